Background: an optimization exercise with open tools, aiming at small area. Do not read the settings as production practice. In this exercise RTL edits were held to simulation tests only and were not proved equivalent to the original. Runs are listed by start time; runs that overlapped did not see each other's results, and the first one shown may already differ from the original design. The series may have gaps, and a smaller design here may also do less where the tests do not look. Power and IR drop assume default switching activity.

**flow/run.sh**
```bash
#!/bin/bash
# synth_recipe.tcl (not shown) runs the flow's synth.tcl, then flattens the netlist and writes it again
# the make line also repeats each setting of config.mk as NAME=value (left out here)
make -C /OpenROAD-flow-scripts/flow DESIGN_CONFIG=/design/flow/config.mk WORK_HOME=/design/flow/orfs CLKGATE_MAP_FILE= SYNTH_SCRIPT=/design/flow/synth_recipe.tcl finish
```
**flow/config.mk**
```make
export PLATFORM = sky130hd
export DESIGN_NAME = cam
export DESIGN_NICKNAME = cam
export VERILOG_FILES = /design/flow/design.v
export SDC_FILE = /design/flow/constraint.sdc
export NUM_CORES = 4
export LEC_CHECK = 0
export CAP_MARGIN = 20
export CORE_MARGIN = 2
export CORE_UTILIZATION = 40
export SETUP_SLACK_MARGIN = 0.2
export SLEW_MARGIN = 20
```
**flow/constraint.sdc**
```tcl
create_clock -name core_clock -period 8.0 [get_ports {clk}]
set_input_delay 1.6000 -clock core_clock [delete_from_list [all_inputs] [get_ports {clk}]]
set_output_delay 1.6000 -clock core_clock [all_outputs]
set_load 0.01 [all_outputs]
```
**flow/design.v**
```verilog
module cam #(
    parameter int DATA_WIDTH  = 32,
    parameter int DEPTH       = 32,
    parameter int INDEX_WIDTH = 5
) (
    input  logic                   clk,
    input  logic                   reset,
    input  logic                   read,
    input  logic [INDEX_WIDTH-1:0] read_index,
    input  logic                   write,
    input  logic [INDEX_WIDTH-1:0] write_index,
    input  logic [DATA_WIDTH-1:0]  write_data,
    input  logic                   search,
    input  logic [DATA_WIDTH-1:0]  search_data,
    output logic                   read_valid,
    output logic [DATA_WIDTH-1:0]  read_value,
    output logic                   search_valid,
    output logic [INDEX_WIDTH-1:0] search_index
);
    logic [DATA_WIDTH-1:0] entry_data [DEPTH];
    logic [DEPTH-1:0]      entry_valid;
    logic [DEPTH-1:0]      match;
    always_ff @(posedge clk) begin
        if (!reset) begin
            entry_valid <= '0;
            for (int i = 0; i < DEPTH; i++) begin
                entry_data[i] <= '0;
            end
        end else if (write) begin
            entry_data[write_index]  <= write_data;
            entry_valid[write_index] <= 1'b1;
        end
    end
    always_comb begin
        read_valid = 1'b0;
        read_value = '0;
        if (read) begin
            read_valid = entry_valid[read_index];
            if (entry_valid[read_index]) begin
                read_value = entry_data[read_index];
            end
        end
    end
    always_comb begin
        match = '0;
        for (int i = 0; i < DEPTH; i++) begin
            match[i] = entry_valid[i] && (entry_data[i] == search_data);
        end
    end
    always_comb begin
        search_valid = 1'b0;
        search_index = '0;
        if (search) begin
            for (int i = DEPTH - 1; i >= 0; i--) begin
                if (match[i]) begin
                    search_valid = 1'b1;
                    search_index = INDEX_WIDTH'(i);
                end
            end
        end
    end
endmodule
```
==> results by group, run 1 <==
Route
  – Wirelength per Cell: 38.6 um
  – Detailed Routing Iterations Pass 1: 8
  – WL final: 257000 um
  – Post-route DRC violation count: 0
  – Via count: 41200
  – Antenna viol nets, final: 0
  – DRT iter0 DRCs: 7651
  – Vias/cell: 6.20

Timing
  – Slew margin rel.: 14.3%
  – Final hold vios: 0
  – RSZ-0062 raised after global routing: no
  – TNS Setup: 0 ns
  – Tightest Pin Transition: 1.28 ns
  – Final period util: 96.1%
  – Final min period: 7.69 ns
  – Pins Over Slew Limit: 0
  – Final Setup Violations: 0
  – Worst-case clock skew: 0 ns
  – Min Hold Slack: 0.565 ns
  – Fmax achieved: 0.130 GHz

Synth
  – Syn_nets: 4610
  – Post-synthesis cell type count: 51
  – Synth warnings: 1
  – Share of the synthesized area in the top cell type: 50.9%
  – Flops & latches, synth: 1056
  – Post-synth EDFFs: 1024
  – Cell with the most instances after synthesis: and2_1
  – Main synth FF type: edfxtp_1
  – Leading cell types by total area after synthesis: edfxtp_1 51%, mux4_2 12%, xnor2_1 12%
  – Post-Syn Area per Cell: 13.4 sq um
  – Post-Syn Area: 0.0604 sq mm
  – Sequential area share after synthesis: 51.9%
  – Post-synth top cells: 1026 x and2_1, 1024 x edfxtp_1, 842 x xnor2_1, 330 x mux4_2, 256 x clkbuf_1
  – Async SR Flop Fraction: 0%
  – Post-Syn Instances: 4526
  – Cell taking the most area after synthesis: edfxtp_1

GRT
  – First-pass GRT wire length: 345000 um
  – Grt total ovfl: 0
  – Tot GR Track Use: 33.1%
  – Number of global-route vias before repair: 39200
  – Initial antenna violation count: 59
  – Pin count of the biggest net entering global routing: 68

Floorplanning
  – Core ar.: 0.150 sq mm
  – Die width: 393 um
  – Die Footprint: 0.154 sq mm
  – Initial core utilization: 40.3%
  – IO Pins: 118
  – Site Rows: 142
  – Die height: 393 um

Power and ir drop
  – VDD IR max: 0.000159 V
  – Pwr per Cell Area: 213 mW/mm^2
  – Final Power: 14.4 mW
  – Pleak: 22.1 nW

Place
  – PortBufs: 117
  – DP Wirelength: 182000 um
  – RD Place Congestion: 1.04

Worst setup path
  – CP Data Required Time: 6.40 ns
  – R2R Path End: entry_valid[10]
  – Critical Path Start Type: input pin
  – Worst Reg2Reg Path Length in Cells: 2
  – Crit path from: search_data[23]
  – Crit. End Element: output port
  – Critical Path Fanout Max: 12
  – R2r startpoint: entry_valid[10]
  – Crit-path leading delay family: buffers and inverters
  – WS Path Type: input pin to output port
  – Cell mode on critical path: a31oi_1
  – Critical path buffer and inverter count: 3
  – Max incr delay on CP: 0.63 ns
  – Cell Chain, Critical Path: buf_2 > buf_4 > xnor2_1 > nand4_1 > nor4_1 > nand3_1 > nand2_1 > o21bai_1 > a31oi_1 > o211ai_1 > and3_1 > o21ai_1 > a31oi_1 > clkdlybuf4s50_1
  – Slowest CP cell: clkdlybuf4s50_1
  – R2r setup slk: 7.16 ns
  – Critical Path AT: 6.09 ns

Clocking
  – Clock root buffer: clkbuf_16
  – Post-CTS Setup Bufs: 0
  – H-Tree Depth: 3
  – Clk buf depth: 3
  – CTS sink count: 1056
  – Post-CTS Hold Fix Bufs: 0
  – Clock latency (worst-skew pair): 0.75 ns
  – TritonCTS Buffers: 114
  – Clock transition at path regs: 0.06 ns
  – CTS tree: done
  – Post_cts resized: 0

Run
  – Max cap viols: 0

Status
  – Outcome: finished clean

Hold path
  – Worst min path class: register to register
  – Hold depth: 2
  – Hold EP: entry_valid[5]
  – Hold Startpoint: entry_valid[5]

Final layout
  – Total Nets Final: 4606
  – Fillers: 13500
  – Syn-to-layout area delta: 12.0%
  – Fraction of layout instances using a drive strength above 1: 18.5%
[area by class of cell]
type / count / area (sq um) / share of cell area [%]
sequential: 1056 / 31400 / 46.4
timing repair buffer: 300 / 2440 / 3.61
tap: 2016 / 2520 / 3.73
antenna: 16 / 40.0 / 0.0592
clock buffer: 136 / 3010 / 4.46
inverter: 10 / 37.5 / 0.0555
multi-input combinational: 3040 / 27400 / 40.5
clock inverter: 77 / 802 / 1.19
[metrics by stage]
step / util, % / instance area [sq um] / std cells / worst slack [ns]
6_report: 45.1 / 67700 / 6651 / 0.310
5_1_grt: 45.1 / 67600 / 6637 / 0.393
4_1_cts: 45.1 / 67600 / 6634 / 0.558
3_5_place_dp: 42.5 / 63800 / 6421 / 0.588
3_3_place_gp: 42.5 / 63800 / 6421 / 0.533
2_1_floorplan: - / 60400 / 4526 / 2.70
[power by group]
group / leakage (nW) / switching [mW] / total (mW) / internal [mW]
clock: 1.86 / 2.40 / 5.56 / 3.17
combinational: 10.2 / 1.43 / 2.20 / 0.770
sequential: 10.0 / 0.260 / 6.62 / 6.36
total: 22.1 / 4.09 / 14.4 / 10.3
[sequential cells by signal (all words and copies together) (netlist names)]
| signal | count |
|---|---|
| entry_data | 1024 |
| entry_valid | 32 |
[layer usage]
metal  vias up  part of all wire (%)  GRT usage (%)
met5         -                  0.15              0
met4        46                   6.8           18.7
met3       676                    14           9.28
met2      3265                    43           48.4
met1     21000                    37           44.1
li1      16200                     -              -
[worst min-delay path, stage by stage, from the launching register on]
cell     delay [ns]
dfxtp_1        0.34
a21oi_1        0.12
nor2b_1        0.05
[how the worst max path moves through the flow]
stage / end / slack (ns) / cells after the start
after floorplan: search_index[1] / 2.70 / 10
after global placement: search_index[0] / 0.53 / 13
after detailed placement: search_index[1] / 0.59 / 14
after CTS: search_index[1] / 0.56 / 14
after global routing: search_index[0] / 0.39 / 13
final: search_index[1] / 0.31 / 14
[logic make-up after synthesis]
logic type | synth area share, %
buffers and inverters | 3.60
AO/OA/AOI/OAI | 0.849
XOR/XNOR | 15.0
adder cells (fa/ha/maj) | 0.104
AND/OR/NAND/NOR | 15.6
multiplexers | 12.8
flip-flops | 51.9
[cell usage in the layout, fill, tap and decap left out, types with 33 or more instances in the layout]
cell and count:
and2_1 1026, edfxtp_1 1024, xnor2_1 842, mux4_2 330, nand4_1 215, xor2_1 182, buf_4 169, clkbuf_16 115
nor4_1 74, buf_2 65, nor2_1 53, clkdlybuf4s50_1 47, nand3_1 46, a21oi_1 33
==> run 2, diff against run 1 <==
--- a/flow/design.v
+++ b/flow/design.v
@@ -22,28 +22,24 @@
     logic [DEPTH-1:0]      match;
+    logic [DEPTH-1:0]      rsel;
     always_ff @(posedge clk) begin
-        if (!reset) begin
+        if (!reset)
             entry_valid <= '0;
-            for (int i = 0; i < DEPTH; i++) begin
-                entry_data[i] <= '0;
-            end
-        end else if (write) begin
-            entry_data[write_index]  <= write_data;
+        else if (write)
             entry_valid[write_index] <= 1'b1;
-        end
+    end
+    always_ff @(posedge clk) begin
+        if (write)
+            entry_data[write_index] <= write_data;
     end
     always_comb begin
-        read_valid = 1'b0;
+        for (int i = 0; i < DEPTH; i++)
+            rsel[i] = read && (read_index == INDEX_WIDTH'(i)) && entry_valid[i];
+        read_valid = |rsel;
         read_value = '0;
-        if (read) begin
-            read_valid = entry_valid[read_index];
-            if (entry_valid[read_index]) begin
-                read_value = entry_data[read_index];
-            end
-        end
+        for (int i = 0; i < DEPTH; i++)
+            read_value = read_value | ({DATA_WIDTH{rsel[i]}} & entry_data[i]);
     end
     always_comb begin
-        match = '0;
-        for (int i = 0; i < DEPTH; i++) begin
+        for (int i = 0; i < DEPTH; i++)
             match[i] = entry_valid[i] && (entry_data[i] == search_data);
-        end
     end
==> run 2 against run 1 <==
Effect of this change:
- clock power grew 0.7%
- register-to-register slack got worse by 0.24 ns
- flip-flop and latch count unchanged
- first-iteration DRC count is 41% higher
- global-route usage is 21 points higher
- critical endpoint is now search_index[0]
- clock skew unchanged
- combinational power is about 40% lower
- cell count shrank 13%
- critical path depth increased by 1
- core utilization up 2.3 points
- highest routed layer unchanged
==> results by group, run 2 <==
Power and ir drop
  – Final Power: 13.1 mW (was 14.4 mW)
  – VDD IR max: 0.000185 V (was 0.000159 V)
  – Pwr per Cell Area: 220 mW/mm^2 (was 213 mW/mm^2)
  – Pleak: 19.0 nW (was 22.1 nW)

Worst setup path
  – Crit. End Element: output port (unchanged)
  – Slowest CP cell: clkdlybuf4s50_1 (unchanged)
  – R2r setup slk: 6.92 ns (was 7.16 ns)
  – Cell Chain, Critical Path: buf_2 > buf_4 > xor2_1 > nor4_1 > nand3_1 > buf_4 > or4_1 > a21boi_1 > o21ai_1 > a21oi_1 > a211oi_1 > buf_4 > o21ai_1 > a21oi_1 > clkdlybuf4s50_1 (was buf_2 > buf_4 > xnor2_1 > nand4_1 > nor4_1 > nand3_1 > nand2_1 > o21bai_1 > a31oi_1 > o211ai_1 > and3_1 > o21ai_1 > a31oi_1 > clkdlybuf4s50_1)
  – Max incr delay on CP: 0.60 ns (was 0.63 ns)
  – CP Data Required Time: 6.40 ns (about the same)
  – Cell mode on critical path: buf_4 (was a31oi_1)
  – Critical Path Fanout Max: 18 (was 12)
  – Critical Path AT: 6.27 ns (was 6.09 ns)
  – WS Path Type: input pin to output port (unchanged)
  – Critical Path Start Type: input pin (unchanged)

Synth
  – Main synth FF type: edfxtp_1 (unchanged)
  – Post-Syn Area: 0.0507 sq mm (was 0.0604 sq mm)
  – Cell taking the most area after synthesis: edfxtp_1 (unchanged)
  – Flops & latches, synth: 1056 (unchanged)
  – Async SR Flop Fraction: 0% (unchanged)
  – Post-Syn Instances: 3639 (was 4526)
  – Post-synthesis cell type count: 47 (was 51)
  – Syn_nets: 3722 (was 4610)
  – Cell with the most instances after synthesis: edfxtp_1 (was and2_1)
  – Leading cell types by total area after synthesis: edfxtp_1 61%, xnor2_1 13%, xor2_1 4.8% (was edfxtp_1 51%, mux4_2 12%, xnor2_1 12%)
  – Post-Syn Area per Cell: 13.9 sq um (was 13.4 sq um)
  – Post-synth top cells: 1024 x edfxtp_1, 742 x xnor2_1, 308 x a22oi_1, 280 x nand4_1, 280 x xor2_1 (was 1026 x and2_1, 1024 x edfxtp_1, 842 x xnor2_1, 330 x mux4_2, 256 x clkbuf_1)
  – Synth warnings: 1 (unchanged)
  – Post-synth EDFFs: 1024 (unchanged)
  – Share of the synthesized area in the top cell type: 60.7% (was 50.9%)
  – Sequential area share after synthesis: 62.0% (was 51.9%)

Timing
  – Final hold vios: 0 (unchanged)
  – Setup WS post-layout: 0.135 ns (was 0.310 ns)
  – Slew margin rel.: 11.6% (was 14.3%)
  – Final Setup Violations: 0 (unchanged)
  – Tightest Pin Transition: 1.32 ns (was 1.28 ns)
  – RSZ-0062 raised after global routing: no (unchanged)
  – Fmax achieved: 0.127 GHz (was 0.130 GHz)
  – Final period util: 98.3% (was 96.1%)
  – Worst-case clock skew: 0 ns (unchanged)
  – TNS Setup: 0 ns (unchanged)
  – Pins Over Slew Limit: 0 (unchanged)
  – Final min period: 7.87 ns (was 7.69 ns)

Floorplanning
  – Core ar.: 0.126 sq mm (was 0.150 sq mm)
  – Die width: 360 um (was 393 um)
  – Initial core utilization: 40.3% (about the same)
  – Die height: 360 um (was 393 um)
  – IO Pins: 118 (unchanged)
  – Site Rows: 130 (was 142)
  – Die Footprint: 0.130 sq mm (was 0.154 sq mm)

Clocking
  – H-Tree Depth: 3 (unchanged)
  – Post-CTS Hold Fix Bufs: 0 (unchanged)
  – CTS tree: done (unchanged)
  – TritonCTS Buffers: 117 (was 114)
  – Clock latency (worst-skew pair): 0.77 ns (was 0.75 ns)
  – Post-CTS Setup Bufs: 0 (unchanged)
  – Clk buf depth: 3 (unchanged)
  – Clock root buffer: clkbuf_16 (unchanged)
  – CTS sink count: 1056 (unchanged)
  – Clock transition at path regs: 0.06 ns (about the same)

Place
  – Worst slack at placement: 0.247 ns (was 0.588 ns)
  – RD Place Congestion: 1.17 (was 1.04)
  – PortBufs: 117 (unchanged)
  – Post-DP Area: 0.0557 sq mm (was 0.0638 sq mm)
  – DP Wirelength: 268000 um (was 182000 um)
  – DP Cell Count: 5543 (was 6421)

Route
  – Via count: 43100 (was 41200)
  – Antenna viol nets, final: 0 (unchanged)
  – DRT iter0 DRCs: 10800 (was 7651)
  – Post-route DRC violation count: 0 (unchanged)
  – Vias/cell: 7.45 (was 6.20)
  – Wirelength per Cell: 62.2 um (was 38.6 um)
  – Detailed Routing Iterations Pass 1: 9 (was 8)
  – WL final: 360000 um (was 257000 um)

Final layout
  – Total Nets Final: 4095 (was 4606)
  – Most frequent cells in the layout: 1024 x edfxtp_1, 740 x xnor2_1, 391 x buf_4, 308 x a22oi_1, 280 x nand4_1 (was 1026 x and2_1, 1024 x edfxtp_1, 842 x xnor2_1, 330 x mux4_2, 215 x nand4_1)
  – Fraction of layout instances using a drive strength above 1: 17.1% (was 18.5%)
  – Design area: 0.0596 sq mm (was 0.0677 sq mm)
  – Fillers: 11200 (was 13500)
  – Fin cells: 5790 (was 6651)
  – Biggest register: entry_data (unchanged)
  – Reg area: 0.0314 sq mm (unchanged)
  – Max FFs per register: 1024 (unchanged)
  – Commonest non-fill, non-tap cell in the layout: edfxtp_1 (was and2_1)
  – Syn-to-layout area delta: 17.6% (was 12.0%)
  – Area of the multi-input gates: 0.0181 sq mm (was 0.0274 sq mm)
  – Regs by FF count: entry_data: 1024 flops, entry_valid: 32 flops (unchanged)

GRT
  – Grt total ovfl: 0 (unchanged)
  – Pin count of the biggest net entering global routing: 34 (was 68)
  – Tot GR Track Use: 54.3% (was 33.1%)
  – First-pass GRT wire length: 442000 um (was 345000 um)
  – Initial antenna violation count: 73 (was 59)
  – Number of global-route vias before repair: 37600 (was 39200)

Run
  – Max cap viols: 0 (unchanged)

Hold path
  – Worst min path class: register to register (unchanged)

Status
  – Outcome: finished clean (unchanged)
run 2: layout make-up:
cell class              instances  share of cell area (%)
repair buffers                519                    6.86
well taps                    1650                    3.46
inverters                      13                  0.0819
multi-input cells            2305                    30.4
diodes                         34                   0.143
clock buffers                 148                    5.23
clock inverters                65                    1.15
flip-flops and latches       1056                    52.7
run 2: cell families (layout without fill, tap and decap cells):
family                   Yosys count  count (layout)  share of synthesized area, %
buffers and inverters            278             745                          3.19
flip-flops                      1056            1056                          62.0
other                              0              34                             0
AO/OA/AOI/OAI                    579             579                          8.84
AND/OR/NAND/NOR                  696             696                          8.12
XOR/XNOR                        1026            1026                          17.8
adder cells (fa/ha/maj)            4               4                        0.0988
run 2: worst paths after layout:
kind | endpoint | cells past startpoint | from
setup reg to reg | entry_valid[29] | 2 | entry_valid[29]
hold / removal | entry_valid[2] | 2 | entry_valid[2]
hold reg to reg | entry_valid[2] | 2 | entry_valid[2]
setup / recovery | search_index[0] | 15 | search_data[11]
run 2: critical path, delay by kind of cell:
| kind | cells | cell delay (ns) |
|---|---|---|
| buffers and inverters | 5 | 1.94 |
| AND/OR/NAND/NOR | 3 | 1.52 |
| AO/OA/AOI/OAI | 6 | 1.00 |
| XOR/XNOR | 1 | 0.19 |
run 2: timing repair:
action | CTS | global route
resized for setup | 0 | 1
endpoints found under the setup margin | 0 | 1
endpoints found under the hold margin | 0 | 0
run 2: per-layer routing:
metal | share of wire [%] | GRT usage, % | wire, um
met1 | 34 | 64.6 | 121000
met5 | 0.17 | 0.0370 | 599
met4 | 11 | 44.9 | 39600
met3 | 18 | 30.1 | 64000
met2 | 38 | 70.8 | 135000
run 2: report_power, final:
| group | switching [mW] | leakage (nW) | internal, mW |
|---|---|---|---|
| Combinational | 1.02 | 7.66 | 0.316 |
| Clock | 2.46 | 1.85 | 3.13 |
| Sequential | 0.0637 | 9.48 | 6.14 |
| Total | 3.54 | 19.0 | 9.59 |
run 2: per-stage QoR:
stage / hold slack, ns / utilization [%]
2_1_floorplan: 0.446 / -
3_3_place_gp: 0.555 / 44.2
3_5_place_dp: 0.567 / 44.3
4_1_cts: 0.582 / 47.4
5_1_grt: 0.603 / 47.3
6_report: 0.588 / 47.4
==> run 3, diff against run 2 <==
--- a/flow/design.v
+++ b/flow/design.v
@@ -29,5 +29,13 @@
     end
-    always_ff @(posedge clk) begin
-        if (write)
-            entry_data[write_index] <= write_data;
+    logic [DEPTH-1:0] wsel, whold;
+    always_comb begin
+        for (int i = 0; i < DEPTH; i++) begin
+            wsel[i]  = write && (write_index == INDEX_WIDTH'(i));
+            whold[i] = !write || (write_index != INDEX_WIDTH'(i));
+        end
+    end
+    for (genvar i = 0; i < DEPTH; i++) begin : g_row
+        cam_row #(.W(DATA_WIDTH)) u_row (
+            .clk(clk), .set(wsel[i]), .hold(whold[i]),
+            .d(write_data), .q(entry_data[i]));
     end
@@ -58 +66,13 @@
 endmodule
+module cam_row #(
+    parameter int W = 32
+) (
+    input  logic         clk,
+    input  logic         set,
+    input  logic         hold,
+    input  logic [W-1:0] d,
+    output logic [W-1:0] q
+);
+    always_ff @(posedge clk)
+        q <= ({W{set}} & d) | ({W{hold}} & q);
+endmodule
--- a/flow/config.mk
+++ b/flow/config.mk
@@ -9,4 +9,7 @@
 export CORE_MARGIN = 2
-export CORE_UTILIZATION = 40
+export CORE_UTILIZATION = 65
+export CTS_CLUSTER_DIAMETER = 120
+export CTS_CLUSTER_SIZE = 24
 export SETUP_SLACK_MARGIN = 0.2
 export SLEW_MARGIN = 20
+export SYNTH_HIERARCHICAL = 1
==> run 3 against run 2 <==
Effect of this change:
- the run now fails in 5_1_grt
- synthesized area increased by 2.3%
- synthesized cell count increased by 34%
==> results by group, run 3 <==
Synth
  – Syn_nets: 4972 (was 3722)
  – Post-synthesis cell type count: 52 (was 47)
  – Post-Syn Instances: 4887 (was 3639)
  – Post-synth top cells: 1062 x a22o_1, 1056 x dfxtp_1, 721 x xnor2_1, 308 x a22oi_1, 296 x xor2_1 (was 1024 x edfxtp_1, 742 x xnor2_1, 308 x a22oi_1, 280 x nand4_1, 280 x xor2_1)
  – Post-Syn Area: 0.0518 sq mm (was 0.0507 sq mm)
  – Leading cell types by total area after synthesis: dfxtp_1 41%, a22o_1 18%, xnor2_1 12% (was edfxtp_1 61%, xnor2_1 13%, xor2_1 4.8%)
  – Flops & latches, synth: 1056 (unchanged)
  – Post-synth EDFFs: 0 (was 1024)
  – Cell with the most instances after synthesis: a22o_1 (was edfxtp_1)
  – Synth warnings: 9 (was 1)
  – Post-Syn Area per Cell: 10.6 sq um (was 13.9 sq um)
  – Share of the synthesized area in the top cell type: 40.8% (was 60.7%)
  – Main synth FF type: dfxtp_1 (was edfxtp_1)
  – Sequential area share after synthesis: 40.8% (was 62.0%)
  – Async SR Flop Fraction: 0% (unchanged)
  – Cell taking the most area after synthesis: dfxtp_1 (was edfxtp_1)

Clocking
  – Post-CTS Hold Fix Bufs: 0 (unchanged)
  – H-Tree Depth: 2 (was 3)
  – Clk buf depth: 3 (unchanged)
  – Post_cts resized: 0 (unchanged)
  – TritonCTS Buffers: 49 (was 117)
  – CTS sink count: 1056 (unchanged)
  – Post-CTS Setup Bufs: 0 (unchanged)
  – Clock root buffer: clkbuf_16 (unchanged)

Status
  – Outcome: aborted with a tool error (was finished clean)
  – Error Message: [ERROR GRT-0116] Global routing finished with congestion. Check the congestion regions in the DRC Viewer.
  – Stopping stage: 5_1_grt

Place
  – RD Place Congestion: 1.36 (was 1.17)
  – Worst slack at placement: 0.781 ns (was 0.247 ns)
  – PortBufs: 117 (unchanged)
  – DP Wirelength: 230000 um (was 268000 um)
  – DP Cell Count: 5798 (was 5543)
  – Post-DP Area: 0.0519 sq mm (was 0.0557 sq mm)

Floorplanning
  – Die height: 286 um (was 360 um)
  – Site Rows: 103 (was 130)
  – Initial core utilization: 65.6% (was 40.3%)
  – IO Pins: 118 (unchanged)
  – Die width: 286 um (was 360 um)

GRT
  – Pin count of the biggest net entering global routing: 34
  – Grt total ovfl: 18
  – Number of global-route vias before repair: 52500
  – Tot GR Track Use: 79.5%
  – First-pass GRT wire length: 452000 um
-- run 3: changes by cell type after synthesis, moves of 12 or more --
cell / change
xnor2_1: -21
inv_1: +33
xor2_1: +16
buf_6: +200
nand4_1: -12
a22o_1: +960
dfxtp_1: +1024
a22o_2: +64
edfxtp_1: -1024
nor2_1: -38
nand2_1: +23
-- run 3: power groups by stage --
stage	sequential (mW)	clock, mW	combinational, mW
floorplan	7.13	0	1.96
global placement	7.92	0	3.03
detailed placement	7.93	0	3.07
CTS	7.82	2.80	3.09
-- run 3: worst min path at each step --
stage / to / slack (ns)
floorplan: g_row[12].u_row.q[8] / 0.46
CTS: g_row[12].u_row.q[8] / 0.51
detailed placement: g_row[12].u_row.q[8] / 0.49
global placement: g_row[12].u_row.q[8] / 0.48
-- run 3: per-layer routing --
metal	overflow	track usage, %
met1	0	83.8
met2	8	89.6
met3	0	69.9
met4	10	68.7
met5	0	49.4
-- run 3: kinds of logic after synthesis --
family	share of synthesized area [%]
adder cells (fa/ha/maj)	0.145
AO/OA/AOI/OAI	26.2
buffers and inverters	7.62
flip-flops	40.8
XOR/XNOR	17.3
AND/OR/NAND/NOR	8.01
==> run 4, diff against run 3 <==
--- a/flow/design.v
+++ b/flow/design.v
@@ -22,3 +22,10 @@
     logic [DEPTH-1:0]      match;
-    logic [DEPTH-1:0]      rsel;
+    logic [DEPTH-1:0]      wsel, whold, rsel;
+    always_comb begin
+        for (int i = 0; i < DEPTH; i++) begin
+            wsel[i]  = write && (write_index == INDEX_WIDTH'(i));
+            whold[i] = !wsel[i];
+            rsel[i]  = read && (read_index == INDEX_WIDTH'(i)) && entry_valid[i];
+        end
+    end
     always_ff @(posedge clk) begin
@@ -29,25 +36,15 @@
     end
-    logic [DEPTH-1:0] wsel, whold;
-    always_comb begin
-        for (int i = 0; i < DEPTH; i++) begin
-            wsel[i]  = write && (write_index == INDEX_WIDTH'(i));
-            whold[i] = !write || (write_index != INDEX_WIDTH'(i));
-        end
-    end
     for (genvar i = 0; i < DEPTH; i++) begin : g_row
         cam_row #(.W(DATA_WIDTH)) u_row (
-            .clk(clk), .set(wsel[i]), .hold(whold[i]),
-            .d(write_data), .q(entry_data[i]));
+            .clk(clk), .set(wsel[i]), .hold(whold[i]), .d(write_data),
+            .valid(entry_valid[i]), .key(search_data),
+            .q(entry_data[i]), .match(match[i]));
     end
-    always_comb begin
-        for (int i = 0; i < DEPTH; i++)
-            rsel[i] = read && (read_index == INDEX_WIDTH'(i)) && entry_valid[i];
-        read_valid = |rsel;
-        read_value = '0;
-        for (int i = 0; i < DEPTH; i++)
-            read_value = read_value | ({DATA_WIDTH{rsel[i]}} & entry_data[i]);
-    end
-    always_comb begin
-        for (int i = 0; i < DEPTH; i++)
-            match[i] = entry_valid[i] && (entry_data[i] == search_data);
+    assign read_valid = |rsel;
+    for (genvar j = 0; j < DATA_WIDTH; j++) begin : g_rd
+        logic [DEPTH-1:0] col;
+        for (genvar i = 0; i < DEPTH; i++) begin : g_col
+            assign col[i] = entry_data[i][j];
+        end
+        cam_rdbit #(.N(DEPTH)) u_rd (.sel(rsel), .d(col), .y(read_value[j]));
     end
@@ -73,3 +70,6 @@
     input  logic [W-1:0] d,
-    output logic [W-1:0] q
+    input  logic         valid,
+    input  logic [W-1:0] key,
+    output logic [W-1:0] q,
+    output logic         match
 );
@@ -77,2 +77,33 @@
         q <= ({W{set}} & d) | ({W{hold}} & q);
+    assign match = valid && (q == key);
 endmodule
+module cam_rdbit #(
+    parameter int N = 32    
+) (
+    input  logic [N-1:0] sel,
+    input  logic [N-1:0] d,
+    output logic         y
+);
+    logic [10:0] n;
+    for (genvar g = 0; g < 10; g++) begin : g_aoi
+        cam_aoi222 u_aoi (
+            .a1(sel[3*g]),   .a2(d[3*g]),
+            .b1(sel[3*g+1]), .b2(d[3*g+1]),
+            .c1(sel[3*g+2]), .c2(d[3*g+2]),
+            .y(n[g]));
+    end
+    cam_aoi22 u_aoi22 (.a1(sel[30]), .a2(d[30]), .b1(sel[31]), .b2(d[31]), .y(n[10]));
+    assign y = ~&n;
+endmodule
+module cam_aoi222 (
+    input  logic a1, a2, b1, b2, c1, c2,
+    output logic y
+);
+    assign y = ~((a1 & a2) | (b1 & b2) | (c1 & c2));
+endmodule
+module cam_aoi22 (
+    input  logic a1, a2, b1, b2,
+    output logic y
+);
+    assign y = ~((a1 & a2) | (b1 & b2));
+endmodule
--- a/flow/config.mk
+++ b/flow/config.mk
@@ -9,3 +9,3 @@
 export CORE_MARGIN = 2
-export CORE_UTILIZATION = 65
+export CORE_UTILIZATION = 55
 export CTS_CLUSTER_DIAMETER = 120
==> run 4 against run 3 <==
Effect of this change:
- now clean on timing, DRC and antenna
- synthesized area is 6.2% lower
- synthesized cell count fell by 7.8%
==> results by group, run 4 <==
Place
  – DP Wirelength: 146000 um (was 230000 um)
  – Post-DP Area: 0.0516 sq mm (was 0.0519 sq mm)
  – Worst slack at placement: 0.881 ns (was 0.781 ns)
  – RD Place Congestion: 0.986 (was 1.36)
  – PortBufs: 117 (unchanged)

Worst setup path
  – WS Path Type: input pin to output port
  – R2R Path End: entry_valid[11]
  – CP Data Required Time: 6.40 ns
  – Crit path from: read_index[1]
  – Worst Reg2Reg Path Length in Cells: 2
  – Crit. End Element: output port
  – Critical Path Fanout Max: 32
  – Critical Path Start Type: input pin
  – R2r setup slk: 7.14 ns
  – Critical Path AT: 5.72 ns
  – R2r startpoint: entry_valid[11]

Route
  – WL final: 209000 um
  – Via count: 43200
  – Wirelength per Cell: 36.0 um
  – Vias/cell: 7.42
  – Antenna viol nets, final: 0
  – DRT iter0 DRCs: 7862
  – Post-route DRC violation count: 0
  – Detailed Routing Iterations Pass 1: 10

Final layout
  – Fraction of layout instances using a drive strength above 1: 8.97%
  – Syn-to-layout area delta: 8.85%
  – Most frequent cells in the layout: 1056 x dfxtp_1, 993 x a22o_1, 993 x xor2_1, 320 x a222oi_1, 233 x nor4_1
  – Regs by FF count: g_row.u_row.q: 1024 flops, entry_valid: 32 flops
  – Max FFs per register: 1024
  – Design area: 0.0529 sq mm
  – Commonest non-fill, non-tap cell in the layout: dfxtp_1
  – Fillers: 7585
  – Biggest register: g_row.u_row.q
  – Total Nets Final: 4733

Timing
  – Final min period: 7.32 ns
  – Min Hold Slack: 0.525 ns
  – Worst-case clock skew: 0 ns
  – Pins Over Slew Limit: 0
  – Final hold vios: 0
  – Tightest Pin Transition: 1.17 ns
  – Fmax achieved: 0.137 GHz
  – Setup WS post-layout: 0.677 ns
  – TNS Setup: 0 ns
  – RSZ-0062 raised after global routing: no
  – Slew margin rel.: 21.0%
  – Final Setup Violations: 0
  – Final period util: 91.5%

Synth
  – Post-Syn Area per Cell: 10.8 sq um (was 10.6 sq um)
  – Post-synthesis cell type count: 57 (was 52)
  – Fraction of the mapped netlist area in simple logic gates: 8.87% (was 8.01%)
  – Cell with the most instances after synthesis: dfxtp_1 (was a22o_1)
  – Leading cell types by total area after synthesis: dfxtp_1 43%, a22o_1 18%, xor2_1 18% (was dfxtp_1 41%, a22o_1 18%, xnor2_1 12%)
  – Async SR Flop Fraction: 0% (unchanged)
  – Post-Syn Area: 0.0486 sq mm (was 0.0518 sq mm)
  – Flops & latches, synth: 1056 (unchanged)
  – Post-synth top cells: 1056 x dfxtp_1, 993 x a22o_1, 993 x xor2_1, 320 x a222oi_1, 233 x nor4_1 (was 1062 x a22o_1, 1056 x dfxtp_1, 721 x xnor2_1, 308 x a22oi_1, 296 x xor2_1)
  – Post-synth EDFFs: 0 (unchanged)
  – Syn_nets: 4592 (was 4972)
  – Post-Syn Instances: 4507 (was 4887)
  – Synth warnings: 9 (unchanged)
  – Largest family of logic cells by synthesized area: compound AO/OA/AOI/OAI gates (unchanged)
  – Share of the synthesized area in the top cell type: 43.5% (was 40.8%)
  – Main synth FF type: dfxtp_1 (unchanged)
  – Adder-cell area share of the yosys netlist: 0.154% (was 0.145%)
  – Proportion of synthesized area in mux cells: 0.201% (was 0%)
  – Complex-gate fraction of the synthesized area: 26.8% (was 26.2%)
  – Sequential area share after synthesis: 43.5% (was 40.8%)
  – Cell taking the most area after synthesis: dfxtp_1 (unchanged)
  – Xor-xnor portion of the synthesized cell area: 18.5% (was 17.3%)

Power and ir drop
  – Pleak: 23.0 nW
  – Final Power: 12.6 mW
  – Pwr per Cell Area: 238 mW/mm^2
  – VDD IR max: 0.000211 V

Hold path
  – Hold depth: 1
  – Hold EP: g_row[27].u_row.q[15]
  – Hold Startpoint: g_row[27].u_row.q[15]
  – Worst min path class: register to register

Clocking
  – Clock transition at path regs: 0.09 ns
  – Post-CTS Hold Fix Bufs: 0 (unchanged)
  – Post_cts resized: 0 (unchanged)
  – Clk buf depth: 3 (unchanged)
  – Post-CTS Setup Bufs: 0 (unchanged)
  – Clock latency (worst-skew pair): 0.66 ns
  – H-Tree Depth: 2 (unchanged)
  – CTS tree: done
  – CTS sink count: 1056 (unchanged)
  – TritonCTS Buffers: 49 (unchanged)
  – Clock root buffer: clkbuf_16 (unchanged)

Floorplanning
  – Site Rows: 109 (was 103)
  – Initial core utilization: 55.3% (was 65.6%)
  – IO Pins: 118 (unchanged)
  – Core ar.: 0.0880 sq mm
  – Die width: 301 um (was 286 um)
  – Die Footprint: 0.0908 sq mm
  – Die height: 301 um (was 286 um)

GRT
  – Grt total ovfl: 0
  – Initial antenna violation count: 13
  – Pin count of the biggest net entering global routing: 34
  – Tot GR Track Use: 44.3%
  – First-pass GRT wire length: 295000 um
  – Number of global-route vias before repair: 39400

Run
  – Max cap viols: 0

Status
  – Outcome: finished clean (was aborted with a tool error)
-- run 4: logic make-up after synthesis --
| logic type | after synthesis |
|---|---|
| AO/OA/AOI/OAI | 1442 |
| XOR/XNOR | 1027 |
| adder cells (fa/ha/maj) | 6 |
| buffers and inverters | 250 |
| flip-flops | 1056 |
| multiplexers | 9 |
| AND/OR/NAND/NOR | 717 |
-- run 4: Yosys stat by module, one instance, submodules excluded, excerpt --
module      area [sq um]  flip-flops and latches  cells  copies in the design
cam                 2650                      32    379                     1
cam_aoi22           12.5                       0      1                    32
cam_aoi222          10.0                       0      1                   320
-- run 4: how the worst max path moves through the flow --
stage | to | depth (start not counted)
2_1_floorplan | read_value[0] | 7
3_3_place_gp | read_value[29] | 9
3_5_place_dp | search_index[1] | 13
4_1_cts | search_index[1] | 13
5_1_grt | search_index[1] | 13
6_report | read_value[16] | 8
-- run 4: area by class of cell --
class	count	area [sq um]	area share, %
multi-input cells	3201	26500	50.1
flip-flops and latches	1056	21100	40.0
repair buffers	297	2330	4.41
well taps	1165	1460	2.75
clock buffers	51	1280	2.41
inverters	43	161	0.305
diodes	4	10.0	0.0189
clock inverters	1	8.76	0.0166
-- run 4: per-stage QoR --
| stage | util, % | std cells |
|---|---|---|
| 2_1_floorplan | - | 4507 |
| 3_3_place_gp | 58.7 | 5761 |
| 3_5_place_dp | 58.7 | 5761 |
| 4_1_cts | 60.1 | 5813 |
| 5_1_grt | 60.1 | 5814 |
| 6_report | 60.2 | 5818 |
-- run 4: report_power, final --
part,leakage [nW],switching (mW),internal [mW]
Combinational,13.6,1.08,1.26
Sequential,8.78,1.09,6.28
Clock,0.633,1.75,1.14
Total,23.0,3.92,8.68
-- run 4: metal layers --
layer / part of all wire [%] / global-route usage, %
met2: 42 / 65.3
met4: 6.1 / 22.0
met1: 39 / 59.9
met3: 13 / 11.7
met5: 0.041 / 0
-- run 4: critical path, cell delays in order --
cell	delay [ns]
clkdlybuf4s50_1	0.75
nor2_1	0.29
and3_1	0.24
buf_4	0.25
a222oi_1	0.86
nand4_1	0.60
or3_1	0.57
clkdlybuf4s50_1	0.50
==> run 5, diff against run 4 <==
==> flow/flow/run.sh (new file) <==
#!/bin/bash
set -euo pipefail
export BUFFER_PORTS_ARGS="-buffer_cell sky130_fd_sc_hd__buf_1"
export CTS_ARGS="-sink_clustering_enable -repair_clock_nets -sink_clustering_size 24 -sink_clustering_max_diameter 120 -dont_use_dummy_load"
bash standard.sh finish > flow.log 2>&1
==> flow/standard.sh (new file) <==
#!/bin/bash
# synth_recipe.tcl (not shown) runs the flow's synth.tcl, then flattens the netlist and writes it again
# the make line also repeats each setting of config.mk as NAME=value (left out here)
make -C /OpenROAD-flow-scripts/flow DESIGN_CONFIG=/design/flow/config.mk WORK_HOME=/design/flow/orfs CLKGATE_MAP_FILE= SYNTH_SCRIPT=/design/flow/synth_recipe.tcl "${@:-finish}"
removed: flow/run.sh
==> run 5 against run 4 <==
Effect of this change:
- still clean
- first-iteration DRC count up 0.43%
- global-route usage rose by 1.2 points
- core utilization fell by 0.76 points
- critical endpoint is now search_index[2]
- largest power group unchanged
- highest routed layer unchanged
==> results by group, run 5 <==
Power and ir drop
  – Pleak: 22.7 nW (was 23.0 nW)
  – Pwr per Cell Area: 242 mW/mm^2 (was 238 mW/mm^2)
  – VDD IR max: 0.000263 V (was 0.000211 V)

Status
  – Outcome: finished clean (unchanged)

Route
  – Post-route DRC violation count: 0 (unchanged)
  – DRT iter0 DRCs: 7896 (was 7862)
  – Via count: 43400 (was 43200)
  – Wirelength per Cell: 37.0 um (was 36.0 um)
  – Vias/cell: 7.49 (was 7.42)
  – Detailed Routing Iterations Pass 1: 11 (was 10)
  – Antenna viol nets, final: 0 (unchanged)
  – WL final: 214000 um (was 209000 um)

Timing
  – Slew margin rel.: 16.8% (was 21.0%)
  – Pins Over Slew Limit: 0 (unchanged)
  – Final min period: 7.24 ns (was 7.32 ns)
  – Final hold vios: 0 (unchanged)
  – Fmax achieved: 0.138 GHz (was 0.137 GHz)
  – TNS Setup: 0 ns (unchanged)
  – Final Setup Violations: 0 (unchanged)
  – RSZ-0062 raised after global routing: no (unchanged)
  – Worst-case clock skew: 0 ns (unchanged)
  – Final period util: 90.5% (was 91.5%)
  – Tightest Pin Transition: 1.25 ns (was 1.17 ns)

Place
  – PortBufs: 117 (unchanged)
  – DP Wirelength: 145000 um (was 146000 um)
  – RD Place Congestion: 1.05 (was 0.986)
  – Post-DP Area: 0.0510 sq mm (was 0.0516 sq mm)

Final layout
  – Syn-to-layout area delta: 7.48% (was 8.85%)
  – Max FFs per register: 1024 (unchanged)
  – Fillers: 7639 (was 7585)
  – Fraction of layout instances using a drive strength above 1: 8.57% (was 8.97%)
  – Regs by FF count: g_row.u_row.q: 1024 flops, entry_valid: 32 flops (unchanged)
  – Design area: 0.0522 sq mm (was 0.0529 sq mm)
  – Biggest register: g_row.u_row.q (unchanged)
  – Total Nets Final: 4707 (was 4733)
  – Commonest non-fill, non-tap cell in the layout: dfxtp_1 (unchanged)
  – Most frequent cells in the layout: 1056 x dfxtp_1, 993 x a22o_1, 993 x xor2_1, 320 x a222oi_1, 230 x nor4_1 (was 1056 x dfxtp_1, 993 x a22o_1, 993 x xor2_1, 320 x a222oi_1, 233 x nor4_1)

Floorplanning
  – Die width: 301 um (unchanged)
  – Die height: 301 um (unchanged)
  – Site Rows: 109 (unchanged)
  – Die Footprint: 0.0908 sq mm (unchanged)
  – Core ar.: 0.0880 sq mm (unchanged)
  – IO Pins: 118 (unchanged)
  – Initial core utilization: 55.3% (unchanged)

GRT
  – First-pass GRT wire length: 301000 um (was 295000 um)
  – Number of global-route vias before repair: 39800 (was 39400)
  – Pin count of the biggest net entering global routing: 34 (unchanged)
  – Grt total ovfl: 0 (unchanged)
  – Tot GR Track Use: 45.6% (was 44.3%)
  – Initial antenna violation count: 21 (was 13)

Synth
  – Sequential area share after synthesis: 43.5% (unchanged)
  – Post-Syn Instances: 4507 (unchanged)
  – Post-Syn Area per Cell: 10.8 sq um (unchanged)
  – Cell with the most instances after synthesis: dfxtp_1 (unchanged)
  – Async SR Flop Fraction: 0% (unchanged)
  – Share of the synthesized area in the top cell type: 43.5% (unchanged)
  – Syn_nets: 4592 (unchanged)
  – Synth warnings: 9 (unchanged)
  – Post-Syn Area: 0.0486 sq mm (unchanged)
  – Leading cell types by total area after synthesis: dfxtp_1 43%, a22o_1 18%, xor2_1 18% (unchanged)
  – Main synth FF type: dfxtp_1 (unchanged)
  – Post-synth top cells: 1056 x dfxtp_1, 993 x a22o_1, 993 x xor2_1, 320 x a222oi_1, 233 x nor4_1 (unchanged)
  – Post-synth EDFFs: 0 (unchanged)
  – Cell taking the most area after synthesis: dfxtp_1 (unchanged)
  – Post-synthesis cell type count: 57 (unchanged)
  – Flops & latches, synth: 1056 (unchanged)

Clocking
  – CTS sink count: 1056 (unchanged)
  – Post_cts resized: 0 (unchanged)
  – Clk buf depth: 3 (unchanged)
  – Clock root buffer: clkbuf_16 (unchanged)
  – TritonCTS Buffers: 50 (was 49)
  – H-Tree Depth: 2 (unchanged)
  – Clock transition at path regs: 0.09 ns (about the same)
  – CTS tree: done (unchanged)
  – Post-CTS Setup Bufs: 0 (unchanged)
  – Clock latency (worst-skew pair): 0.67 ns (was 0.66 ns)
  – Post-CTS Hold Fix Bufs: 0 (unchanged)

Worst setup path
  – CP Data Required Time: 6.40 ns (about the same)
  – Crit. End Element: output port (unchanged)
  – Critical Path Fanout Max: 21 (was 32)
  – Critical Path Start Type: input pin (unchanged)
  – WS Path Type: input pin to output port (unchanged)
  – Critical Path AT: 5.64 ns (was 5.72 ns)

Hold path
  – Worst min path class: register to register (unchanged)

Run
  – Max cap viols: 0 (unchanged)
-- run 5: worst paths after layout --
kind                         startpoint               endpoint  slack (ns)  depth (start not counted)
setup / recovery        search_data[11]        search_index[2]        0.76                         11
hold / removal    g_row[25].u_row.q[15]  g_row[25].u_row.q[15]        0.53                          1
setup reg to reg         entry_valid[9]         entry_valid[9]        7.17                          2
hold reg to reg   g_row[25].u_row.q[15]  g_row[25].u_row.q[15]        0.53                          1
-- run 5: cells by family (layout without fill, tap and decap cells) --
logic type	Yosys count	in the layout	share of synthesized area (%)
other cells	0	8	0
flops	1056	1056	43.5
simple gates	717	717	8.87
buf+inv	250	363	1.97
compound gates	1442	1442	26.8
mux	9	9	0.201
xor+xnor	1027	1027	18.5
fa+ha+maj	6	6	0.154
-- run 5: metal layers --
layer	GRT usage (%)	wire, um	part of all wire, %	up-vias
li1	-	-	-	18100
met1	59.9	81500	38	21500
met2	66.0	88800	41	3195
met3	12.8	28600	13	617
met4	27.8	15400	7.2	22
met5	0	147	0.069	-
-- run 5: cell type report --
cell class | count | area [sq um] | share of cell area [%]
inverter | 43 | 161 | 0.309
timing repair buffer | 270 | 1670 | 3.20
sequential | 1056 | 21100 | 40.5
tap | 1165 | 1460 | 2.79
multi-input combinational | 3201 | 26500 | 50.8
clock buffer | 50 | 1250 | 2.39
antenna | 8 | 20.0 | 0.0383
-- run 5: per-module statistics from Yosys (local to each module, per instance), a selection --
| module | flops+latches | area [sq um] |
|---|---|---|
| cam | 32 | 2650 |
| cam_aoi22 | 0 | 12.5 |
| cam_aoi222 | 0 | 10.0 |
-- run 5: power breakdown --
part,internal [mW],switching (mW)
Clock,1.12,1.79
Sequential,6.28,1.07
Combinational,1.25,1.14
Total,8.64,4.00
-- run 5: critical path, stage by stage --
cell and delay (ns):
clkbuf_2 0.76, xor2_1 0.16, nor4_1 0.87, nand3_1 0.42, nor3_2 0.46, or4_1 0.27, a21oi_1 0.09, o21ai_0 0.18
nand2_1 0.09, a21oi_1 0.46, buf_1 0.21
-- run 5: metrics by stage --
stage,power [mW],util (%),setup WS (ns),hold WS [ns],cells
2_1_floorplan,8.78,-,2.71,0.472,4507
3_3_place_gp,9.69,57.9,1.04,0.496,5734
3_5_place_dp,9.74,58.0,1.04,0.499,5735
4_1_cts,12.5,59.4,1.03,0.526,5785
5_1_grt,13.1,59.4,0.827,0.540,5788
6_report,12.6,59.4,0.762,0.529,5793
==> run 6, diff against run 5 <==
==> flow/flow/run.sh (replaced) <==
#!/bin/bash
set -euo pipefail
here=$(pwd)
export BUFFER_PORTS_ARGS="-buffer_cell sky130_fd_sc_hd__buf_1"
export CTS_ARGS="-sink_clustering_enable -repair_clock_nets -sink_clustering_size 24 -sink_clustering_max_diameter 120 -dont_use_dummy_load"
export POST_FLOORPLAN_TCL="$here/flow/downsize.tcl"
export RECOVER_POWER=100
bash standard.sh finish > flow.log 2>&1
==> flow/flow/downsize.tcl (new file) <==
# Sized-down start for the resizer: every combinational cell that synthesis
# mapped at a drive strength above 1 is set back to its _1 variant when that
# is smaller. Flip-flops, latches, tie, tap and fill cells are left alone.
# repair_design and repair_timing in the later steps upsize again wherever
# slew, capacitance or timing needs it.
set n 0
set saved 0.0
foreach inst [[ord::get_db_block] getInsts] {
  set m [$inst getMaster]
  set name [$m getName]
  if {![regexp {^(sky130_fd_sc_hd__)([a-z0-9]+)_([0-9]+)$} $name -> pfx base drive]} { continue }
  if {$drive <= 1} { continue }
  if {[regexp {^(df|edf|sdf|sedf|dl|conb|tap|fill|decap|clk)} $base]} { continue }
  set small [get_lib_cells -quiet ${pfx}${base}_1]
  if {[llength $small] == 0} { continue }
  if {[get_property $small dont_use]} { continue }
  set nm [[ord::get_db] findMaster ${pfx}${base}_1]
  if {$nm eq "NULL"} { continue }
  set a0 [expr {[$m getWidth] * [$m getHeight]}]
  set a1 [expr {[$nm getWidth] * [$nm getHeight]}]
  if {$a1 >= $a0} { continue }
  replace_cell [$inst getName] ${pfx}${base}_1
  incr n
  set saved [expr {$saved + ($a0 - $a1) / 1e6}]
}
puts "downsize: resized $n instances, [format %.1f $saved] um2 smaller"
==> run 6 against run 5 <==
Effect of this change:
- the layout now fails its checks (max-capacitance violations, max-slew violations)
- routed wire length shrank 8.3%
- critical path depth grew 1
- first-iteration DRC count shrank 12%
- sequential share of layout area grew 0.55 points
- fmax shrank 5.4%
- critical path type unchanged
- power shrank 1.5%
- die area is the same
- cell count is essentially flat
- synthesized cell count is the same
- via count shrank 2.4%
- final area shrank 1.3%
- non-clock buffer count shrank 5
==> results by group, run 6 <==
Floorplanning
  – Die Footprint: 0.0908 sq mm (unchanged)
  – Initial core utilization: 55.3% (unchanged)
  – Die height: 301 um (unchanged)
  – Site Rows: 109 (unchanged)
  – Core ar.: 0.0880 sq mm (unchanged)
  – Die width: 301 um (unchanged)
  – IO Pins: 118 (unchanged)

Power and ir drop
  – Pwr per Cell Area: 241 mW/mm^2 (was 242 mW/mm^2)
  – Combinational share of power: 18.2% (was 18.9%)
  – Seq pwr share: 58.8% (was 58.1%)
  – Sw Ratio: 30.9% (was 31.6%)
  – Clock Power Share: 23.0% (about the same)
  – Pleak: 22.4 nW (was 22.7 nW)
  – Switching Power: 3.84 mW (was 4.00 mW)
  – Internal Pwr Total: 8.60 mW (was 8.64 mW)
  – VDD IR max: 0.000269 V (was 0.000263 V)

Synth
  – Post-synth EDFFs: 0 (unchanged)
  – Async SR Flop Fraction: 0% (unchanged)
  – Post-Syn Area per Cell: 10.8 sq um (unchanged)
  – Post-synthesis cell type count: 57 (unchanged)
  – Synth warnings: 9 (unchanged)
  – Post-Syn Area: 0.0486 sq mm (unchanged)
  – Cell taking the most area after synthesis: dfxtp_1 (unchanged)
  – Sequential area share after synthesis: 43.5% (unchanged)
  – Leading cell types by total area after synthesis: dfxtp_1 43%, a22o_1 18%, xor2_1 18% (unchanged)
  – Flops & latches, synth: 1056 (unchanged)
  – Post-synth top cells: 1056 x dfxtp_1, 993 x a22o_1, 993 x xor2_1, 320 x a222oi_1, 233 x nor4_1 (unchanged)
  – Share of the synthesized area in the top cell type: 43.5% (unchanged)
  – Main synth FF type: dfxtp_1 (unchanged)
  – Cell with the most instances after synthesis: dfxtp_1 (unchanged)
  – Post-Syn Instances: 4507 (unchanged)
  – Syn_nets: 4592 (unchanged)

Final layout
  – Commonest non-fill, non-tap cell in the layout: dfxtp_1 (unchanged)
  – Final core occ: 58.6% (was 59.4%)
  – Max FFs per register: 1024 (unchanged)
  – Biggest register: g_row.u_row.q (unchanged)
  – Fraction of layout instances using a drive strength above 1: 4.64% (was 8.57%)
  – Total Nets Final: 4701 (was 4707)
  – Syn-to-layout area delta: 6.04% (was 7.48%)
  – Regs by FF count: g_row.u_row.q: 1024 flops, entry_valid: 32 flops (unchanged)
  – Most frequent cells in the layout: 1056 x dfxtp_1, 1025 x a22o_1, 994 x xor2_1, 320 x a222oi_1, 233 x nor4_1 (was 1056 x dfxtp_1, 993 x a22o_1, 993 x xor2_1, 320 x a222oi_1, 230 x nor4_1)

Worst setup path
  – R2r setup slk: 7.17 ns (about the same)
  – Critical Path AT: 6.05 ns (was 5.64 ns)
  – Critical Path Start Type: input pin (unchanged)
  – WS Path Type: input pin to output port (unchanged)
  – Critical Path Fanout Max: 16 (was 21)
  – Crit path from: search_data[29] (was search_data[11])
  – R2R Path End: g_row[12].u_row.q[26] (was entry_valid[9])
  – CP Data Required Time: 6.40 ns (about the same)
  – Worst Reg2Reg Path Length in Cells: 1 (was 2)
  – R2r startpoint: g_row[12].u_row.q[26] (was entry_valid[9])
  – Critical Path Sink: search_index[3] (was search_index[2])
  – Crit. End Element: output port (unchanged)

Place
  – RD Place Congestion: 0.977 (was 1.05)
  – PortBufs: 117 (unchanged)
  – DP Wirelength: 136000 um (was 145000 um)
  – Worst slack at placement: 0.701 ns (was 1.04 ns)

GRT
  – First-pass GRT wire length: 282000 um (was 301000 um)
  – Initial antenna violation count: 21 (unchanged)
  – Number of global-route vias before repair: 38900 (was 39800)
  – Grt total ovfl: 0 (unchanged)
  – Tot GR Track Use: 41.6% (was 45.6%)
  – Pin count of the biggest net entering global routing: 34 (unchanged)

Route
  – Post-route DRC violation count: 0 (unchanged)
  – Wirelength per Cell: 34.0 um (was 37.0 um)
  – DRT iter0 DRCs: 6979 (was 7896)
  – Vias/cell: 7.32 (was 7.49)
  – WL final: 197000 um (was 214000 um)
  – Via count: 42400 (was 43400)
  – Antenna viol nets, final: 0 (unchanged)
  – Detailed Routing Iterations Pass 1: 14 (was 11)

Timing
  – Setup WS post-layout: 0.346 ns (was 0.762 ns)
  – Final period util: 95.7% (was 90.5%)
  – Final Setup Violations: 0 (unchanged)
  – Slew margin rel.: -75.1% (was 16.8%)
  – Pins Over Slew Limit: 1855 (was 0)
  – Final min period: 7.65 ns (was 7.24 ns)
  – Min Hold Slack: 0.524 ns (was 0.529 ns)
  – RSZ-0062 raised after global routing: no (unchanged)
  – Fmax achieved: 0.131 GHz (was 0.138 GHz)
  – TNS Setup: 0 ns (unchanged)
  – Worst-case clock skew: 0 ns (unchanged)
  – Tightest Pin Transition: 2.63 ns (was 1.25 ns)
  – Final hold vios: 0 (unchanged)

Clocking
  – Clock latency (worst-skew pair): 0.68 ns (was 0.67 ns)
  – TritonCTS Buffers: 49 (was 50)
  – Clock root buffer: clkbuf_16 (unchanged)
  – CTS tree: done (unchanged)
  – Clk buf depth: 3 (unchanged)
  – Post-CTS Setup Bufs: 0 (unchanged)
  – Post_cts resized: 0 (unchanged)
  – Post-CTS Hold Fix Bufs: 0 (unchanged)
  – CTS sink count: 1056 (unchanged)
  – Clock transition at path regs: 0.10 ns (was 0.09 ns)
  – H-Tree Depth: 2 (unchanged)

Hold path
  – Worst min path class: register to register (unchanged)
  – Hold depth: 1 (unchanged)

Status
  – Outcome: complete, but fails checks (was finished clean)
  – Fail Reasons: max-capacitance violations, max-slew violations

Run
  – Max cap viols: 57 (was 0)
run 6: cell counts after synthesis:
No cell type changed its count.
run 6: how the worst min path moves through the flow:
stage	from	endpoint	slack, ns
after detailed placement	g_row[6].u_row.q[20]	g_row[6].u_row.q[20]	0.50
after global placement	g_row[25].u_row.q[2]	g_row[25].u_row.q[2]	0.50
after global routing	g_row[1].u_row.q[19]	g_row[1].u_row.q[19]	0.54
after CTS	g_row[25].u_row.q[5]	g_row[25].u_row.q[5]	0.53
final	g_row[13].u_row.q[14]	g_row[13].u_row.q[14]	0.52
after floorplan	entry_valid[10]	entry_valid[10]	0.47
run 6: Yosys stat by module, one instance, submodules excluded, excerpt:
| module | cell area (sq um) | times used | cells inside |
|---|---|---|---|
| cam | 2650 | 1 | 379 |
| cam_aoi22 | 12.5 | 32 | 1 |
| cam_aoi222 | 10.0 | 320 | 1 |
run 6: cell families (layout without fill, tap and decap cells):
family / count (synthesis) / count (layout) / synth area share (%)
AND/OR/NAND/NOR: 717 / 717 / 8.87
adder cells (fa/ha/maj): 6 / 6 / 0.154
flip-flops: 1056 / 1056 / 43.5
multiplexers: 9 / 9 / 0.201
buffers and inverters: 250 / 357 / 1.97
other: 0 / 11 / 0
XOR/XNOR: 1027 / 1027 / 18.5
AO/OA/AOI/OAI: 1442 / 1442 / 26.8
run 6: metal layers:
metal / GRT usage [%] / share of wire, %
met1: 57.8 / 41
met2: 61.1 / 42
met4: 20.5 / 5.5
met3: 8.85 / 11
met5: 0 / 0.088
run 6: power by group through the flow:
stage	clock network (mW)	registers, mW	logic (mW)
4_1_cts	2.87	7.28	2.24
6_report	2.86	7.32	2.26
3_3_place_gp	0	7.40	2.18
3_5_place_dp	0	7.39	2.23
5_1_grt	3.04	7.43	2.47
2_1_floorplan	0	7.12	1.66
run 6: layout make-up:
cell class	count	area (sq um)
antenna	11	27.5
tap	1165	1460
clock buffer	49	1230
fill	7857	36400
timing repair buffer	265	1410
sequential	1056	21100
multi-input combinational	3201	26100
inverter	43	161
run 6: critical path, cell delays in order:
cell and delay, ns:
clkbuf_2 0.22, buf_4 0.31, buf_4 0.34, xor2_1 0.11, nor4_1 0.86, nand4_1 0.44, nor3_1 0.88, nor4_1 0.18
nand2_1 0.11, a21oi_1 0.05, nor3b_1 0.70, buf_1 0.22
run 6: per-stage QoR:
stage	cell area (sq um)	std cells	total power, mW
5_1_grt	51500	5785	12.9
3_5_place_dp	50500	5730	9.62
6_report	51500	5790	12.4
3_3_place_gp	50500	5730	9.58
4_1_cts	51800	5779	12.4
2_1_floorplan	48600	4507	8.78
==> run 7, diff against run 6 <==
--- a/flow/flow/run.sh
+++ b/flow/flow/run.sh
@@ -6,3 +6,2 @@
 export POST_FLOORPLAN_TCL="$here/flow/downsize.tcl"
-export RECOVER_POWER=100
 bash standard.sh finish > flow.log 2>&1
==> run 7 against run 6 <==
Effect of this change:
- now clean on timing, DRC and antenna
- core utilization is 0.27 points higher
- global-route usage stayed put
- cell count hardly changed
- power hardly changed
- count of clock-buffer cells in the layout stayed put
- clock skew stayed put
- first-iteration DRC count is 3.6% lower
- sequential share of layout area is 0.19 points lower
- register-to-register slack hardly changed
- final area is 0.46% higher
- critical path type unchanged
- largest cell class unchanged
==> results by group, run 7 <==
Final layout
  – Biggest register: g_row.u_row.q (unchanged)
  – Reg area: 0.0211 sq mm (unchanged)
  – Commonest non-fill, non-tap cell in the layout: dfxtp_1 (unchanged)
  – Regs by FF count: g_row.u_row.q: 1024 flops, entry_valid: 32 flops (unchanged)
  – Syn-to-layout area delta: 6.52% (was 6.04%)
  – Area of the multi-input gates: 0.0261 sq mm (about the same)
  – Total Nets Final: 4701 (unchanged)
  – Most frequent cells in the layout: 1056 x dfxtp_1, 1025 x a22o_1, 994 x xor2_1, 320 x a222oi_1, 233 x nor4_1 (unchanged)
  – Max FFs per register: 1024 (unchanged)
  – Fraction of layout instances using a drive strength above 1: 6.07% (was 4.64%)
  – Fillers: 7814 (was 7857)

Floorplanning
  – IO Pins: 118 (unchanged)
  – Die width: 301 um (unchanged)
  – Core ar.: 0.0880 sq mm (unchanged)
  – Die height: 301 um (unchanged)
  – Die Footprint: 0.0908 sq mm (unchanged)
  – Site Rows: 109 (unchanged)
  – Initial core utilization: 55.3% (unchanged)

Route
  – Vias/cell: 7.31 (was 7.32)
  – DRT iter0 DRCs: 6730 (was 6979)
  – Detailed Routing Iterations Pass 1: 10 (was 14)
  – Wirelength per Cell: 33.9 um (was 34.0 um)
  – Antenna viol nets, final: 0 (unchanged)
  – Post-route DRC violation count: 0 (unchanged)
  – WL final: 197000 um (about the same)
  – Via count: 42300 (was 42400)

Worst setup path
  – Critical Path Fanout Max: 16 (unchanged)
  – R2r startpoint: g_row[12].u_row.q[26] (unchanged)
  – R2r setup slk: 7.18 ns (was 7.17 ns)
  – WS Path Type: input pin to output port (unchanged)
  – Critical Path Start Type: input pin (unchanged)
  – Worst Reg2Reg Path Length in Cells: 1 (unchanged)
  – R2R Path End: g_row[12].u_row.q[26] (unchanged)
  – Critical Path AT: 6.03 ns (was 6.05 ns)
  – CP Data Required Time: 6.40 ns (about the same)
  – Crit. End Element: output port (unchanged)

Power and ir drop
  – Final Power: 12.5 mW (was 12.4 mW)
  – VDD IR max: 0.000269 V (about the same)
  – Pwr per Cell Area: 241 mW/mm^2 (about the same)
  – Pleak: 22.6 nW (was 22.4 nW)

Synth
  – Main synth FF type: dfxtp_1 (unchanged)
  – Post-synth top cells: 1056 x dfxtp_1, 993 x a22o_1, 993 x xor2_1, 320 x a222oi_1, 233 x nor4_1 (unchanged)
  – Post-synth EDFFs: 0 (unchanged)
  – Syn_nets: 4592 (unchanged)
  – Synth warnings: 9 (unchanged)
  – Post-synthesis cell type count: 57 (unchanged)
  – Cell with the most instances after synthesis: dfxtp_1 (unchanged)
  – Flops & latches, synth: 1056 (unchanged)
  – Post-Syn Area per Cell: 10.8 sq um (unchanged)
  – Share of the synthesized area in the top cell type: 43.5% (unchanged)
  – Post-Syn Instances: 4507 (unchanged)
  – Cell taking the most area after synthesis: dfxtp_1 (unchanged)
  – Post-Syn Area: 0.0486 sq mm (unchanged)
  – Leading cell types by total area after synthesis: dfxtp_1 43%, a22o_1 18%, xor2_1 18% (unchanged)
  – Async SR Flop Fraction: 0% (unchanged)
  – Sequential area share after synthesis: 43.5% (unchanged)

GRT
  – Number of global-route vias before repair: 38900 (unchanged)
  – Tot GR Track Use: 41.6% (unchanged)
  – Initial antenna violation count: 21 (unchanged)
  – First-pass GRT wire length: 282000 um (unchanged)
  – Grt total ovfl: 0 (unchanged)
  – Pin count of the biggest net entering global routing: 34 (unchanged)

Timing
  – Pins Over Slew Limit: 0 (was 1855)
  – Worst-case clock skew: 0 ns (unchanged)
  – Final min period: 7.63 ns (was 7.65 ns)
  – Fmax achieved: 0.131 GHz (about the same)
  – TNS Setup: 0 ns (unchanged)
  – Final Setup Violations: 0 (unchanged)
  – Final period util: 95.4% (was 95.7%)
  – Final hold vios: 0 (unchanged)
  – Tightest Pin Transition: 1.18 ns (was 2.63 ns)
  – RSZ-0062 raised after global routing: no (unchanged)
  – Slew margin rel.: 21.5% (was -75.1%)

Clocking
  – Post-CTS Setup Bufs: 0 (unchanged)
  – CTS tree: done (unchanged)
  – Post_cts resized: 0 (unchanged)
  – Post-CTS Hold Fix Bufs: 0 (unchanged)
  – Clock root buffer: clkbuf_16 (unchanged)
  – TritonCTS Buffers: 49 (unchanged)
  – Clock latency (worst-skew pair): 0.68 ns (about the same)
  – CTS sink count: 1056 (unchanged)
  – Clock transition at path regs: 0.10 ns (about the same)
  – H-Tree Depth: 2 (unchanged)
  – Clk buf depth: 3 (unchanged)

Run
  – Max cap viols: 0 (was 57)

Hold path
  – Hold Startpoint: g_row[13].u_row.q[14] (unchanged)
  – Hold EP: g_row[13].u_row.q[14] (unchanged)
  – Worst min path class: register to register (unchanged)
  – Hold depth: 1 (unchanged)

Place
  – DP Wirelength: 136000 um (unchanged)
  – PortBufs: 117 (unchanged)
  – RD Place Congestion: 0.977 (unchanged)

Status
  – Outcome: finished clean (was complete, but fails checks)
## run 7: cell types whose count changed in the layout (fill, tap and decap cells not counted), sizes merged
cell | previous run | this run
clkbuf | 182 | 113
buf | 132 | 201
diode | 11 | 10
## run 7: cell type report
cell class	count	share of cell area, %
flip-flops and latches	1056	40.8
clock buffers	49	2.37
multi-input cells	3201	50.5
diodes	10	0.0483
well taps	1165	2.81
inverters	43	0.312
repair buffers	265	3.17
## run 7: modules after synthesis, one instance, submodules excluded, excerpt
module,area [sq um],cells inside,times used
cam,2650,379,1
cam_aoi22,12.5,1,32
cam_aoi222,10.0,1,320
## run 7: routing by layer
layer	part of all wire, %	vias to the layer above	routed length (um)	global-route usage [%]
met3	11	433	22400	8.85
met5	0.092	-	181	0
li1	-	18100	-	-
met4	5.6	28	10900	20.5
met2	42	2677	83400	61.1
met1	41	21100	79600	57.8
## run 7: power by group
group	leakage, nW	internal [mW]	switching [mW]	total [mW]
sequential	8.78	6.28	1.05	7.32
clock	0.604	1.10	1.77	2.87
combinational	13.3	1.23	1.03	2.26
total	22.6	8.61	3.85	12.5
## run 7: cells by family after synthesis
group,share of synthesized area (%)
AOI/OAI and AO/OA,26.8
and+or+nand+nor,8.87
buffers and inverters,1.97
muxes,0.201
adders and majority gates,0.154
xor gates and xnor gates,18.5
DFF,43.5
## run 7: critical path, cell delays in order
cell      delay, ns
clkbuf_2       0.22
buf_4          0.31
buf_4          0.35
xor2_1         0.11
nor4_1         0.87
nand4_1        0.43
nor3_1         0.90
nor4_1         0.19
nand2_1        0.11
a21oi_1        0.05
nor3b_1        0.66
buf_1          0.22
## run 7: worst max-delay path by stage
stage | cells past startpoint | startpoint | endpoint
finish | 12 | search_data[29] | search_index[3]
floorplan | 7 | read_index[4] | read_value[0]
global placement | 12 | search_data[23] | search_index[0]
detailed placement | 11 | search_data[23] | search_index[1]
CTS | 10 | search_data[22] | search_index[3]
global route | 10 | search_data[22] | search_index[4]
## run 7: per-stage QoR
stage	worst slack (ns)	cells	instance area (sq um)	utilization (%)	hold slack, ns
finish	0.369	5789	51800	58.9	0.523
detailed placement	0.701	5730	50500	57.4	0.500
global route	0.333	5785	51800	58.9	0.539
global placement	0.544	5730	50500	57.4	0.495
floorplan	2.71	4507	48600	-	0.472
CTS	0.692	5779	51800	58.8	0.526
==> run 8, diff against run 7 <==
--- a/flow/design.v
+++ b/flow/design.v
@@ -23,7 +23,17 @@
     logic [DEPTH-1:0]      wsel, whold, rsel;
+    logic [3:0] wlo, rlo;
+    logic [7:0] whi, rhi;
     always_comb begin
+        for (int k = 0; k < 4; k++) begin
+            wlo[k] = write && (write_index[1:0] == 2'(k));
+            rlo[k] = read  && (read_index[1:0]  == 2'(k));
+        end
+        for (int k = 0; k < 8; k++) begin
+            whi[k] = (write_index[4:2] == 3'(k));
+            rhi[k] = (read_index[4:2]  == 3'(k));
+        end
         for (int i = 0; i < DEPTH; i++) begin
-            wsel[i]  = write && (write_index == INDEX_WIDTH'(i));
+            wsel[i]  = wlo[i % 4] && whi[i / 4];
             whold[i] = !wsel[i];
-            rsel[i]  = read && (read_index == INDEX_WIDTH'(i)) && entry_valid[i];
+            rsel[i]  = rlo[i % 4] && rhi[i / 4] && entry_valid[i];
         end
@@ -33,4 +43,4 @@
             entry_valid <= '0;
-        else if (write)
-            entry_valid[write_index] <= 1'b1;
+        else
+            entry_valid <= entry_valid | wsel;
     end
@@ -50,14 +60,3 @@
     end
-    always_comb begin
-        search_valid = 1'b0;
-        search_index = '0;
-        if (search) begin
-            for (int i = DEPTH - 1; i >= 0; i--) begin
-                if (match[i]) begin
-                    search_valid = 1'b1;
-                    search_index = INDEX_WIDTH'(i);
-                end
-            end
-        end
-    end
+    cam_prio u_prio (.search(search), .m(match), .valid(search_valid), .idx(search_index));
 endmodule
@@ -109 +108,20 @@
 endmodule
+module cam_prio (
+    input  logic        search,
+    input  logic [31:0] m,
+    output logic        valid,
+    output logic [4:0]  idx
+);
+    always_comb begin
+        valid = 1'b0;
+        idx   = '0;
+        if (search) begin
+            for (int i = 31; i >= 0; i--) begin
+                if (m[i]) begin
+                    valid = 1'b1;
+                    idx   = 5'(i);
+                end
+            end
+        end
+    end
+endmodule
==> run 8 against run 7 <==
Effect of this change:
- still clean on timing, DRC and antenna
- sequential share of layout area up 0.26 points
- routed wire length fell by 5.1%
- critical path depth shrank 1
- synthesized cell count decreased by 1.8%
- non-clock buffer count up 13
- first-iteration DRC count shrank 5.6%
- count of clock-buffer cells in the layout stayed put
- die area decreased by 0.81%
- critical endpoint is now search_index[0]
==> results by group, run 8 <==
Place
  – DP Wirelength: 132000 um (was 136000 um)
  – RD Place Congestion: 0.998 (was 0.977)
  – PortBufs: 117 (unchanged)
  – Worst slack at placement: 0.917 ns (was 0.701 ns)

Power and ir drop
  – Internal Pwr Total: 8.60 mW (was 8.61 mW)
  – Seq pwr share: 59.2% (was 58.8%)
  – Clock Power Share: 22.8% (was 23.0%)
  – VDD IR max: 0.000226 V (was 0.000269 V)
  – Pleak: 22.6 nW (about the same)
  – Switching Power: 3.74 mW (was 3.85 mW)
  – Final Power: 12.3 mW (was 12.5 mW)
  – Pwr per Cell Area: 240 mW/mm^2 (was 241 mW/mm^2)
  – Combinational share of power: 18.0% (was 18.2%)
  – Sw Ratio: 30.3% (was 30.9%)

GRT
  – Number of global-route vias before repair: 38200 (was 38900)
  – Initial antenna violation count: 22 (was 21)
  – Tot GR Track Use: 39.9% (was 41.6%)
  – First-pass GRT wire length: 271000 um (was 282000 um)
  – Pin count of the biggest net entering global routing: 34 (unchanged)
  – Grt total ovfl: 0 (unchanged)

Final layout
  – Syn-to-layout area delta: 6.74% (was 6.52%)
  – Fraction of layout instances using a drive strength above 1: 6.22% (was 6.07%)
  – Final core occ: 59.3% (was 58.9%)
  – Regs by FF count: g_row.u_row.q: 1024 flops, entry_valid: 32 flops (unchanged)
  – Most frequent cells in the layout: 1056 x dfxtp_1, 1025 x a22o_1, 992 x xor2_1, 320 x a222oi_1, 231 x nor4_1 (was 1056 x dfxtp_1, 1025 x a22o_1, 994 x xor2_1, 320 x a222oi_1, 233 x nor4_1)
  – Biggest register: g_row.u_row.q (unchanged)
  – Total Nets Final: 4633 (was 4701)
  – Commonest non-fill, non-tap cell in the layout: dfxtp_1 (unchanged)
  – Max FFs per register: 1024 (unchanged)

Clocking
  – CTS sink count: 1056 (unchanged)
  – Post_cts resized: 0 (unchanged)
  – Clock transition at path regs: 0.10 ns (about the same)
  – Clock root buffer: clkbuf_16 (unchanged)
  – CTS tree: done (unchanged)
  – Post-CTS Hold Fix Bufs: 0 (unchanged)
  – H-Tree Depth: 2 (unchanged)
  – TritonCTS Buffers: 49 (unchanged)
  – Post-CTS Setup Bufs: 0 (unchanged)
  – Clk buf depth: 3 (unchanged)
  – Clock latency (worst-skew pair): 0.65 ns (was 0.68 ns)

Timing
  – RSZ-0062 raised after global routing: no (unchanged)
  – Final min period: 7.40 ns (was 7.63 ns)
  – Final hold vios: 0 (unchanged)
  – Worst-case clock skew: 0 ns (unchanged)
  – Final period util: 92.5% (was 95.4%)
  – Min Hold Slack: 0.500 ns (was 0.523 ns)
  – Pins Over Slew Limit: 0 (unchanged)
  – Final Setup Violations: 0 (unchanged)
  – Fmax achieved: 0.135 GHz (was 0.131 GHz)
  – Slew margin rel.: 21.3% (was 21.5%)
  – TNS Setup: 0 ns (unchanged)
  – Setup WS post-layout: 0.598 ns (was 0.369 ns)
  – Tightest Pin Transition: 1.18 ns (about the same)

Synth
  – Synth warnings: 10 (was 9)
  – Sequential area share after synthesis: 43.8% (was 43.5%)
  – Flops & latches, synth: 1056 (unchanged)
  – Cell taking the most area after synthesis: dfxtp_1 (unchanged)
  – Syn_nets: 4505 (was 4592)
  – Post-synth top cells: 1056 x dfxtp_1, 992 x a22o_1, 992 x xor2_1, 320 x a222oi_1, 229 x nor4_1 (was 1056 x dfxtp_1, 993 x a22o_1, 993 x xor2_1, 320 x a222oi_1, 233 x nor4_1)
  – Share of the synthesized area in the top cell type: 43.8% (was 43.5%)
  – Post-synthesis cell type count: 54 (was 57)
  – Post-Syn Area per Cell: 10.9 sq um (was 10.8 sq um)
  – Main synth FF type: dfxtp_1 (unchanged)
  – Async SR Flop Fraction: 0% (unchanged)
  – Post-Syn Area: 0.0482 sq mm (was 0.0486 sq mm)
  – Cell with the most instances after synthesis: dfxtp_1 (unchanged)
  – Post-synth EDFFs: 0 (unchanged)
  – Leading cell types by total area after synthesis: dfxtp_1 44%, a22o_1 18%, xor2_1 18% (was dfxtp_1 43%, a22o_1 18%, xor2_1 18%)
  – Post-Syn Instances: 4426 (was 4507)

Run
  – Max cap viols: 0 (unchanged)

Floorplanning
  – Initial core utilization: 55.6% (was 55.3%)
  – Site Rows: 108 (was 109)
  – Die width: 300 um (was 301 um)
  – Die height: 300 um (was 301 um)
  – IO Pins: 118 (unchanged)
  – Core ar.: 0.0868 sq mm (was 0.0880 sq mm)
  – Die Footprint: 0.0900 sq mm (was 0.0908 sq mm)

Worst setup path
  – CP Data Required Time: 6.40 ns (about the same)
  – Critical Path Sink: search_index[0] (was search_index[3])
  – Critical Path Fanout Max: 19 (was 16)
  – Worst Reg2Reg Path Length in Cells: 1 (unchanged)
  – R2R Path End: entry_valid[24] (was g_row[12].u_row.q[26])
  – Crit. End Element: output port (unchanged)
  – Critical Path Start Type: input pin (unchanged)
  – WS Path Type: input pin to output port (unchanged)
  – R2r setup slk: 7.23 ns (was 7.18 ns)
  – Critical Path AT: 5.80 ns (was 6.03 ns)
  – R2r startpoint: entry_valid[24] (was g_row[12].u_row.q[26])
  – Crit path from: search_data[2] (was search_data[29])

Status
  – Outcome: finished clean (unchanged)

Route
  – Wirelength per Cell: 32.6 um (was 33.9 um)
  – Detailed Routing Iterations Pass 1: 9 (was 10)
  – Post-route DRC violation count: 0 (unchanged)
  – DRT iter0 DRCs: 6350 (was 6730)
  – WL final: 186000 um (was 197000 um)
  – Vias/cell: 7.23 (was 7.31)
  – Via count: 41300 (was 42300)
  – Antenna viol nets, final: 0 (unchanged)

Hold path
  – Worst min path class: register to register (unchanged)
[run 8: changes by cell type after synthesis, moves of 6 or more]
cell / change
nor2_1: -9
ha_1: -6
o21a_1: +31
nor2b_1: -43
a21oi_1: -20
nand3_1: -10
a31oi_1: -16
[run 8: modules after synthesis, one instance, submodules excluded, excerpt]
module / cell area [sq um] / cells / times used / flip-flops and latches
cam: 1850 / 229 / 1 / 32
cam_aoi22: 12.5 / 1 / 32 / 0
cam_aoi222: 10.0 / 1 / 320 / 0
cam_prio: 395 / 69 / 1 / 0
[run 8: layer usage]
metal / vias to the layer above / share of wire, % / global-route usage, %
met5: - / 0.085 / 0.899
met4: 22 / 5.7 / 19.2
met3: 379 / 11 / 7.82
met2: 2527 / 42 / 58.5
met1: 20600 / 41 / 56.2
li1: 17800 / - / -
[run 8: area by class of cell]
cell class,instances,area (sq um)
Multi-Input combinational cell,3129,25700
Timing Repair Buffer,278,1730
Inverter,40,150
Antenna cell,11,27.5
Tap cell,1155,1450
Clock buffer,49,1230
Fill cell,7589,35300
Sequential cell,1056,21100
[run 8: through the flow]
| stage | cell area, sq um | instances |
|---|---|---|
| 6_report | 51500 | 5718 |
| 5_1_grt | 51400 | 5709 |
| 4_1_cts | 51400 | 5707 |
| 3_5_place_dp | 50200 | 5658 |
| 3_3_place_gp | 50200 | 5658 |
| 2_1_floorplan | 48200 | 4426 |
[run 8: worst max-delay path, stage by stage]
cell and delay (ns):
clkbuf_2 0.45, xor2_1 0.29, nor4_1 0.65, nand4_1 0.41, nor3_1 0.89, inv_1 0.09
a21oi_1 0.18, o21a_1 0.14, a2111oi_0 0.10, a2111oi_1 0.56, buf_1 0.42
[run 8: cell families (layout without fill, tap and decap cells)]
kind of cell | after synthesis | count (layout) | share of synthesized area (%)
AO/OA/AOI/OAI | 1440 | 1440 | 27.1
XOR/XNOR | 1024 | 1024 | 18.6
other | 0 | 11 | 0
AND/OR/NAND/NOR | 658 | 658 | 8.25
buffers and inverters | 241 | 367 | 1.92
flip-flops | 1056 | 1056 | 43.8
multiplexers | 7 | 7 | 0.244
[run 8: worst min path at each step]
stage                                from         endpoint  slack, ns  cells after the start
final                     entry_valid[26]  entry_valid[26]       0.50                      1
after global routing      entry_valid[25]  entry_valid[25]       0.53                      1
after CTS                 entry_valid[26]  entry_valid[26]       0.50                      1
after detailed placement  entry_valid[26]  entry_valid[26]       0.47                      1
after global placement    entry_valid[25]  entry_valid[25]       0.48                      1
after floorplan           entry_valid[26]  entry_valid[26]       0.45                      1
[run 8: power groups by stage]
stage                     logic (mW)  clock network, mW  registers [mW]
after global placement          2.13                  0            7.39
after floorplan                 1.64                  0            7.12
after detailed placement        2.19                  0            7.38
after CTS                       2.19               2.83            7.27
final                           2.22               2.81            7.31
after global routing            2.42               3.00            7.43
==> run 9, diff against run 8 <==
--- a/flow/config.mk
+++ b/flow/config.mk
@@ -7,5 +7,5 @@
 export LEC_CHECK = 0
-export CAP_MARGIN = 20
+export CAP_MARGIN = 10
 export CORE_MARGIN = 2
-export CORE_UTILIZATION = 55
+export CORE_UTILIZATION = 60
 export CTS_CLUSTER_DIAMETER = 120
@@ -13,3 +13,3 @@
 export SETUP_SLACK_MARGIN = 0.2
-export SLEW_MARGIN = 20
+export SLEW_MARGIN = 10
 export SYNTH_HIERARCHICAL = 1
==> run 9 against run 8 <==
Effect of this change:
- still clean
- power increased by 0.45%
- clock skew unchanged
- routed wire length up 7.9%
- die area fell by 8.2%
- flip-flop and latch count is the same
- final area is 0.45% lower
- register-to-register slack improved by 0.05 ns
- hold slack better by 0.015 ns
- via count grew 3.6%
- worst setup slack got worse by 0.19 ns
- global-route usage grew 7.2 points
- first-iteration DRC count grew 21%
- largest power group unchanged
==> results by group, run 9 <==
Final layout
  – Commonest non-fill, non-tap cell in the layout: dfxtp_1 (unchanged)
  – Fin cells: 5598 (was 5718)
  – Biggest register: g_row.u_row.q (unchanged)
  – Most frequent cells in the layout: 1056 x dfxtp_1, 1025 x a22o_1, 992 x xor2_1, 320 x a222oi_1, 231 x nor4_1 (unchanged)
  – Area of the multi-input gates: 0.0257 sq mm (about the same)
  – Syn-to-layout area delta: 6.26% (was 6.74%)
  – Fillers: 6525 (was 7589)
  – Reg area: 0.0211 sq mm (unchanged)
  – Regs by FF count: g_row.u_row.q: 1024 flops, entry_valid: 32 flops (unchanged)
  – Max FFs per register: 1024 (unchanged)
  – Fraction of layout instances using a drive strength above 1: 6.08% (was 6.22%)
  – Total Nets Final: 4618 (was 4633)

Synth
  – Async SR Flop Fraction: 0% (unchanged)
  – Cell taking the most area after synthesis: dfxtp_1 (unchanged)
  – Flops & latches, synth: 1056 (unchanged)
  – Post-Syn Instances: 4426 (unchanged)
  – Sequential area share after synthesis: 43.8% (unchanged)
  – Post-Syn Area per Cell: 10.9 sq um (unchanged)
  – Post-synth top cells: 1056 x dfxtp_1, 992 x a22o_1, 992 x xor2_1, 320 x a222oi_1, 229 x nor4_1 (unchanged)
  – Fraction of the mapped netlist area in simple logic gates: 8.25% (unchanged)
  – Post-Syn Area: 0.0482 sq mm (unchanged)
  – Complex-gate fraction of the synthesized area: 27.1% (unchanged)
  – Post-synth EDFFs: 0 (unchanged)
  – Xor-xnor portion of the synthesized cell area: 18.6% (unchanged)
  – Main synth FF type: dfxtp_1 (unchanged)
  – Adder-cell area share of the yosys netlist: 0% (unchanged)
  – Leading cell types by total area after synthesis: dfxtp_1 44%, a22o_1 18%, xor2_1 18% (unchanged)
  – Proportion of synthesized area in mux cells: 0.244% (unchanged)
  – Cell with the most instances after synthesis: dfxtp_1 (unchanged)
  – Share of the synthesized area in the top cell type: 43.8% (unchanged)
  – Synth warnings: 10 (unchanged)
  – Post-synthesis cell type count: 54 (unchanged)
  – Largest family of logic cells by synthesized area: compound AO/OA/AOI/OAI gates (unchanged)
  – Syn_nets: 4505 (unchanged)

Clocking
  – Clock latency (worst-skew pair): 0.64 ns (was 0.65 ns)
  – Clock root buffer: clkbuf_16 (unchanged)
  – Clk buf depth: 3 (unchanged)
  – CTS sink count: 1056 (unchanged)
  – Post-CTS Setup Bufs: 0 (unchanged)
  – CTS tree: done (unchanged)
  – Post_cts resized: 0 (unchanged)
  – Clock transition at path regs: 0.10 ns (about the same)
  – H-Tree Depth: 2 (unchanged)
  – Post-CTS Hold Fix Bufs: 0 (unchanged)
  – TritonCTS Buffers: 49 (unchanged)

GRT
  – Initial antenna violation count: 26 (was 22)
  – Number of global-route vias before repair: 39400 (was 38200)
  – Tot GR Track Use: 47.2% (was 39.9%)
  – Grt total ovfl: 0 (unchanged)
  – First-pass GRT wire length: 286000 um (was 271000 um)
  – Pin count of the biggest net entering global routing: 34 (unchanged)

Timing
  – Setup WS post-layout: 0.411 ns (was 0.598 ns)
  – Fmax achieved: 0.132 GHz (was 0.135 GHz)
  – Final period util: 94.9% (was 92.5%)
  – RSZ-0062 raised after global routing: no (unchanged)
  – Slew margin rel.: 16.8% (was 21.3%)
  – Final Setup Violations: 0 (unchanged)
  – Tightest Pin Transition: 1.25 ns (was 1.18 ns)
  – Final min period: 7.59 ns (was 7.40 ns)
  – TNS Setup: 0 ns (unchanged)
  – Pins Over Slew Limit: 0 (unchanged)
  – Final hold vios: 0 (unchanged)
  – Min Hold Slack: 0.514 ns (was 0.500 ns)
  – Worst-case clock skew: 0 ns (unchanged)

Place
  – DP Wirelength: 135000 um (was 132000 um)
  – Worst slack at placement: 0.634 ns (was 0.917 ns)
  – DP Cell Count: 5538 (was 5658)
  – PortBufs: 117 (unchanged)
  – RD Place Congestion: 1.04 (was 0.998)

Route
  – DRT iter0 DRCs: 7685 (was 6350)
  – WL final: 201000 um (was 186000 um)
  – Vias/cell: 7.65 (was 7.23)
  – Post-route DRC violation count: 0 (unchanged)
  – Detailed Routing Iterations Pass 1: 9 (unchanged)
  – Via count: 42800 (was 41300)
  – Wirelength per Cell: 36.0 um (was 32.6 um)
  – Antenna viol nets, final: 0 (unchanged)

Worst setup path
  – CP Data Required Time: 6.40 ns (about the same)
  – WS Path Type: input pin to output port (unchanged)
  – Critical Path Fanout Max: 15 (was 19)
  – Critical Path Start Type: input pin (unchanged)
  – Worst Reg2Reg Path Length in Cells: 1 (unchanged)
  – Crit. End Element: output port (unchanged)
  – Critical Path AT: 5.99 ns (was 5.80 ns)

Floorplanning
  – Core ar.: 0.0793 sq mm (was 0.0868 sq mm)
  – IO Pins: 118 (unchanged)
  – Die height: 287 um (was 300 um)
  – Initial core utilization: 60.8% (was 55.6%)
  – Site Rows: 103 (was 108)
  – Die Footprint: 0.0826 sq mm (was 0.0900 sq mm)
  – Die width: 287 um (was 300 um)

Power and ir drop
  – VDD IR max: 0.000227 V (was 0.000226 V)
  – Pwr per Cell Area: 242 mW/mm^2 (was 240 mW/mm^2)
  – Pleak: 22.5 nW (was 22.6 nW)
  – Final Power: 12.4 mW (was 12.3 mW)

Run
  – Max cap viols: 0 (unchanged)

Hold path
  – Worst min path class: register to register (unchanged)
  – Hold depth: 1 (unchanged)

Status
  – Outcome: finished clean (unchanged)
run 9: per-layer routing:
metal  vias to the layer above  global-route usage, %  routed length (um)
li1                      17800                      -                   -
met2                      3303                   67.9               82400
met5                         -                      0                 177
met1                     21000                   62.0               75200
met3                       647                   14.7               28500
met4                        28                   28.0               15100
run 9: power breakdown:
| part | internal (mW) | switching [mW] |
|---|---|---|
| Combinational | 1.22 | 1.04 |
| Sequential | 6.27 | 1.04 |
| Clock | 1.10 | 1.72 |
| Total | 8.59 | 3.80 |
run 9: kinds of logic after synthesis:
| logic type | count (synthesis) |
|---|---|
| flops | 1056 |
| simple gates | 658 |
| buf+inv | 241 |
| xor+xnor | 1024 |
| compound gates | 1440 |
| mux | 7 |
run 9: per-stage QoR:
| step | area (sq um) | utilization (%) |
|---|---|---|
| 6_report | 51200 | 64.6 |
| 5_1_grt | 51200 | 64.6 |
| 4_1_cts | 51200 | 64.6 |
| 3_5_place_dp | 50000 | 63.1 |
| 3_3_place_gp | 50000 | 63.1 |
| 2_1_floorplan | 48200 | - |
run 9: path summary, 6_finish.rpt:
kind	start	end	slack, ns
setup / recovery	search_data[21]	search_index[0]	0.41
hold / removal	entry_valid[2]	entry_valid[2]	0.51
setup reg to reg	g_row[9].u_row.q[31]	g_row[9].u_row.q[31]	7.28
hold reg to reg	entry_valid[2]	entry_valid[2]	0.51
run 9: final cells by class:
type                            count  area share, %
Multi-Input combinational cell   3129           50.3
Sequential cell                  1056           41.3
Timing Repair Buffer              263           3.18
Tap cell                         1050           2.56
Clock buffer                       49           2.39
Inverter                           40          0.293
Antenna cell                       11         0.0537
run 9: modules after synthesis (local to each module, per instance), a selection:
module,cells,cell area (sq um),copies in the design
cam_aoi22,1,12.5,32
cam_prio,69,395,1
cam_aoi222,1,10.0,320
cam,229,1850,1
run 9: worst max-delay path: stages:
cell and delay, ns:
clkbuf_2 0.44, buf_4 0.33, buf_4 0.26, xor2_1 0.09, nor4_1 0.73, nand4_1 0.32, nor3_1 0.54, a2111oi_0 0.14
o31ai_1 0.14, o2111ai_1 0.17, a2111oi_1 0.79, buf_4 0.25, buf_1 0.16

[re-timing with driven ports]
In the flow no input, the clock included, has a driving cell. The finished layouts below were timed again as built, in two steps.
Step 1 (the two cells are an assumption about what drives the block):
set clk [get_ports {clk}]
set_driving_cell -lib_cell sky130_fd_sc_hd__clkbuf_16 $clk
set_driving_cell -lib_cell sky130_fd_sc_hd__buf_2 [delete_from_list [all_inputs] $clk]
Step 2, shift: input delay + t, output delay - t, t = (earliest + latest rising clock arrival at the registers) / 2. This alone moves slack from input paths to output paths.
a / b / c = ideal ports / drivers / drivers and shift; a / b = the first two.
run	t, ns	setup slack, ns	worst setup path at the end	slew at the worst register clock pin (ns)	cell pins on the clock port's net
run 1	0.823	0.310 / 0.264 / 0.264	input to output	0.07 / 0.07	1
run 2	0.868	0.135 / 0.110 / 0.110	input to output	0.07 / 0.07	1
run 4	0.732	0.677 / 0.655 / 0.655	input to output	0.11 / 0.11	1
run 5	0.766	0.762 / 0.686 / 0.686	input to output	0.11 / 0.11	1
run 6	0.744	0.346 / 0.213 / 0.213	input to output	0.11 / 0.11	1
run 7	0.746	0.369 / 0.236 / 0.236	input to output	0.11 / 0.11	1
run 8	0.722	0.598 / 0.555 / 0.555	input to output	0.10 / 0.10	1
run 9	0.724	0.411 / 0.362 / 0.362	input to output	0.11 / 0.11	1
